Source: an optimization exercise on an open RTL-to-GDS flow (aim: small area and a short achievable clock period). Production flows keep margins and buffers that such runs may drop. Where RTL was checked, it was by simulation tests only, not by an equivalence proof against the original. The runs stand in the order in which they began. Some may have run side by side, so a run need not build on the results above it, and the first need not be the original design. Not every run is shown, and edits may drop behaviour that the tests do not exercise. The RTL of runs 2 to 5, 7, 11 and 14 was laid out without a check of its function. The flow treats the clock pin as an ideal source, which a real chip does not have. Power is estimated from default activity; no workload was simulated.

==> flow/design.v <==
`default_nettype none
module dmem_pipe #(
  parameter int ADDR_W = 6,
  parameter int DATA_W = 32,
  parameter int LAT    = 2
) (
  input  logic              clk,
  input  logic              rst,
  input  logic              req,
  input  logic              wr,
  input  logic [ADDR_W-1:0] addr,
  input  logic [DATA_W-1:0] din,
  input  logic [DATA_W/8-1:0] be,
  output logic              ready,
  output logic              rvalid,
  output logic [DATA_W-1:0] dout
);
  localparam int DEPTH = 1 << ADDR_W;
  localparam int NB    = DATA_W / 8;
  localparam int CNT_W = 3;
  localparam logic [CNT_W-1:0] CNT_INIT = (LAT > 1) ? CNT_W'(LAT - 2) : '0;
  typedef enum logic [1:0] {
    S_IDLE = 2'd0,
    S_WAIT = 2'd1,
    S_RESP = 2'd2
  } state_t;
  state_t            state_q;
  logic [CNT_W-1:0]  cnt_q;
  logic              ready_q;
  logic              rvalid_q;
  logic [DATA_W-1:0] dout_q;
  logic [DATA_W-1:0] rdata_q;
  logic [DATA_W-1:0] mem_q [DEPTH];
  logic              w_acc;
  logic              w_wr_en;
  logic [NB-1:0]     w_wbe;
  assign w_acc   = req & ready_q;
  assign w_wr_en = w_acc & wr & ~rst;
  assign w_wbe = be;
  always_ff @(posedge clk) begin
    if (w_wr_en) begin
      for (int b = 0; b < NB; b++) begin
        if (w_wbe[b]) begin
          mem_q[addr][8*b +: 8] <= din[8*b +: 8];
        end
      end
    end
  end
  always_ff @(posedge clk or posedge rst) begin
    if (rst) begin
      state_q  <= S_IDLE;
      cnt_q    <= '0;
      ready_q  <= 1'b1;
      rvalid_q <= 1'b0;
      dout_q   <= '0;
      rdata_q  <= '0;
    end else begin
      rvalid_q <= 1'b0;
      ready_q  <= 1'b1;
      case (state_q)
        S_IDLE, S_RESP: begin
          if (w_acc && !wr) begin
            rdata_q <= mem_q[addr];
            if (LAT == 1) begin
              state_q  <= S_RESP;
              rvalid_q <= 1'b1;
              dout_q   <= mem_q[addr];
            end else begin
              state_q <= S_WAIT;
              cnt_q   <= CNT_INIT;
              ready_q <= 1'b0;
            end
          end else begin
            state_q <= S_IDLE;
          end
        end
        S_WAIT: begin
          if (cnt_q == '0) begin
            state_q  <= S_RESP;
            rvalid_q <= 1'b1;
            dout_q   <= rdata_q;
          end else begin
            cnt_q   <= cnt_q - 1'b1;
            ready_q <= 1'b0;
          end
        end
        default: begin
          state_q <= S_IDLE;
        end
      endcase
    end
  end
  assign ready  = ready_q;
  assign rvalid = rvalid_q;
  assign dout   = dout_q;
endmodule
`default_nettype wire
==> flow/run.sh <==
#!/bin/bash
# synth_recipe.tcl (not shown) runs the flow's synth.tcl, then flattens the netlist and writes it again
# the make line also repeats each setting of config.mk as NAME=value (left out here)
make -C /OpenROAD-flow-scripts/flow DESIGN_CONFIG=/design/flow/config.mk WORK_HOME=/design/flow/orfs CLKGATE_MAP_FILE= SYNTH_SCRIPT=/design/flow/synth_recipe.tcl finish
==> flow/config.mk <==
export PLATFORM = sky130hd
export DESIGN_NAME = dmem_pipe
export DESIGN_NICKNAME = dmem_pipe
export VERILOG_FILES = /design/flow/design.v
export SDC_FILE = /design/flow/constraint.sdc
export NUM_CORES = 4
export LEC_CHECK = 0
export CAP_MARGIN = 20
export CORE_MARGIN = 2
export CORE_UTILIZATION = 40
export SLEW_MARGIN = 20
==> flow/constraint.sdc <==
create_clock -name core_clock -period 3.2 [get_ports {clk}]
set_input_delay 0.6400 -clock core_clock [delete_from_list [all_inputs] [get_ports {clk}]]
set_output_delay 0.6400 -clock core_clock [all_outputs]
set_load 0.01 [all_outputs]
==> flow_summary.toml, run 1 <==
[run_status]
status = "timing/DRC/antenna clean"

[finish]
stdcell_area_um2 = 98000
syn2layout_area_growth_pct = 19.8
multi_input_comb_area_um2 = 17100
drive_gt1_share_pct = 25.4
fillers = 16900
nNetsFinal = 5174
seqCellArea_um2 = 63300

[global_route]
grt_pass1_wl_mm = 368
grt_pass1_vias = 47000
grt_usage_pct = 24.9
grt-ovfl-total = 0
antenna_found_initial = 8
grt_max_degree = 65

[synthesis]
yosysUniqueCellTypes = 58
yosysSeqAreaShare_pct = 77.4
ys_top_cells_by_count = "edfxtp_1 (2048), nor2_1 (398), mux2i_1 (336)"
syn_area_um2 = 81800
synth_edf_count = 2048
avgSynthCellArea_um2 = 18.4
synth_simple_gate_area_share_pct = 3.32
synth-seq-cells = 2119
synth-xor-area-share_pct = 0.0107
synth-compound-area-share_pct = 6.84
synth.top_cell.area_share_pct = 75.2
ys_warn_count = 1
synth_comb_area_leader = "multiplexers"
synth_area_leaders = "edfxtp_1 (75%), mux4_2 (5.4%), mux2i_1 (4.1%), a221oi_1 (2.6%), dfrtp_1 (2.1%)"
syn_inst = 4452
muxShareOfSynthArea_pct = 10.6
yosys.cell_count.top_type = "edfxtp_1"
async_flop_share_pct = 3.35
yosysTopAreaCell = "edfxtp_1"
yosys_most_used_dff = "edfxtp_1"
yosys.area_share.adder_pct = 0.0306

[drt]
vias = 48000
via_per_inst = 6.01
wl_per_cell_um = 33.2
drt_wl_total_mm = 265
ant_nets = 0
drc = 0
drtIter0Drc = 6863
drt_first_pass_iters = 6

[worst_setup_path]
required_ns = 3.75
path_buf_inv = 3
crit_path_max_incr_delay_ns = 0.78
worstPathArrival_ns = 3.64
endpoint_kind = "register"
start_kind = "input pin"
crit_chain = "clkdlybuf4s50_1 -> nor3_2 -> buf_12 -> nand2_1 -> nor2_1 -> buf_4"
critical-path-top-delay-family = "simple AND/OR/NAND/NOR gates"
critPathKind = "in2reg"
crit_fanout = 19
crit_slowest_cell = "nand2_1"

[sta]
clock_skew_ns = 0.0592
drv_slew = 0
holdWs_ns = 0.0516
hold_violations = 0
setup_ws_ns = 0.114
relSlewSlack_pct = 16.8
rsz0062_at_grt = "false"
post-route-period-util_pct = 96.4
finalSetupViolCount = 0
tightest_slew_ns = 1.25
period_needed_ns = 3.09
fmax_mhz = 324

[clock_network]
clk_latency_ns = 0.89
cts_buffers = 207
cts_resized = 0
clock_path_buffers = 3
htree_levels = 4
clk_pin_slew_ns = 0.06
cts_tree = "done"
cts_root_buf = "clkbuf_16"
cts_sinks = 2119

[die]
initial_core_util_pct = 40.3
row_count = 165
dieWidth_um = 456
die_area_um2 = 208000
io_pins = 80
core_area_um2 = 203000
die_h_um = 456

[pwr]
irDropWorstVdd_v = 0.000581
p_per_area_nw_per_um2 = 623
leakagePower_uw = 0.0324

[placement]
place.gp.congestion = 0.962
dp_hpwl_mm = 176
postPlaceCellArea_um2 = 91000
numPortBuffers = 79
dp_slack_ns = -0.632

[run]
maxCapViolCount = 0

[min_path]
worstHoldPathType = "in2reg"
## routing by layer
layer / GRT usage [%] / wire [um]
met4: 12.5 / 14900
met5: 0 / 96
met2: 38.2 / 120000
met3: 5.52 / 26200
met1: 33.7 / 103000
## state kept, by name (all words and copies together), names as in the netlist
name,count
rvalid_q,1
state_q,2
rdata_q,32
dout_q,32
mem_q,2048
cnt_q,3
ready_q,1
## worst reg2reg max path: stages (launching register included)
cell and delay (ns):
edfxtp_1 0.42, mux4_2 0.46, mux2i_1 0.15, buf_4 0.17, o22ai_1 0.15, a2111oi_2 0.35, buf_4 0.17, o211ai_1 0.20
o32a_1 0.40
## cell families after synthesis
| kind of cell | count (synthesis) |
|---|---|
| DFF | 2119 |
| AOI/OAI and AO/OA | 744 |
| and+or+nand+nor | 662 |
| muxes | 610 |
| buffers and inverters | 314 |
| adders and majority gates | 2 |
| xor gates and xnor gates | 1 |
## layout make-up
cell class,count,area share (%)
tap,2672,3.41
antenna,3,0.00766
clock buffer,262,5.65
clock inverter,125,1.47
multi-input combinational,2019,17.5
timing repair buffer,770,7.36
sequential,2119,64.6
inverter,9,0.0447
## layout by cell type (no fill, tap or decap), types with 20 or more instances in the layout
master / count
clkinv_1: 34
a31oi_1: 22
nand2_1: 141
edfxtp_1: 2048
clkinv_2: 41
a221oi_1: 244
dfrtp_1: 70
a221o_1: 20
clkbuf_1: 41
clkbuf_16: 208
mux2i_1: 336
bufinv_16: 22
o32a_1: 20
a22oi_1: 138
buf_2: 31
nand3_1: 60
clkdlybuf4s50_1: 44
buf_12: 110
mux4_2: 195
a21oi_1: 54
o21ai_0: 105
buf_4: 581
o22ai_1: 59
nor2_1: 393
mux2_2: 79
## per-stage QoR
step                setup TNS (ns)  util [%]  total power (uW)  cells
detailed placement         -145.32      44.9             36700   7588
global route                     0      48.3             62500   7976
finish                           0      48.3             61000   7979
floorplan                        0         -             33800   4452
global placement           -115.00      44.9             36600   7587
CTS                              0      48.3             61200   7976
## path summary, 6_finish.rpt
kind / slack [ns] / cells past startpoint / endpoint / startpoint
max in group asynchronous: 2.21 / 3 / ready_q / rst
setup reg to reg: 0.61 / 8 / rdata_q[17] / mem_q[3][17]
hold reg to reg: 0.49 / 1 / cnt_q[0] / cnt_q[0]
hold / removal: 0.05 / 1 / mem_q[37][28] / din[28]
min in group asynchronous: 0.32 / 2 / rdata_q[11] / rst
setup / recovery: 0.11 / 6 / mem_q[3][29] / addr[3]
## repair_timing
action,4_1_cts,5_1_grt
hold endpoints to repair,2,0
hold buffers,1,0
setup buffers,0,0
## report_power, final
part           switching (uW)  leakage [uW]  internal (uW)  total [uW]
clock                   10800       0.00339          14100       24900
sequential                494        0.0192          30900       31400
combinational            2840       0.00983           1900        4740
==> inputs of run 2 (changes only) <==
==> flow/design.v (replaced) <==
`default_nettype none
module dmem_pipe #(
  parameter int ADDR_W = 6,
  parameter int DATA_W = 32,
  parameter int LAT    = 2
) (
  input  logic              clk,
  input  logic              rst,
  input  logic              req,
  input  logic              wr,
  input  logic [ADDR_W-1:0] addr,
  input  logic [DATA_W-1:0] din,
  input  logic [DATA_W/8-1:0] be,
  output logic              ready,
  output logic              rvalid,
  output logic [DATA_W-1:0] dout
);
  localparam int DEPTH = 1 << ADDR_W;
  localparam int NB    = DATA_W / 8;
  logic              ready_q;
  logic              rvalid_q;
  logic [DATA_W-1:0] dout_q;
  logic [DEPTH-1:0]  rsel_q;      
  logic [DATA_W-1:0] mem_q [DEPTH];
  logic              w_acc;
  logic              w_wr_en;
  logic              w_rd_en;
  logic [NB-1:0]     w_wbe;
  assign w_acc   = req & ready_q;
  assign w_wr_en = w_acc & wr & ~rst;
  assign w_rd_en = w_acc & ~wr;
  assign w_wbe = be;
  always_ff @(posedge clk) begin
    for (int w = 0; w < DEPTH; w++) begin
      for (int b = 0; b < NB; b++) begin
        if (w_wr_en && addr == ADDR_W'(w) && w_wbe[b]) begin
          mem_q[w][8*b +: 8] <= din[8*b +: 8];
        end
      end
    end
  end
  always_ff @(posedge clk) begin
    for (int w = 0; w < DEPTH; w++) begin
      rsel_q[w] <= (addr == ADDR_W'(w));
    end
  end
  logic [DATA_W-1:0] w_rdata;
  always_comb begin
    w_rdata = '0;
    for (int w = 0; w < DEPTH; w++) begin
      w_rdata = w_rdata | (mem_q[w] & {DATA_W{rsel_q[w]}});
    end
  end
  always_ff @(posedge clk or posedge rst) begin
    if (rst) begin
      ready_q  <= 1'b1;
      rvalid_q <= 1'b0;
      dout_q   <= '0;
    end else begin
      ready_q  <= ~w_rd_en;
      rvalid_q <= ~ready_q;
      if (!ready_q) begin
        dout_q <= w_rdata;
      end
    end
  end
  assign ready  = ready_q;
  assign rvalid = rvalid_q;
  assign dout   = dout_q;
endmodule
`default_nettype wire
--- a/flow/config.mk
+++ b/flow/config.mk
@@ -8,4 +8,7 @@
 export CAP_MARGIN = 20
 export CORE_MARGIN = 2
-export CORE_UTILIZATION = 40
+export CORE_UTILIZATION = 65
+export CTS_CLUSTER_DIAMETER = 60
+export CTS_CLUSTER_SIZE = 30
+export SETUP_SLACK_MARGIN = 1.0
 export SLEW_MARGIN = 20
==> run 2 against run 1 <==
Effect of this change: count of clock-buffer cells in the layout fell by 105; core utilization rose by 29 points; non-clock buffer count fell by 123; critical path depth rose by 1; final cell count fell by 21%; die area fell by 42%; wire length rose by 19%; clock skew fell by 0.035 ns; setup slack improved by 0.77 ns; fmax rose by 33%; critical endpoint is now dout_q[25]; largest cell class unchanged; highest routed layer unchanged.
==> flow_summary.toml, run 2 <==
[run_status]
status = "timing/DRC/antenna clean"

[die]
io_pins = 80
die_area_um2 = 121000
core_area_um2 = 118000
dieWidth_um = 348
die_h_um = 348
row_count = 126
initial_core_util_pct = 65.3

[pwr]
leakagePower_uw = 0.0298
irDropWorstVdd_v = 0.000742
p_sw_uw = 11800
p_total_uw = 52800
pwr-share-seq_pct = 58.6
comb_power_share_pct = 3.8
p_per_area_nw_per_um2 = 583
intPower_uw = 40900
swShare_pct = 22.4
pwr-share-clk_pct = 37.6

[sta]
tightest_slew_ns = 1.03
period_needed_ns = 2.32
clock_skew_ns = 0.0242
drv_slew = 0
setup_tns_ns = 0
post-route-period-util_pct = 72.4
hold_violations = 0
fmax_mhz = 432
relSlewSlack_pct = 31.3
finalSetupViolCount = 0
rsz0062_at_grt = "true"

[global_route]
grt_pass1_wl_mm = 410
grt_usage_pct = 51.2
grt_pass1_vias = 48100
grt-ovfl-total = 0
antenna_found_initial = 19
grt_max_degree = 65

[drt]
drt_wl_total_mm = 314
vias = 52300
drtIter0Drc = 12600
drt_first_pass_iters = 8
ant_nets = 0
wl_per_cell_um = 49.7
via_per_inst = 8.28
drc = 0

[finish]
drive_gt1_share_pct = 23.8
nNetsFinal = 4698
reg_top3 = "mem_q (2048), rsel_q (64), dout_q (32)"
mostFrequentLayoutCells = "edfxtp_1 (2048), a22oi_1 (551), buf_4 (387), a22o_1 (200), nand4_1 (158)"
final_core_util_pct = 76.9
layout_commonest_cell = "edfxtp_1"
syn2layout_area_growth_pct = 17.7
stdcell_count = 6311
largest_reg_flops = 2048
largest_register = "mem_q"

[worst_setup_path]
crit_path_max_incr_delay_ns = 0.51
crit_fanout = 8
start_kind = "register"
endpoint_kind = "register"
crit_slowest_cell = "a221oi_2"
required_ns = 3.91
worstPathArrival_ns = 3.03
critPathKind = "reg2reg"
critical-path-top-delay-family = "simple AND/OR/NAND/NOR gates"
path_buf_inv = 3
worst_path_most_repeated_cell = "buf_4"
crit_chain = "buf_4 -> buf_4 -> a221oi_2 -> nand3_1 -> nor4_2 -> buf_4 -> a2bb2oi_1"

[synthesis]
synth_simple_gate_area_share_pct = 4.88
syn_inst = 4140
async_flop_share_pct = 1.58
ys_top_cells_by_count = "edfxtp_1 (2048), a22oi_1 (556), and3_1 (256)"
avgSynthCellArea_um2 = 18.6
yosys.area_share.adder_pct = 0
yosys_most_used_dff = "edfxtp_1"
syn_area_um2 = 77000
yosys.cell_count.top_type = "edfxtp_1"
synth.top_cell.area_share_pct = 79.9
muxShareOfSynthArea_pct = 0
yosysSeqAreaShare_pct = 82.7
synth_edf_count = 2048
yosysUniqueCellTypes = 27
synth-seq-cells = 2146
ys_warn_count = 2
synth_comb_area_leader = "compound AO/OA/AOI/OAI gates"
synth-xor-area-share_pct = 0
synth_area_leaders = "edfxtp_1 (80%), a22oi_1 (5.4%), a22o_1 (2.3%), a221oi_1 (2.2%), and3_1 (2.1%)"
yosysTopAreaCell = "edfxtp_1"
synth-compound-area-share_pct = 11.1

[placement]
numPortBuffers = 79
dp_hpwl_mm = 190
dp_cells = 5923
place.gp.congestion = 1.04

[clock_network]
clk_latency_ns = 0.84
clk_pin_slew_ns = 0.09
cts_root_buf = "clkbuf_16"
htree_levels = 4
cts_tree = "done"
cts_sinks = 2146
cts_buffers = 141
clock_path_buffers = 3

[min_path]
worstHoldPathType = "in2reg"

[run]
maxCapViolCount = 0
run 2: changes by cell type in the layout (fill, tap and decap cells not counted), sizes merged, moves of 125 or more:
cell   change
a22o     +187
and3     +249
nor2     -321
mux4     -195
mux2i    -336
nand4    +149
buf      -125
a22oi    +418
nand2    -133
run 2: per-layer routing:
metal	vias to the layer above	track usage (%)	wire (um)
met1	25500	66.3	93500
met4	16	35.8	29500
li1	18600	-	-
met3	1583	21.7	61900
met5	-	0.800	286
met2	6610	70.4	129000
run 2: logic make-up (layout without fill, tap and decap cells):
logic type | after synthesis | after routing
buf+inv | 280 | 899
simple gates | 658 | 658
compound gates | 1056 | 1056
flops | 2146 | 2146
other cells | 0 | 16
run 2: worst paths after layout:
check	end	cells after the start	slack (ns)	from
worst max register to register	dout_q[25]	7	0.88	rsel_q[11]
max in group asynchronous	dout_q[23]	3	1.97	rst
worst max-delay path	dout_q[25]	7	0.88	rsel_q[11]
min in group asynchronous	dout_q[12]	3	0.53	rst
worst min register to register	dout_q[1]	1	0.54	dout_q[1]
worst min-delay path	mem_q[61][14]	1	0.18	din[14]
run 2: stage by stage:
step	worst slack, ns	hold WS [ns]	area [um^2]
global route	0.953	0.168	90500
finish	0.884	0.176	90600
CTS	0.908	0.145	89300
global placement	-0.353	0.515	82500
floorplan	0.716	0.554	77000
detailed placement	-0.377	0.523	82500
run 2: area by class of cell:
| class | count | area (um^2) |
|---|---|---|
| clock inverters | 93 | 1170 |
| inverters | 2 | 11.3 |
| clock buffers | 157 | 3680 |
| well taps | 1536 | 1920 |
| fillers | 6520 | 27200 |
| repair buffers | 647 | 6540 |
| diodes | 16 | 40.0 |
| multi-input cells | 1714 | 13400 |
| flip-flops and latches | 2146 | 63900 |
run 2: power by group through the flow:
stage / Sequential [uW] / Clock [uW] / Combinational [uW]
after floorplan: 31500 / 0 / 463
after global placement: 31600 / 0 / 1710
after detailed placement: 31600 / 0 / 1740
after CTS: 30900 / 19600 / 1800
after global routing: 30900 / 20600 / 1960
final: 30900 / 19900 / 1980
run 2: what timing repair did:
action                                  4_1_cts  5_1_grt
setup buffers                                73       37
hold endpoints to repair                      0        0
pin swaps                                    29       27
cloned                                        7        5
endpoints found under the setup margin     2108     1017
hold buffers                                  0        0
gates resized for setup                     302      182
run 2: worst register-to-register path: cells and delay by family, from the launching register on:
| family | cells | cell delay [ns] |
|---|---|---|
| flops | 1 | 0.42 |
| buf+inv | 3 | 0.54 |
| simple gates | 2 | 0.65 |
| compound gates | 2 | 0.58 |
==> inputs of run 3 (changes only) <==
==> flow/design.v (replaced) <==
`default_nettype none
module dmem_pipe #(
  parameter int ADDR_W = 6,
  parameter int DATA_W = 32,
  parameter int LAT    = 2
) (
  input  logic              clk,
  input  logic              rst,
  input  logic              req,
  input  logic              wr,
  input  logic [ADDR_W-1:0] addr,
  input  logic [DATA_W-1:0] din,
  input  logic [DATA_W/8-1:0] be,
  output logic              ready,
  output logic              rvalid,
  output logic [DATA_W-1:0] dout
);
  localparam int DEPTH = 1 << ADDR_W;
  localparam int NB    = DATA_W / 8;
  logic              busy_q;      
  logic              rvalid_q;
  logic [DATA_W-1:0] dout_q;
  logic [DEPTH-1:0]  sel_q;       
  logic [NB-1:0]     wbe_q;       
  logic [DATA_W-1:0] wdata_q;     
  logic [DATA_W-1:0] mem_q [DEPTH];
  logic              w_acc;
  logic              w_wr_en;
  logic              w_rd_en;
  logic [NB-1:0]     w_wbe;
  assign w_acc   = req & ~busy_q;
  assign w_wr_en = w_acc & wr & ~rst;
  assign w_rd_en = w_acc & ~wr;
  assign w_wbe = be;
  always_ff @(posedge clk) begin
    for (int w = 0; w < DEPTH; w++) begin
      sel_q[w] <= (addr == ADDR_W'(w));
    end
    wbe_q   <= w_wr_en ? w_wbe : '0;
    wdata_q <= din;
  end
  always_ff @(posedge clk) begin
    for (int w = 0; w < DEPTH; w++) begin
      for (int b = 0; b < NB; b++) begin
        if (sel_q[w] && wbe_q[b]) begin
          mem_q[w][8*b +: 8] <= wdata_q[8*b +: 8];
        end
      end
    end
  end
  logic [DATA_W-1:0] w_rdata;
  always_comb begin
    w_rdata = '0;
    for (int w = 0; w < DEPTH; w++) begin
      w_rdata = w_rdata | (mem_q[w] & {DATA_W{sel_q[w]}});
    end
  end
  always_ff @(posedge clk or posedge rst) begin
    if (rst) begin
      busy_q   <= 1'b0;
      rvalid_q <= 1'b0;
      dout_q   <= '0;
    end else begin
      busy_q   <= w_rd_en;
      rvalid_q <= busy_q;
      if (busy_q) begin
        dout_q <= w_rdata;
      end
    end
  end
  assign ready  = ~busy_q;
  assign rvalid = rvalid_q;
  assign dout   = dout_q;
endmodule
`default_nettype wire
--- a/flow/config.mk
+++ b/flow/config.mk
@@ -9,6 +9,4 @@
 export CORE_MARGIN = 2
 export CORE_UTILIZATION = 65
-export CTS_CLUSTER_DIAMETER = 60
-export CTS_CLUSTER_SIZE = 30
-export SETUP_SLACK_MARGIN = 1.0
+export SETUP_SLACK_MARGIN = 1.2
 export SLEW_MARGIN = 20
==> run 3 against run 2 <==
Effect of this change: synthesized area grew 1.6%; highest routed layer unchanged; clock skew grew 0.0085 ns; flip-flop and latch count grew 36; critical endpoint is now dout_q[11]; count of clock-buffer cells in the layout grew 105; die area grew 1.6%; still clean on timing, DRC and antenna; largest cell class unchanged; wire length shrank 7.0%; clock power grew 21%.
==> flow_summary.toml, run 3 <==
[run_status]
status = "timing/DRC/antenna clean"

[synthesis]
yosysSeqAreaShare_pct = 82.3
synth-seq-cells = 2182
ys_warn_count = 2
ys_top_cells_by_count = "edfxtp_1 (2048), a22oi_1 (664), and2_1 (260)"
syn_area_um2 = 78200
syn_inst = 4232
synth_area_leaders = "edfxtp_1 (79%), a22oi_1 (6.4%), dfxtp_1 (2.6%), and2_1 (2.1%), a22o_1 (1.7%)"
synth.top_cell.area_share_pct = 78.6
async_flop_share_pct = 1.56
yosys.cell_count.top_type = "edfxtp_1"
synth_edf_count = 2048
yosysUniqueCellTypes = 31
avgSynthCellArea_um2 = 18.5
yosysTopAreaCell = "edfxtp_1"
yosys_most_used_dff = "edfxtp_1"

[finish]
reg_top3 = "mem_q (2048), sel_q (64)"
stdcell_count = 6455
drive_gt1_share_pct = 21.3
largest_reg_flops = 2048
stdcell_area_um2 = 91400
largest_register = "mem_q"
syn2layout_area_growth_pct = 16.9
mostFrequentLayoutCells = "edfxtp_1 (2048), a22oi_1 (650), buf_4 (335), clkbuf_16 (214), and2_1 (200)"
layout_commonest_cell = "edfxtp_1"
nNetsFinal = 4698
final_core_util_pct = 76.4

[sta]
drv_slew = 0
fmax_mhz = 414
clock_skew_ns = 0.0327
rsz0062_at_grt = "true"
period_needed_ns = 2.42
holdWs_ns = 0.232
tightest_slew_ns = 1.17
hold_violations = 0
setup_tns_ns = 0
relSlewSlack_pct = 21.7
finalSetupViolCount = 0
post-route-period-util_pct = 75.5

[clock_network]
htree_levels = 4
hold_buffers = 0
clock_path_buffers = 3
clk_pin_slew_ns = 0.06
cts_root_buf = "clkbuf_16"
cts_buffers = 206
cts_tree = "done"
cts_sinks = 2182
clk_latency_ns = 0.86

[worst_setup_path]
endpoint_kind = "register"
critPathKind = "reg2reg"
worstPathArrival_ns = 3.11
start_kind = "register"
crit_fanout = 8
required_ns = 3.90

[drt]
drt_wl_total_mm = 292
drc = 0
vias = 49600
via_per_inst = 7.68
wl_per_cell_um = 45.2
ant_nets = 0
drt_first_pass_iters = 10
drtIter0Drc = 10100

[run]
maxCapViolCount = 0

[die]
die_area_um2 = 123000
dieWidth_um = 351
row_count = 127
initial_core_util_pct = 65.4
die_h_um = 351
io_pins = 80
core_area_um2 = 120000

[pwr]
leakagePower_uw = 0.0296
irDropWorstVdd_v = 0.000639
p_per_area_nw_per_um2 = 628

[placement]
dp_hpwl_mm = 174
numPortBuffers = 79
place.gp.congestion = 0.978
postPlaceCellArea_um2 = 81600
dp_cells = 5860

[global_route]
grt_pass1_wl_mm = 382
grt-ovfl-total = 0
grt_max_degree = 65
grt_usage_pct = 47.1
antenna_found_initial = 14
grt_pass1_vias = 45600

[min_path]
worstHoldPathType = "in2reg"
[run 3: final timing paths]
| check | from | endpoint | slack [ns] | cells past startpoint |
|---|---|---|---|---|
| setup reg to reg | sel_q[31] | dout_q[11] | 0.78 | 5 |
| max in group asynchronous | rst | dout_q[15] | 2.01 | 3 |
| hold / removal | din[16] | wdata_q[16] | 0.23 | 1 |
| hold reg to reg | dout_q[19] | dout_q[19] | 0.55 | 2 |
| min in group asynchronous | rst | dout_q[23] | 0.43 | 3 |
| setup / recovery | sel_q[31] | dout_q[11] | 0.78 | 5 |
[run 3: power breakdown]
group / internal, uW / total (uW) / switching (uW) / leakage [uW]
Combinational: 563 / 1560 / 1000 / 0.00672
Clock: 13600 / 24100 / 10500 / 0.00321
Sequential: 31300 / 31700 / 451 / 0.0197
Total: 45400 / 57400 / 12000 / 0.0296
[run 3: cells by family (layout without fill, tap and decap cells)]
kind of cell / Yosys count / in the layout / synth area share [%]
other: 0 / 14 / 0
flip-flops: 2182 / 2182 / 82.3
AND/OR/NAND/NOR: 704 / 704 / 4.98
buffers and inverters: 300 / 897 / 2.03
AO/OA/AOI/OAI: 1046 / 1046 / 10.7
[run 3: timing repair]
item,4_1_cts,5_1_grt
setup endpoints to repair,987,248
gates resized for setup,344,103
setup buffers,119,77
pin swaps,35,49
[run 3: metrics by stage]
step | total power [uW] | setup WS (ns)
after global routing | 58300 | 0.952
after global placement | 33600 | 0.0743
after CTS | 56900 | 0.880
after detailed placement | 33600 | 0.0709
after floorplan | 32600 | 1.34
final | 57400 | 0.784
[run 3: layer usage]
metal / track usage, % / share of wire [%]
met1: 61.3 / 32
met2: 67.3 / 43
met3: 16.3 / 17
met4: 32.6 / 8.4
met5: 0 / 0.020
[run 3: critical path, stage by stage (launching register included)]
cell and delay (ns):
dfxtp_4 0.38, buf_12 0.15, a222oi_1 0.74, nand4_1 0.32
nor4_4 0.52, a21oi_1 0.15
[run 3: area by class of cell]
cell class / instances / area, um^2
multi-input combinational: 1750 / 13100
antenna: 14 / 35.0
tap: 1612 / 2020
fill: 6784 / 28300
sequential: 2182 / 64600
inverter: 2 / 10.0
clock inverter: 123 / 1010
clock buffer: 262 / 5560
timing repair buffer: 510 / 5020
==> inputs of run 4 (changes only) <==
--- a/flow/design.v
+++ b/flow/design.v
@@ -22,6 +22,8 @@
   logic [DATA_W-1:0] dout_q;
   logic [DEPTH-1:0]  sel_q;       
+  logic [7:0]        lo_q, hi_q;  
   logic [NB-1:0]     wbe_q;       
   logic [DATA_W-1:0] wdata_q;     
+  logic              pol_q;       
   logic [DATA_W-1:0] mem_q [DEPTH];
   logic              w_acc;
@@ -37,13 +39,29 @@
       sel_q[w] <= (addr == ADDR_W'(w));
     end
+    for (int i = 0; i < 8; i++) begin
+      lo_q[i] <= (addr[2:0] == 3'(i));
+      hi_q[i] <= (addr[5:3] == 3'(i));
+    end
     wbe_q   <= w_wr_en ? w_wbe : '0;
-    wdata_q <= din;
+    wdata_q <= din ^ {DATA_W{~pol_q}};
+  end
+  always_ff @(posedge clk) begin
+    pol_q <= ~pol_q;
+  end
+  logic [NB-1:0] w_row   [DEPTH];
+  logic [NB-1:0] w_row_n [DEPTH];
+  always_comb begin
+    for (int w = 0; w < DEPTH; w++) begin
+      for (int b = 0; b < NB; b++) begin
+        w_row[w][b]   = sel_q[w] & wbe_q[b];
+        w_row_n[w][b] = ~(lo_q[w % 8] & hi_q[w / 8] & wbe_q[b]);
+      end
+    end
   end
   always_ff @(posedge clk) begin
     for (int w = 0; w < DEPTH; w++) begin
       for (int b = 0; b < NB; b++) begin
-        if (sel_q[w] && wbe_q[b]) begin
-          mem_q[w][8*b +: 8] <= wdata_q[8*b +: 8];
-        end
+        mem_q[w][8*b +: 8] <= ~((mem_q[w][8*b +: 8] | {8{w_row[w][b]}}) &
+                                (wdata_q[8*b +: 8] | {8{w_row_n[w][b]}}));
       end
     end
@@ -65,5 +83,5 @@
       rvalid_q <= busy_q;
       if (busy_q) begin
-        dout_q <= w_rdata;
+        dout_q <= w_rdata ^ {DATA_W{pol_q}};
       end
     end
--- a/flow/config.mk
+++ b/flow/config.mk
@@ -8,5 +8,7 @@
 export CAP_MARGIN = 20
 export CORE_MARGIN = 2
-export CORE_UTILIZATION = 65
+export CORE_UTILIZATION = 70
+export CTS_CLUSTER_DIAMETER = 60
+export CTS_CLUSTER_SIZE = 30
 export SETUP_SLACK_MARGIN = 1.2
 export SLEW_MARGIN = 20
==> run 4 against run 3 <==
Effect of this change: setup slack got worse by 0.082 ns; register-to-register slack got worse by 0.08 ns; synthesized area shrank 4.2%; power decreased by 9.4%; combinational power grew 88%; sequential share of layout area down 18 points; via count is 34% higher; hold slack improved by 0.16 ns; wire length decreased by 0.28%; fmax decreased by 3.3%; sequential power decreased by 7.6%; highest routed layer unchanged.
==> flow_summary.toml, run 4 <==
[placement]
dp_slack_ns = 0.516
dp_hpwl_mm = 160
place.gp.congestion = 0.937
numPortBuffers = 79

[synthesis]
yosysUniqueCellTypes = 28
synth_edf_count = 0
yosys.cell_count.top_type = "dfxtp_1"
synth-seq-cells = 2199
avgSynthCellArea_um2 = 10.6
synth_area_leaders = "dfxtp_1 (58%), o22ai_1 (17%), a22o_1 (6.0%), a221oi_1 (6.0%), clkbuf_1 (3.3%)"
synth.top_cell.area_share_pct = 57.9
yosysTopAreaCell = "dfxtp_1"
ys_warn_count = 4
yosysSeqAreaShare_pct = 59.0
syn_inst = 7037
ys_top_cells_by_count = "dfxtp_1 (2165), o22ai_1 (2048), clkbuf_1 (663)"
yosys_most_used_dff = "dfxtp_1"
async_flop_share_pct = 1.55
syn_area_um2 = 74900

[finish]
syn2layout_area_growth_pct = 12.0
multi_input_comb_area_um2 = 28200
nNetsFinal = 6761
drive_gt1_share_pct = 14.2
reg_top3 = "mem_q (2048), sel_q (64)"
seqCellArea_um2 = 44500
largest_reg_flops = 2048
mostFrequentLayoutCells = "dfxtp_1 (2052), o22ai_1 (2048), a22o_1 (509), a221oi_1 (335), and2_1 (271)"
largest_register = "mem_q"
fillers = 6701
layout_commonest_cell = "dfxtp_1"

[pwr]
p_per_area_nw_per_um2 = 619
leakagePower_uw = 0.0315
irDropWorstVdd_v = 0.000621

[drt]
drt_wl_total_mm = 291
drt_first_pass_iters = 10
vias = 66600
drc = 0
ant_nets = 0
drtIter0Drc = 11000
via_per_inst = 8.08
wl_per_cell_um = 35.3

[die]
core_area_um2 = 107000
row_count = 120
die_h_um = 331
dieWidth_um = 331
io_pins = 80
die_area_um2 = 110000
initial_core_util_pct = 70.3

[sta]
drv_slew = 0
relSlewSlack_pct = 21.1
tightest_slew_ns = 1.18
fmax_mhz = 400
rsz0062_at_grt = "true"
clock_skew_ns = 0.0307
holdWs_ns = 0.389
setup_tns_ns = 0
setup_ws_ns = 0.702
period_needed_ns = 2.50
finalSetupViolCount = 0
hold_violations = 0
post-route-period-util_pct = 78.1

[run_status]
status = "timing/DRC/antenna clean"

[global_route]
grt_usage_pct = 50.1
grt_pass1_vias = 61500
grt_pass1_wl_mm = 408
antenna_found_initial = 14
grt_max_degree = 65
grt-ovfl-total = 0

[run]
maxCapViolCount = 0

[worst_setup_path]
crit_fanout = 5
start_kind = "register"
ff2ff_path_depth = 8
critPathKind = "reg2reg"
endpoint_kind = "register"
required_ns = 3.87
worstPathArrival_ns = 3.17

[clock_network]
cts_sinks = 2199
cts_root_buf = "clkbuf_16"
clk_latency_ns = 0.80
htree_levels = 4
clock_path_buffers = 3
cts_tree = "done"
clk_pin_slew_ns = 0.10
hold_buffers = 0
cts_buffers = 135

[min_path]
whs_path_depth = 2
worstHoldPathType = "in2reg"
run 4: cell families after synthesis:
logic type,Yosys count,share of synthesized area [%]
AO/OA/AOI/OAI,3103,29.5
multiplexers,1,0.0150
buffers and inverters,873,5.08
flip-flops,2199,59.0
AND/OR/NAND/NOR,828,6.03
XOR/XNOR,33,0.386
run 4: cell type report:
class,count,share of cell area (%)
Antenna cell,12,0.0358
Clock buffer,160,4.43
Clock inverter,86,1.24
Inverter,19,0.0879
Multi-Input combinational cell,3965,33.6
Sequential cell,2199,53.1
Tap cell,1403,2.09
Timing Repair Buffer,395,5.41
run 4: layer usage:
metal,vias to the layer above,share of wire [%],GRT usage (%)
met3,1492,15,16.0
met2,5627,40,69.6
li1,27300,-,-
met5,-,0.066,0
met4,6,10,41.7
met1,32100,34,63.3
run 4: repair_timing:
item / 4_1_cts / 5_1_grt
resized for setup: 413 / 104
pin swaps: 79 / 68
gates cloned: 3 / 2
setup buffers: 168 / 41
endpoints found under the setup margin: 834 / 693
run 4: through the flow:
step | total power [uW] | area [um^2] | cells | utilization (%)
after floorplan | 30900 | 74900 | 7037 | -
after global placement | 32200 | 74700 | 7767 | 70.1
after detailed placement | 32300 | 74700 | 7767 | 70.1
after CTS | 51300 | 82800 | 8184 | 77.7
after global routing | 52900 | 83900 | 8231 | 78.7
final | 52000 | 83900 | 8239 | 78.7
run 4: where the power goes:
part | total [uW] | switching (uW) | internal [uW]
sequential | 29300 | 1060 | 28300
combinational | 2930 | 1720 | 1210
clock | 19700 | 10300 | 9440
total | 52000 | 13100 | 38900
run 4: path summary, 6_finish.rpt:
path                          startpoint             to  slack [ns]
max in group asynchronous            rst      dout_q[6]        2.03
min                                   wr         busy_q        0.39
min in group asynchronous            rst         busy_q        0.48
max reg2reg                     sel_q[5]     dout_q[26]        0.70
max                             sel_q[5]     dout_q[26]        0.70
min reg2reg                mem_q[29][27]  mem_q[29][27]        0.44
run 4: worst max-delay path, cell delays in order, from the launching register on:
cell and delay [ns]:
dfxtp_4 0.40, buf_12 0.15, buf_4 0.13, a22o_1 0.24, a221oi_2 0.26, nand4_1 0.48, nor4_4 0.33, nor3_1 0.08
a221o_1 0.30
==> inputs of run 5 (changes only) <==
==> flow/design.v (replaced) <==
`default_nettype none
module dmem_pipe #(
  parameter int ADDR_W = 6,
  parameter int DATA_W = 32,
  parameter int LAT    = 2
) (
  input  logic              clk,
  input  logic              rst,
  input  logic              req,
  input  logic              wr,
  input  logic [ADDR_W-1:0] addr,
  input  logic [DATA_W-1:0] din,
  input  logic [DATA_W/8-1:0] be,
  output logic              ready,
  output logic              rvalid,
  output logic [DATA_W-1:0] dout
);
  localparam int DEPTH = 1 << ADDR_W;
  localparam int NB    = DATA_W / 8;
  logic              busy_q;      
  logic              ready_q;     
  logic              rvalid_q;
  logic [DATA_W-1:0] dout_q;
  logic [DATA_W-1:0] rdata_q;     
  logic              pol_q;       
  logic [DATA_W-1:0] mem_q [DEPTH];
  logic              w_rd_en;
  logic [NB-1:0]     w_wbe;
  logic [NB-1:0]     w_we;        
  logic [NB-1:0]     w_we_b;      
  assign w_wbe = be;
  assign w_rd_en = req & ~wr & ~busy_q;
  assign w_we    = {NB{req & wr & ~rst & ready_q}} & w_wbe;
  assign w_we_b  = {NB{req & wr & ~rst & ~busy_q}} & w_wbe;
  logic [NB-1:0] w_row   [DEPTH];
  logic [NB-1:0] w_row_n [DEPTH];
  always_comb begin
    for (int w = 0; w < DEPTH; w++) begin
      for (int b = 0; b < NB; b++) begin
        w_row[w][b]   = (addr == ADDR_W'(w)) & w_we[b];
        w_row_n[w][b] = ~((addr == ADDR_W'(w)) & w_we_b[b]);
      end
    end
  end
  logic [DATA_W-1:0] w_col;
  assign w_col = din ^ {DATA_W{pol_q}};
  always_ff @(posedge clk) begin
    pol_q <= (pol_q !== 1'b1);   
  end
  always_ff @(posedge clk) begin
    for (int w = 0; w < DEPTH; w++) begin
      for (int b = 0; b < NB; b++) begin
        mem_q[w][8*b +: 8] <= ~((mem_q[w][8*b +: 8] | {8{w_row[w][b]}}) &
                                (w_col[8*b +: 8] | {8{w_row_n[w][b]}}));
      end
    end
  end
  always_ff @(posedge clk) begin
    rdata_q <= mem_q[addr] ^ {DATA_W{pol_q}};
  end
  always_ff @(posedge clk or posedge rst) begin
    if (rst) begin
      busy_q   <= 1'b0;
      ready_q  <= 1'b1;
      rvalid_q <= 1'b0;
      dout_q   <= '0;
    end else begin
      busy_q   <= w_rd_en;
      ready_q  <= ~w_rd_en;
      rvalid_q <= busy_q;
      if (busy_q) begin
        dout_q <= rdata_q;
      end
    end
  end
  assign ready  = ~busy_q;
  assign rvalid = rvalid_q;
  assign dout   = dout_q;
endmodule
`default_nettype wire
==> run 5 against run 4 <==
Effect of this change: the run now fails in global routing (5_1_grt); synthesized area decreased by 2.6%; synthesized cell count increased by 0.31%.
==> flow_summary.toml, run 5 <==
[clock_network]
cts_buffers = 132
htree_levels = 4
cts_root_buf = "clkbuf_16"
cts_sinks = 2116
clock_path_buffers = 3
hold_buffers = 0

[synthesis]
synth-seq-cells = 2116
syn_inst = 7059
ys_warn_count = 4
yosys_most_used_dff = "dfxtp_1"
async_flop_share_pct = 1.65
avgSynthCellArea_um2 = 10.3
ys_top_cells_by_count = "dfxtp_1 (2081), o22ai_1 (2052), a22oi_1 (634)"
yosys.cell_count.top_type = "dfxtp_1"
synth_area_leaders = "dfxtp_1 (57%), o22ai_1 (18%), a22oi_1 (6.5%), clkbuf_1 (2.8%), nor2_1 (1.7%)"
yosysTopAreaCell = "dfxtp_1"
synth.top_cell.area_share_pct = 57.1
syn_area_um2 = 73000
synth_edf_count = 0
yosysSeqAreaShare_pct = 58.3
yosysUniqueCellTypes = 70

[placement]
dp_slack_ns = -0.678
numPortBuffers = 79
place.gp.congestion = 1.24
dp_cells = 8741
dp_hpwl_mm = 275

[run_status]
firstError = "[ERROR GRT-0116] Global routing finished with congestion. Check the congestion regions in the DRC Viewer."
stop_stage = "global routing (5_1_grt)"
status = "did not finish"

[die]
dieWidth_um = 327
die_h_um = 327
row_count = 118
initial_core_util_pct = 70.5
io_pins = 80

[global_route]
grt-ovfl-total = 1908
grt_max_degree = 65
grt_usage_pct = 93.6
grt_pass1_vias = 95200
grt_pass1_wl_mm = 739
run 5: cell count changes after synthesis, moves of 124 or more:
| cell | change |
|---|---|
| and2_1 | -286 |
| a221oi_1 | -452 |
| nor2_1 | +271 |
| a22o_1 | -441 |
| clkbuf_1 | -124 |
| a22oi_1 | +634 |
run 5: power by group through the flow:
stage	clock, uW	sequential (uW)	combinational [uW]
2_1_floorplan	0	28400	1260
3_3_place_gp	0	28800	2440
3_5_place_dp	0	28800	2530
4_1_cts	19500	28200	2920
run 5: how the worst max path moves through the flow:
stage,endpoint,start,depth (start not counted),slack (ns)
after detailed placement,rdata_q[22],addr[2],12,-0.68
after CTS,rdata_q[25],mem_q[51][25],9,0.94
after global placement,rdata_q[27],addr[5],13,-0.68
after floorplan,rdata_q[15],addr[3],9,0.55
run 5: what timing repair did:
action / in CTS
gates resized for setup: 770
pin swaps: 332
gates cloned: 31
setup endpoints to repair: 1749
setup buffers: 304
run 5: cell families after synthesis:
logic type	synth area share [%]
AOI/OAI and AO/OA	27.9
xor gates and xnor gates	0.768
buffers and inverters	3.84
DFF	58.3
muxes	1.99
and+or+nand+nor	7.23
run 5: through the flow:
| step | instance area, um^2 | util (%) |
|---|---|---|
| floorplan | 75400 | - |
| global placement | 83700 | 80.9 |
| detailed placement | 83700 | 80.9 |
| CTS | 95700 | 92.4 |
run 5: metal layers:
metal | GRT overflow | GRT usage [%]
met1 | 162 | 93.3
met2 | 818 | 101
met3 | 198 | 88.2
met4 | 687 | 92.6
met5 | 43 | 74.7
==> inputs of run 6 (changes only) <==
==> flow/design.v (replaced) <==
`default_nettype none
module dmem_pipe #(
  parameter int ADDR_W = 6,
  parameter int DATA_W = 32,
  parameter int LAT    = 2
) (
  input  logic              clk,
  input  logic              rst,
  input  logic              req,
  input  logic              wr,
  input  logic [ADDR_W-1:0] addr,
  input  logic [DATA_W-1:0] din,
  input  logic [DATA_W/8-1:0] be,
  output logic              ready,
  output logic              rvalid,
  output logic [DATA_W-1:0] dout
);
  localparam int DEPTH = 1 << ADDR_W;
  localparam int NB    = DATA_W / 8;
  logic              busy_q;      
  logic              rvalid_q;
  logic [DATA_W-1:0] dout_q;
  logic [DEPTH-1:0]  rsel_q;      
  logic [DATA_W-1:0] mem_q [DEPTH];
  logic              w_acc;
  logic              w_wr_en;
  logic              w_rd_en;
  logic [NB-1:0]     w_wbe;
  assign w_acc   = req & ~busy_q;
  assign w_wr_en = w_acc & wr & ~rst;
  assign w_rd_en = w_acc & ~wr;
  assign w_wbe = be;
  always_ff @(posedge clk) begin
    for (int w = 0; w < DEPTH; w++) begin
      for (int b = 0; b < NB; b++) begin
        if (w_wr_en && addr == ADDR_W'(w) && w_wbe[b]) begin
          mem_q[w][8*b +: 8] <= din[8*b +: 8];
        end
      end
    end
  end
  always_ff @(posedge clk) begin
    for (int w = 0; w < DEPTH; w++) begin
      rsel_q[w] <= (addr == ADDR_W'(w));
    end
  end
  logic [DATA_W-1:0] w_rdata;
  always_comb begin
    w_rdata = '0;
    for (int w = 0; w < DEPTH; w++) begin
      w_rdata = w_rdata | (mem_q[w] & {DATA_W{rsel_q[w]}});
    end
  end
  always_ff @(posedge clk or posedge rst) begin
    if (rst) begin
      busy_q   <= 1'b0;
      rvalid_q <= 1'b0;
      dout_q   <= '0;
    end else begin
      busy_q   <= w_rd_en;
      rvalid_q <= busy_q;
      if (busy_q) begin
        dout_q <= w_rdata;
      end
    end
  end
  assign ready  = ~busy_q;
  assign rvalid = rvalid_q;
  assign dout   = dout_q;
endmodule
`default_nettype wire
--- a/flow/config.mk
+++ b/flow/config.mk
@@ -8,7 +8,5 @@
 export CAP_MARGIN = 20
 export CORE_MARGIN = 2
-export CORE_UTILIZATION = 70
-export CTS_CLUSTER_DIAMETER = 60
-export CTS_CLUSTER_SIZE = 30
-export SETUP_SLACK_MARGIN = 1.2
+export CORE_UTILIZATION = 65
+export SETUP_SLACK_MARGIN = 1.3
 export SLEW_MARGIN = 20
==> run 6 against run 5 <==
Effect of this change: now clean on timing, DRC and antenna; synthesized cell count fell by 40%; synthesized area is 5.8% higher.
==> flow_summary.toml, run 6 <==
[finish]
nNetsFinal = 4742
syn2layout_area_growth_pct = 22.7
layout_commonest_cell = "edfxtp_1"
largest_reg_flops = 2048
mostFrequentLayoutCells = "edfxtp_1 (2048), a22oi_1 (623), buf_4 (319), and3_4 (256), clkbuf_16 (209)"
reg_top3 = "mem_q (2048), rsel_q (64), dout_q (32)"
largest_register = "mem_q"
drive_gt1_share_pct = 30.0

[drt]
drc = 0
drt_first_pass_iters = 12
drtIter0Drc = 14300
vias = 54400
wl_per_cell_um = 53.1
via_per_inst = 8.46
ant_nets = 0
drt_wl_total_mm = 341

[worst_setup_path]
crit_fanout = 8
start_kind = "register"
required_ns = 3.72
worstPathArrival_ns = 2.74
endpoint_kind = "register"
critPathKind = "reg2reg"

[placement]
place.gp.congestion = 1.11
dp_hpwl_mm = 198
dp_slack_ns = 0.283
numPortBuffers = 79

[die]
die_h_um = 349
row_count = 126
initial_core_util_pct = 65.5
die_area_um2 = 122000
core_area_um2 = 118000
io_pins = 80
dieWidth_um = 349

[run]
maxCapViolCount = 0

[synthesis]
async_flop_share_pct = 1.58
yosys_most_used_dff = "edfxtp_1"
syn_inst = 4204
synth_edf_count = 2048
syn_area_um2 = 77200
yosysUniqueCellTypes = 34
synth-seq-cells = 2146
ys_warn_count = 2
yosysTopAreaCell = "edfxtp_1"
avgSynthCellArea_um2 = 18.4
ys_top_cells_by_count = "edfxtp_1 (2048), a22oi_1 (687), and3_1 (256)"
yosysSeqAreaShare_pct = 82.4
synth.top_cell.area_share_pct = 79.6
synth_area_leaders = "edfxtp_1 (80%), a22oi_1 (6.7%), and3_1 (2.1%), dfxtp_1 (1.7%), a22o_1 (1.5%)"
yosys.cell_count.top_type = "edfxtp_1"

[clock_network]
clk_pin_slew_ns = 0.07
cts_root_buf = "clkbuf_16"
cts_sinks = 2146
hold_buffers = 0
cts_tree = "done"
cts_buffers = 199
clock_path_buffers = 3
clk_latency_ns = 0.85
htree_levels = 4

[sta]
relSlewSlack_pct = 32.0
fmax_mhz = 450
finalSetupViolCount = 0
rsz0062_at_grt = "true"
setup_ws_ns = 0.976
holdWs_ns = 0.316
drv_slew = 0
tightest_slew_ns = 1.02
post-route-period-util_pct = 69.5
hold_violations = 0
clock_skew_ns = 0.0256
period_needed_ns = 2.22
setup_tns_ns = 0

[global_route]
antenna_found_initial = 29
grt_pass1_wl_mm = 434
grt-ovfl-total = 0
grt_max_degree = 65
grt_pass1_vias = 48700
grt_usage_pct = 54.8

[pwr]
p_per_area_nw_per_um2 = 612
irDropWorstVdd_v = 0.000624
leakagePower_uw = 0.0306

[min_path]
worstHoldPathType = "in2reg"

[run_status]
status = "timing/DRC/antenna clean"
## run 6: worst paths after layout
check / slack (ns) / end / startpoint / cells past startpoint
max in group asynchronous: 1.68 / dout_q[27] / rst / 3
min: 0.32 / mem_q[23][2] / din[2] / 1
min in group asynchronous: 0.81 / dout_q[6] / rst / 3
max: 0.98 / mem_q[27][7] / busy_q / 8
min reg2reg: 0.60 / dout_q[8] / dout_q[8] / 2
max reg2reg: 0.98 / mem_q[27][7] / busy_q / 8
## run 6: routing by layer
metal	GRT usage, %	routed length (um)
met3	29.4	72500
met2	72.1	132000
met1	68.6	99900
met5	1.28	188
met4	40.4	36800
## run 6: repair_timing
item | in CTS | in global routing
gates resized for setup | 655 | 187
pin swaps | 70 | 85
endpoints found under the setup margin | 2114 | 2114
setup buffers | 173 | 77
cloned | 30 | 2
hold endpoints to repair | 0 | 0
## run 6: area by class of cell
| class | count | area (um^2) |
|---|---|---|
| flip-flops and latches | 2146 | 63900 |
| fillers | 5955 | 23200 |
| multi-input cells | 1778 | 15600 |
| repair buffers | 569 | 6560 |
| clock buffers | 260 | 5510 |
| well taps | 1536 | 1920 |
| clock inverters | 114 | 1190 |
| diodes | 30 | 75.1 |
| inverters | 2 | 16.3 |
## run 6: power breakdown
part | switching [uW] | leakage (uW) | total (uW) | internal, uW
clock network | 10700 | 0.00328 | 24700 | 14000
logic | 1700 | 0.00801 | 2400 | 701
registers | 158 | 0.0194 | 31000 | 30800
## run 6: cell families (layout without fill, tap and decap cells)
family | Yosys count | in the layout | synth area share (%)
AO/OA/AOI/OAI | 1052 | 1052 | 10.8
flip-flops | 2146 | 2146 | 82.4
other | 0 | 30 | 0
AND/OR/NAND/NOR | 726 | 726 | 5.23
buffers and inverters | 280 | 945 | 1.59
## run 6: through the flow
step	total power (uW)	area [um^2]	utilization, %	instances
2_1_floorplan	32000	77800	-	4204
3_3_place_gp	33400	81400	69.0	5749
3_5_place_dp	33400	81400	69.0	5749
4_1_cts	57200	92700	78.6	6326
5_1_grt	58700	94700	80.3	6407
6_report	58000	94700	80.3	6435
## run 6: critical path, stage by stage, from the launching register on
cell and delay, ns:
dfrtp_2 0.43, clkinv_4 0.12, buf_6 0.13, nand4_4 0.19, nor2_4 0.25, buf_6 0.14, buf_6 0.14, buf_16 0.18
and3_4 0.32
==> inputs of run 7 (changes only) <==
--- a/flow/design.v
+++ b/flow/design.v
@@ -1,3 +1,31 @@
 `default_nettype none
+module dmem_pipe_bit (
+  input  logic q,
+  input  logic r,
+  input  logic rn,
+  input  logic c,
+  output logic d
+);
+  assign d = ~((q | r) & (c | rn));
+endmodule
+module dmem_pipe_rd3 (
+  input  logic [2:0] s,
+  input  logic [2:0] d,
+  output logic       y_n
+);
+  assign y_n = ~|(s & d);
+endmodule
+module dmem_pipe_nand (
+  input  logic [3:0] a,
+  output logic       y
+);
+  assign y = ~&a;
+endmodule
+module dmem_pipe_nor (
+  input  logic [2:0] a,
+  output logic       y_n
+);
+  assign y_n = ~|a;
+endmodule
 module dmem_pipe #(
   parameter int ADDR_W = 6,
@@ -21,5 +49,8 @@
   logic              rvalid_q;
   logic [DATA_W-1:0] dout_q;
-  logic [DEPTH-1:0]  rsel_q;      
+  logic [DEPTH-1:0]  sel_q;       
+  logic [NB-1:0]     wbe_q;       
+  logic [DATA_W-1:0] wcol_q;      
+  logic              pol_q;       
   logic [DATA_W-1:0] mem_q [DEPTH];
   logic              w_acc;
@@ -32,9 +63,28 @@
   assign w_wbe = be;
   always_ff @(posedge clk) begin
+    pol_q <= (pol_q !== 1'b1);   
+  end
+  always_ff @(posedge clk) begin
     for (int w = 0; w < DEPTH; w++) begin
-      for (int b = 0; b < NB; b++) begin
-        if (w_wr_en && addr == ADDR_W'(w) && w_wbe[b]) begin
-          mem_q[w][8*b +: 8] <= din[8*b +: 8];
-        end
+      sel_q[w] <= (addr == ADDR_W'(w));
+    end
+    wbe_q  <= w_wr_en ? w_wbe : '0;
+    wcol_q <= din ^ {DATA_W{~pol_q}};
+  end
+  logic [DATA_W-1:0] w_mem_d [DEPTH];
+  for (genvar w = 0; w < DEPTH; w++) begin : g_word
+    for (genvar b = 0; b < NB; b++) begin : g_byte
+      logic w_row;
+      logic w_row_n;
+      assign w_row   = sel_q[w] & wbe_q[b];
+      assign w_row_n = ~w_row;
+      for (genvar k = 0; k < 8; k++) begin : g_bit
+        dmem_pipe_bit u_bit (
+          .q (mem_q[w][8*b+k]),
+          .r (w_row),
+          .rn(w_row_n),
+          .c (wcol_q[8*b+k]),
+          .d (w_mem_d[w][8*b+k])
+        );
       end
     end
@@ -42,13 +92,32 @@
   always_ff @(posedge clk) begin
     for (int w = 0; w < DEPTH; w++) begin
-      rsel_q[w] <= (addr == ADDR_W'(w));
+      mem_q[w] <= w_mem_d[w];
     end
   end
   logic [DATA_W-1:0] w_rdata;
-  always_comb begin
-    w_rdata = '0;
-    for (int w = 0; w < DEPTH; w++) begin
-      w_rdata = w_rdata | (mem_q[w] & {DATA_W{rsel_q[w]}});
+  for (genvar i = 0; i < DATA_W; i++) begin : g_rd
+    logic [21:0] w_l1_n;
+    logic [5:0]  w_l2;
+    logic [1:0]  w_l3_n;
+    for (genvar j = 0; j < 21; j++) begin : g_l1
+      dmem_pipe_rd3 u_rd3 (
+        .s  (sel_q[3*j +: 3]),
+        .d  ({mem_q[3*j+2][i], mem_q[3*j+1][i], mem_q[3*j][i]}),
+        .y_n(w_l1_n[j])
+      );
     end
+    dmem_pipe_rd3 u_rd1 (
+      .s  ({2'b00, sel_q[63]}),
+      .d  ({2'b00, mem_q[63][i]}),
+      .y_n(w_l1_n[21])
+    );
+    for (genvar j = 0; j < 4; j++) begin : g_l2
+      dmem_pipe_nand u_nand (.a(w_l1_n[4*j +: 4]), .y(w_l2[j]));
+    end
+    dmem_pipe_nand u_nand4 (.a({1'b1, w_l1_n[18:16]}), .y(w_l2[4]));
+    dmem_pipe_nand u_nand5 (.a({1'b1, w_l1_n[21:19]}), .y(w_l2[5]));
+    dmem_pipe_nor u_nor0 (.a(w_l2[2:0]), .y_n(w_l3_n[0]));
+    dmem_pipe_nor u_nor1 (.a(w_l2[5:3]), .y_n(w_l3_n[1]));
+    assign w_rdata[i] = ~&w_l3_n;
   end
   always_ff @(posedge clk or posedge rst) begin
@@ -61,5 +130,5 @@
       rvalid_q <= busy_q;
       if (busy_q) begin
-        dout_q <= w_rdata;
+        dout_q <= w_rdata ^ {DATA_W{pol_q}};
       end
     end
--- a/flow/config.mk
+++ b/flow/config.mk
@@ -8,5 +8,8 @@
 export CAP_MARGIN = 20
 export CORE_MARGIN = 2
-export CORE_UTILIZATION = 65
-export SETUP_SLACK_MARGIN = 1.3
+export CORE_UTILIZATION = 70
+export CTS_CLUSTER_DIAMETER = 60
+export CTS_CLUSTER_SIZE = 30
+export SETUP_SLACK_MARGIN = 1.2
 export SLEW_MARGIN = 20
+export SYNTH_HIERARCHICAL = 1
==> run 7 against run 6 <==
Effect of this change: still clean on timing, DRC and antenna; synthesized cell count rose by 43%; power fell by 12%; sequential power fell by 6%; setup slack got worse by 0.14 ns; synthesized area fell by 10%; core utilization rose by 1.3 points; wire length fell by 31%; hold slack got worse by 0.19 ns; cell area fell by 15%; clock power fell by 23%; flip-flop and latch count rose by 37; largest cell class unchanged.
==> flow_summary.toml, run 7 <==
[finish]
mostFrequentLayoutCells = "dfxtp_1 (2064), o22ai_1 (2048), a222oi_1 (704), inv_1 (290), nand2_1 (257)"
syn2layout_area_growth_pct = 15.7
largest_reg_flops = 2048
seqCellArea_um2 = 44100
stdcell_count = 8020
largest_register = "mem_q"
reg_top3 = "mem_q (2048), sel_q (64)"
nNetsFinal = 6673
drive_gt1_share_pct = 10.4
fillers = 5809
multi_input_comb_area_um2 = 25000
layout_commonest_cell = "dfxtp_1"

[clock_network]
cts_buffers = 132
cts_tree = "done"
cts_sinks = 2183
clock_path_buffers = 3
htree_levels = 4
clk_latency_ns = 0.78
cts_root_buf = "clkbuf_16"
clk_pin_slew_ns = 0.11
hold_buffers = 0

[worst_setup_path]
critPathKind = "reg2reg"
crit_path_max_incr_delay_ns = 0.59
crit_chain = "buf_12 -> a222oi_1 -> nand4_1 -> nor3_2 -> and2_1 -> o221ai_1"
crit_fanout = 5
regToRegEndpoint = "dout_q[19]"
worstPathArrival_ns = 2.98
endpoint_kind = "register"
start_kind = "register"
crit_slowest_cell = "nand4_1"
path_buf_inv = 1
ff2ff_path_depth = 6
required_ns = 3.81
reg2reg_slack_ns = 0.83
startpoint = "sel_q[32]"
cp.depth = 6
reg2reg_from = "sel_q[32]"
critical-path-top-delay-family = "simple AND/OR/NAND/NOR gates"
endpoint = "dout_q[19]"

[sta]
rsz0062_at_grt = "true"
clock_skew_ns = 0.0334
period_needed_ns = 2.37
drv_slew = 0
post-route-period-util_pct = 74.0
relSlewSlack_pct = 23.8
hold_violations = 0
setup_tns_ns = 0
holdWs_ns = 0.130
fmax_mhz = 422
finalSetupViolCount = 0
tightest_slew_ns = 1.14

[synthesis]
ys_top_cells_by_count = "dfxtp_1 (2149), o22ai_1 (2048), a222oi_1 (704)"
synth_edf_count = 0
yosysTopAreaCell = "dfxtp_1"
yosys_most_used_dff = "dfxtp_1"
yosysUniqueCellTypes = 24
syn_inst = 6015
async_flop_share_pct = 1.56
synth.top_cell.area_share_pct = 62.1
syn_area_um2 = 69300
synth-seq-cells = 2183
synth_area_leaders = "dfxtp_1 (62%), o22ai_1 (18%), a222oi_1 (10%), nand4_1 (2.0%), inv_1 (1.6%)"
yosysSeqAreaShare_pct = 63.3
ys_warn_count = 10
avgSynthCellArea_um2 = 11.5
yosys.cell_count.top_type = "dfxtp_1"

[die]
core_area_um2 = 98300
die_area_um2 = 102000
dieWidth_um = 319
row_count = 115
io_pins = 80
initial_core_util_pct = 70.5
die_h_um = 319

[pwr]
irDropWorstVdd_v = 0.000667
leakagePower_uw = 0.0330
p_per_area_nw_per_um2 = 634
p_total_uw = 50800

[drt]
ant_nets = 0
drtIter0Drc = 12900
via_per_inst = 7.83
drt_first_pass_iters = 13
wl_per_cell_um = 29.4
vias = 62800
drt_wl_total_mm = 236
drc = 0

[run_status]
status = "timing/DRC/antenna clean"

[placement]
numPortBuffers = 79
dp_cells = 7677
place.gp.congestion = 0.953
dp_hpwl_mm = 148

[global_route]
grt-ovfl-total = 0
grt_usage_pct = 43.9
grt_pass1_vias = 58500
grt_pass1_wl_mm = 350
grt_max_degree = 65
antenna_found_initial = 5

[run]
maxCapViolCount = 0

[min_path]
worstHoldPathType = "in2async"
## run 7: final cells by class
| class | count | share of cell area [%] |
|---|---|---|
| inverters | 291 | 1.36 |
| repair buffers | 344 | 4.58 |
| multi-input cells | 3675 | 31.2 |
| clock buffers | 163 | 4.68 |
| well taps | 1287 | 2.01 |
| diodes | 1 | 0.00312 |
| clock inverters | 76 | 1.15 |
| flip-flops and latches | 2183 | 55.0 |
## run 7: cell families after synthesis
logic type,synth area share [%]
buffers and inverters,1.89
XOR/XNOR,0.405
AO/OA/AOI/OAI,29.1
AND/OR/NAND/NOR,5.30
flip-flops,63.3
other,0.0108
## run 7: how the worst min path moves through the flow
| stage | slack (ns) | to |
|---|---|---|
| finish | 0.13 | rvalid_q |
| detailed placement | 0.44 | mem_q[27][31] |
| global route | 0.14 | rvalid_q |
| floorplan | 0.42 | mem_q[0][0] |
| global placement | 0.43 | mem_q[15][8] |
| CTS | 0.12 | rvalid_q |
## run 7: per-module statistics from Yosys (local to each module, per instance)
| module | cells | times used |
|---|---|---|
| dmem_pipe_bit | 1 | 2048 |
| dmem_pipe_nand | 1 | 192 |
| dmem_pipe_rd3 | 1 | 704 |
| dmem_pipe | 3007 | 1 |
| dmem_pipe_nor | 1 | 64 |
## run 7: routing by layer
layer  routed length (um)  vias up  GRT usage, %
li1                     -    26800             -
met1                86000    30100          58.9
met2               102000     5023          65.8
met3                33800      859          11.0
met4                13700        6          23.1
met5                   40        -             0
## run 7: what timing repair did
action | in CTS | in global routing
pin swaps | 167 | 101
cloned | 6 | 4
setup endpoints to repair | 515 | 53
gates resized for setup | 327 | 62
hold endpoints to repair | 0 | 0
setup buffers | 55 | 38
## run 7: stage by stage
step	worst slack [ns]	utilization [%]	area, um^2
finish	0.832	81.6	80200
global route	0.876	81.6	80200
CTS	0.963	81.0	79600
detailed placement	0.560	75.1	73800
global placement	0.566	75.1	73800
floorplan	1.51	-	70000
## run 7: report_power, final
group,total (uW),internal (uW),switching (uW)
Clock,19100,9260,9830
Combinational,2760,1170,1590
Sequential,29000,28100,900
==> inputs of run 8 (changes only) <==
--- a/flow/design.v
+++ b/flow/design.v
@@ -16,6 +16,19 @@
   assign y_n = ~|(s & d);
 endmodule
+module dmem_pipe_rd1 (
+  input  logic s,
+  input  logic d,
+  output logic y_n
+);
+  assign y_n = ~(s & d);
+endmodule
 module dmem_pipe_nand (
   input  logic [3:0] a,
+  output logic       y
+);
+  assign y = ~&a;
+endmodule
+module dmem_pipe_nand3 (
+  input  logic [2:0] a,
   output logic       y
 );
@@ -107,7 +120,7 @@
       );
     end
-    dmem_pipe_rd3 u_rd1 (
-      .s  ({2'b00, sel_q[63]}),
-      .d  ({2'b00, mem_q[63][i]}),
+    dmem_pipe_rd1 u_rd1 (
+      .s  (sel_q[63]),
+      .d  (mem_q[63][i]),
       .y_n(w_l1_n[21])
     );
@@ -115,6 +128,6 @@
       dmem_pipe_nand u_nand (.a(w_l1_n[4*j +: 4]), .y(w_l2[j]));
     end
-    dmem_pipe_nand u_nand4 (.a({1'b1, w_l1_n[18:16]}), .y(w_l2[4]));
-    dmem_pipe_nand u_nand5 (.a({1'b1, w_l1_n[21:19]}), .y(w_l2[5]));
+    dmem_pipe_nand3 u_nand4 (.a(w_l1_n[18:16]), .y(w_l2[4]));
+    dmem_pipe_nand3 u_nand5 (.a(w_l1_n[21:19]), .y(w_l2[5]));
     dmem_pipe_nor u_nor0 (.a(w_l2[2:0]), .y_n(w_l3_n[0]));
     dmem_pipe_nor u_nor1 (.a(w_l2[5:3]), .y_n(w_l3_n[1]));
--- a/flow/config.mk
+++ b/flow/config.mk
@@ -11,5 +11,5 @@
 export CTS_CLUSTER_DIAMETER = 60
 export CTS_CLUSTER_SIZE = 30
-export SETUP_SLACK_MARGIN = 1.2
+export SETUP_SLACK_MARGIN = 1.1
 export SLEW_MARGIN = 20
 export SYNTH_HIERARCHICAL = 1
==> run 8 against run 7 <==
Effect of this change: sequential power hardly changed; core utilization fell by 0.39 points; via count fell by 0.50%; register-to-register slack gained 0.04 ns; highest routed layer unchanged; power grew 1.0%; hold slack improved by 0.23 ns; combinational power up 7.6%; flip-flop and latch count did not move; synthesized cell count barely moved.
==> flow_summary.toml, run 8 <==
[clock_network]
cts_buffers = 131
clock_path_buffers = 3
cts_sinks = 2183
cts_root_buf = "clkbuf_16"
clk_pin_slew_ns = 0.11
clk_latency_ns = 0.79
htree_levels = 4
cts_tree = "done"

[sta]
rsz0062_at_grt = "true"
fmax_mhz = 429
holdWs_ns = 0.364
setup_tns_ns = 0
post-route-period-util_pct = 72.8
period_needed_ns = 2.33
clock_skew_ns = 0.0337
hold_violations = 0
tightest_slew_ns = 1.17
finalSetupViolCount = 0
relSlewSlack_pct = 21.8
drv_slew = 0

[die]
die_h_um = 318
dieWidth_um = 318
die_area_um2 = 101000
core_area_um2 = 98000
initial_core_util_pct = 70.4
row_count = 115
io_pins = 80

[synthesis]
yosys.cell_count.top_type = "dfxtp_1"
syn_area_um2 = 69000
yosysSeqAreaShare_pct = 63.6
ys_top_cells_by_count = "dfxtp_1 (2149), o22ai_1 (2048), a222oi_1 (672)"
synth-seq-cells = 2183
syn_inst = 6013
yosysUniqueCellTypes = 24
avgSynthCellArea_um2 = 11.5
synth_edf_count = 0
ys_warn_count = 10
async_flop_share_pct = 1.56
synth_area_leaders = "dfxtp_1 (62%), o22ai_1 (19%), a222oi_1 (9.7%), inv_1 (1.6%), nand2_1 (1.6%)"
yosys_most_used_dff = "dfxtp_1"
yosysTopAreaCell = "dfxtp_1"
synth.top_cell.area_share_pct = 62.4

[worst_setup_path]
critPathKind = "reg2reg"
worstPathArrival_ns = 2.93
start_kind = "register"
reg2reg_from = "sel_q[21]"
crit_fanout = 8
endpoint_kind = "register"
required_ns = 3.80
ff2ff_path_depth = 7
regToRegEndpoint = "dout_q[27]"
reg2reg_slack_ns = 0.87

[placement]
numPortBuffers = 79
place.gp.congestion = 0.958
dp_hpwl_mm = 145

[finish]
fillers = 5818
largest_register = "mem_q"
nNetsFinal = 6501
mostFrequentLayoutCells = "dfxtp_1 (2058), o22ai_1 (2048), a222oi_1 (672), inv_1 (290), nand2_1 (289)"
syn2layout_area_growth_pct = 15.3
largest_reg_flops = 2048
drive_gt1_share_pct = 11.2
layout_commonest_cell = "dfxtp_1"
reg_top3 = "mem_q (2048), sel_q (64)"

[pwr]
intPower_uw = 38600
swShare_pct = 24.9
leakagePower_uw = 0.0328
p_per_area_nw_per_um2 = 645
p_sw_uw = 12800
comb_power_share_pct = 5.8
pwr-share-clk_pct = 37.8
pwr-share-seq_pct = 56.4
irDropWorstVdd_v = 0.000681

[drt]
drtIter0Drc = 14100
drt_wl_total_mm = 239
ant_nets = 0
drc = 0
drt_first_pass_iters = 16
vias = 62500
wl_per_cell_um = 30.4
via_per_inst = 7.96

[global_route]
grt_pass1_vias = 58100
grt-ovfl-total = 0
grt_pass1_wl_mm = 347
antenna_found_initial = 7
grt_usage_pct = 43.7
grt_max_degree = 66

[run]
maxCapViolCount = 0

[min_path]
worstHoldPathType = "in2async"

[run_status]
status = "timing/DRC/antenna clean"
==> run 8: changes by cell type after synthesis <==
cell / before / now
a222oi_1: 704 / 672
conb_1: 2 / 0
nand2_1: 257 / 289
nand3_1: 0 / 64
nand4_1: 225 / 161
==> run 8: cells by family (layout without fill, tap and decap cells) <==
family / count (synthesis) / in the layout / share of synthesized area [%]
AO/OA/AOI/OAI: 2752 / 2752 / 28.7
flip-flops: 2183 / 2183 / 63.6
AND/OR/NAND/NOR: 699 / 699 / 5.38
buffers and inverters: 347 / 894 / 1.90
XOR/XNOR: 32 / 32 / 0.406
other: 0 / 7 / 0
==> run 8: cell type report <==
type                            instances  area (um^2)  share of cell area [%]
Sequential cell                      2183        44100                    55.5
Antenna cell                            7         17.5                  0.0220
Clock buffer                          145         3510                    4.41
Inverter                              291         1090                    1.37
Multi-Input combinational cell       3483        24100                    30.3
Clock inverter                         93         1260                    1.58
Timing Repair Buffer                  365         3850                    4.84
Tap cell                             1287         1610                    2.02
==> run 8: what timing repair did <==
action                                  in CTS  in global routing
gates cloned                                 0                 11
endpoints found under the setup margin     265                 38
pin swaps                                  128                147
setup buffers                               56                 62
hold buffers                                 0                  0
gates resized for setup                    298                 56
==> run 8: worst max-delay path: stages (launching register included) <==
cell	delay, ns
dfxtp_4	0.36
buf_4	0.18
clkbuf_16	0.21
a222oi_1	0.46
nand4_1	0.32
nor3_4	0.34
and2_1	0.17
o221ai_1	0.10
==> run 8: metrics by stage <==
stage          setup slack [ns]  cell area (um^2)  std cells  util [%]  power [uW]
2_1_floorplan              1.51             69000       6013         -       30800
4_1_cts                    1.02             78600       7774      80.2       51000
3_5_place_dp              0.538             72800       7480      74.3       32200
3_3_place_gp              0.602             72800       7480      74.3       32100
6_report                  0.869             79600       7854      81.2       51400
5_1_grt                   0.920             79600       7848      81.2       52500
==> run 8: layer usage <==
layer	part of all wire [%]	wire, um	GRT usage [%]	vias up
li1	-	-	-	26500
met1	36	85600	58.9	29900
met2	42	101000	65.1	5162
met3	15	36100	11.1	963
met4	6.6	15800	22.9	2
met5	0.056	135	0	-
==> run 8: worst max-delay path by stage <==
stage	endpoint	slack, ns	start
floorplan	mem_q[10][0]	1.51	sel_q[10]
global placement	dout_q[9]	0.60	sel_q[52]
detailed placement	dout_q[9]	0.54	sel_q[45]
CTS	dout_q[17]	1.02	sel_q[39]
global route	dout_q[13]	0.92	sel_q[21]
finish	dout_q[27]	0.87	sel_q[21]
==> run 8: per-module statistics from Yosys (local to each module, per instance) <==
| module | times used | cells inside |
|---|---|---|
| dmem_pipe_bit | 2048 | 1 |
| dmem_pipe_rd1 | 32 | 1 |
| dmem_pipe_rd3 | 672 | 1 |
| dmem_pipe_nand3 | 64 | 1 |
| dmem_pipe | 1 | 3005 |
| dmem_pipe_nor | 64 | 1 |
| dmem_pipe_nand | 128 | 1 |
==> run 8: power by group through the flow <==
| stage | logic (uW) | registers [uW] | clock network, uW |
|---|---|---|---|
| global route | 3050 | 29100 | 20400 |
| floorplan | 1320 | 29500 | 0 |
| global placement | 2600 | 29500 | 0 |
| detailed placement | 2670 | 29600 | 0 |
| finish | 2970 | 29000 | 19400 |
| CTS | 2760 | 28900 | 19300 |
==> inputs of run 9 (changes only) <==
--- a/flow/design.v
+++ b/flow/design.v
@@ -62,7 +62,10 @@
   logic              rvalid_q;
   logic [DATA_W-1:0] dout_q;
-  logic [DEPTH-1:0]  sel_q;       
+  logic [7:0]        wlo_q;       
+  logic [7:0]        whi_q;
   logic [NB-1:0]     wbe_q;       
   logic [DATA_W-1:0] wcol_q;      
+  logic [NB-1:0]     hit_q;       
+  logic [1:0]        rd_q [DATA_W];  
   logic              pol_q;       
   logic [DATA_W-1:0] mem_q [DEPTH];
@@ -79,9 +82,12 @@
   end
   always_ff @(posedge clk) begin
-    for (int w = 0; w < DEPTH; w++) begin
-      sel_q[w] <= (addr == ADDR_W'(w));
+    for (int i = 0; i < 8; i++) begin
+      wlo_q[i] <= (addr[2:0] == 3'(i));
+      whi_q[i] <= (addr[5:3] == 3'(i));
     end
-    wbe_q  <= w_wr_en ? w_wbe : '0;
-    wcol_q <= din ^ {DATA_W{~pol_q}};
+    wbe_q <= w_wr_en ? w_wbe : '0;
+    if (w_wr_en) begin
+      wcol_q <= din ^ {DATA_W{~pol_q}};
+    end
   end
   logic [DATA_W-1:0] w_mem_d [DEPTH];
@@ -90,5 +96,5 @@
       logic w_row;
       logic w_row_n;
-      assign w_row   = sel_q[w] & wbe_q[b];
+      assign w_row   = wlo_q[w % 8] & whi_q[w / 8] & wbe_q[b];
       assign w_row_n = ~w_row;
       for (genvar k = 0; k < 8; k++) begin : g_bit
@@ -108,5 +114,10 @@
     end
   end
-  logic [DATA_W-1:0] w_rdata;
+  logic [DEPTH-1:0] w_sel;
+  always_comb begin
+    for (int w = 0; w < DEPTH; w++) begin
+      w_sel[w] = (addr == ADDR_W'(w));
+    end
+  end
   for (genvar i = 0; i < DATA_W; i++) begin : g_rd
     logic [21:0] w_l1_n;
@@ -115,5 +126,5 @@
     for (genvar j = 0; j < 21; j++) begin : g_l1
       dmem_pipe_rd3 u_rd3 (
-        .s  (sel_q[3*j +: 3]),
+        .s  (w_sel[3*j +: 3]),
         .d  ({mem_q[3*j+2][i], mem_q[3*j+1][i], mem_q[3*j][i]}),
         .y_n(w_l1_n[j])
@@ -121,5 +132,5 @@
     end
     dmem_pipe_rd1 u_rd1 (
-      .s  (sel_q[63]),
+      .s  (w_sel[63]),
       .d  (mem_q[63][i]),
       .y_n(w_l1_n[21])
@@ -132,5 +143,17 @@
     dmem_pipe_nor u_nor0 (.a(w_l2[2:0]), .y_n(w_l3_n[0]));
     dmem_pipe_nor u_nor1 (.a(w_l2[5:3]), .y_n(w_l3_n[1]));
-    assign w_rdata[i] = ~&w_l3_n;
+    always_ff @(posedge clk) begin
+      rd_q[i] <= w_l3_n;
+    end
+  end
+  always_ff @(posedge clk) begin
+    hit_q <= {NB{wlo_q[addr[2:0]] & whi_q[addr[5:3]]}} & wbe_q;
+  end
+  logic [DATA_W-1:0] w_rdata;
+  always_comb begin
+    for (int i = 0; i < DATA_W; i++) begin
+      w_rdata[i] = hit_q[i / 8] ? wcol_q[i] : ~&rd_q[i];
+    end
+    w_rdata = w_rdata ^ {DATA_W{~pol_q}};
   end
   always_ff @(posedge clk or posedge rst) begin
@@ -143,5 +166,5 @@
       rvalid_q <= busy_q;
       if (busy_q) begin
-        dout_q <= w_rdata ^ {DATA_W{pol_q}};
+        dout_q <= w_rdata;
       end
     end
==> run 9 against run 8 <==
Effect of this change: still clean on timing, DRC and antenna; non-clock buffer count grew 61; die area grew 2.5%; first-iteration DRC count grew 0.99%; setup slack gained 0.082 ns; hold slack gained 0.023 ns; via count grew 6.5%; synthesized cell count grew 2.0%; wire length grew 16%; global-route usage grew 7.6 points; fmax grew 3.7%; largest cell class unchanged.
==> flow_summary.toml, run 9 <==
[run_status]
status = "timing/DRC/antenna clean"

[finish]
final_core_util_pct = 82.2
reg_top3 = "mem_q (2048), rd_q (64)"
stdcell_count = 8029
mostFrequentLayoutCells = "dfxtp_1 (2120), o22ai_1 (2048), a222oi_1 (672), nand3_1 (302), inv_1 (256)"
largest_register = "mem_q"
stdcell_area_um2 = 82300
drive_gt1_share_pct = 13.2
largest_reg_flops = 2048
layout_commonest_cell = "dfxtp_1"
nNetsFinal = 6656
syn2layout_area_growth_pct = 16.4

[worst_setup_path]
crit_path_max_incr_delay_ns = 0.57
critical-path-top-delay-family = "buffers and inverters"
start_kind = "register"
crit_slowest_cell = "nand3_1"
path_buf_inv = 2
worstPathArrival_ns = 2.91
cp.depth = 4
crit_chain = "buf_4 -> nand3_1 -> inv_1 -> o22ai_1"
required_ns = 3.86
endpoint_kind = "register"
crit_fanout = 19
critPathKind = "reg2reg"
ff2ff_path_depth = 4
reg2reg_slack_ns = 0.95

[sta]
holdWs_ns = 0.387
tightest_slew_ns = 1.22
fmax_mhz = 445
clock_skew_ns = 0.0446
period_needed_ns = 2.25
relSlewSlack_pct = 17.9
finalSetupViolCount = 0
hold_violations = 0
post-route-period-util_pct = 70.3
rsz0062_at_grt = "true"
drv_slew = 0

[synthesis]
ys_warn_count = 12
synth-xor-area-share_pct = 0.792
async_flop_share_pct = 1.54
yosysTopAreaCell = "dfxtp_1"
synth_area_leaders = "dfxtp_1 (60%), o22ai_1 (18%), a222oi_1 (9.5%), nand3_1 (2.3%), inv_1 (1.5%)"
synth_edf_count = 32
synth_comb_area_leader = "compound AO/OA/AOI/OAI gates"
avgSynthCellArea_um2 = 11.5
syn_area_um2 = 70800
yosys_most_used_dff = "dfxtp_1"
yosysUniqueCellTypes = 37
synth_simple_gate_area_share_pct = 5.28
synth-compound-area-share_pct = 27.7
ys_top_cells_by_count = "dfxtp_1 (2137), o22ai_1 (2048), a222oi_1 (672)"
yosysSeqAreaShare_pct = 63.0
muxShareOfSynthArea_pct = 1.05
syn_inst = 6133
synth.top_cell.area_share_pct = 60.5
yosys.area_share.adder_pct = 0
yosys.cell_count.top_type = "dfxtp_1"
synth-seq-cells = 2203

[pwr]
p_per_area_nw_per_um2 = 627
irDropWorstVdd_v = 0.000650
leakagePower_uw = 0.0336

[global_route]
grt-ovfl-total = 0
antenna_found_initial = 19
grt_pass1_wl_mm = 399
grt_usage_pct = 51.2
grt_pass1_vias = 61600
grt_max_degree = 66

[die]
die_h_um = 322
dieWidth_um = 322
initial_core_util_pct = 70.6
die_area_um2 = 104000
core_area_um2 = 100000
row_count = 116
io_pins = 80

[min_path]
worstHoldPathType = "in2reg"
whs_path_depth = 2

[clock_network]
hold_buffers = 0
clk_pin_slew_ns = 0.10
clk_latency_ns = 0.81
cts_buffers = 136
clock_path_buffers = 3
htree_levels = 4
cts_tree = "done"
cts_sinks = 2203
cts_root_buf = "clkbuf_16"

[drt]
drtIter0Drc = 14300
vias = 66600
ant_nets = 0
drc = 0
drt_first_pass_iters = 17
wl_per_cell_um = 34.6
via_per_inst = 8.29
drt_wl_total_mm = 277

[placement]
dp_hpwl_mm = 164
numPortBuffers = 79
dp_cells = 7658
place.gp.congestion = 0.979
postPlaceCellArea_um2 = 76000

[run]
maxCapViolCount = 0
## run 9: cell count changes after synthesis, moves of 33 or more
| cell | previous run | this run |
|---|---|---|
| nand3_1 | 64 | 324 |
| nand2_1 | 289 | 66 |
| mux2i_1 | 0 | 38 |
| nand4_1 | 161 | 128 |
| clkbuf_1 | 43 | 85 |
## run 9: power breakdown
part / total [uW] / switching, uW / internal (uW)
sequential: 29200 / 737 / 28500
combinational: 2880 / 1670 / 1210
clock: 19500 / 10300 / 9230
total: 51600 / 12700 / 38900
## run 9: through the flow
step           setup TNS (ns)  worst slack, ns  power (uW)
2_1_floorplan               0            0.875       31000
3_3_place_gp           -12.22           -0.279       32300
3_5_place_dp           -12.87           -0.311       32400
4_1_cts                     0             1.10       51100
5_1_grt                     0            0.993       52600
6_report                    0            0.951       51600
## run 9: repair_timing
action | 4_1_cts | 5_1_grt
resized for setup | 177 | 76
setup buffers | 32 | 44
setup endpoints to repair | 217 | 242
cloned | 34 | 2
pin swaps | 70 | 54
## run 9: kinds of logic after synthesis
| logic type | count (synthesis) |
|---|---|
| AO/OA/AOI/OAI | 2726 |
| XOR/XNOR | 64 |
| AND/OR/NAND/NOR | 672 |
| flip-flops | 2203 |
| buffers and inverters | 398 |
| multiplexers | 70 |
## run 9: routing by layer
metal  vias to the layer above  wire [um]  GRT usage [%]
met5                         -        203           1.18
met4                        16      25100           35.6
met3                      1654      50100           22.2
met2                      6334     110000           70.4
met1                     31500      92200           64.5
li1                      27100          -              -
## run 9: layout make-up
class	instances	area [um^2]
flip-flops and latches	2203	44600
multi-input cells	3566	25700
fillers	5890	17800
repair buffers	426	4580
clock buffers	155	3690
well taps	1298	1620
inverters	277	1050
clock inverters	91	1050
diodes	13	32.5
## run 9: final timing paths
path,from,to
worst max-delay path,wlo_q[0],mem_q[56][12]
worst min-delay path,be[1],wbe_q[1]
worst max register to register,wlo_q[0],mem_q[56][12]
worst min register to register,mem_q[19][6],mem_q[19][6]
max in group asynchronous,rst,dout_q[21]
min in group asynchronous,rst,dout_q[1]
## run 9: Yosys stat by module (local to each module, per instance)
module,flip-flops and latches,copies in the design,cells inside,area [um^2]
dmem_pipe,2203,1,3125,49300
dmem_pipe_nor,0,64,1,10.0
dmem_pipe_rd3,0,672,1,10.0
dmem_pipe_bit,0,2048,1,6.26
dmem_pipe_nand,0,128,1,6.26
dmem_pipe_nand3,0,64,1,5.00
dmem_pipe_rd1,0,32,1,3.75
==> inputs of run 10 (changes only) <==
==> flow/flow/run.sh (new file) <==
#!/bin/bash
# The standard layout, in stages, with a different setup margin for timing
# repair before and after clock tree synthesis: before it the clock is ideal,
# so paths from the inputs look slower than they are and paths to the
# outputs faster; repair then works with the real clock tree only.
# Each stage's full output goes to its own log in this folder.
set -euo pipefail
PRE_MARGIN=0
POST_MARGIN=1.2
bash standard.sh synth > log_1_synth.txt 2>&1
bash standard.sh SETUP_SLACK_MARGIN=$PRE_MARGIN floorplan > log_2_floorplan.txt 2>&1
bash standard.sh SETUP_SLACK_MARGIN=$PRE_MARGIN place > log_3_place.txt 2>&1
bash standard.sh SETUP_SLACK_MARGIN=$POST_MARGIN cts > log_4_cts.txt 2>&1
bash standard.sh SETUP_SLACK_MARGIN=$POST_MARGIN route > log_5_route.txt 2>&1
bash standard.sh SETUP_SLACK_MARGIN=$POST_MARGIN finish > log_6_finish.txt 2>&1
test -f out/final.def
==> flow/standard.sh (new file) <==
#!/bin/bash
# synth_recipe.tcl (not shown) runs the flow's synth.tcl, then flattens the netlist and writes it again
# the make line also repeats each setting of config.mk as NAME=value (left out here)
make -C /OpenROAD-flow-scripts/flow DESIGN_CONFIG=/design/flow/config.mk WORK_HOME=/design/flow/orfs CLKGATE_MAP_FILE= SYNTH_SCRIPT=/design/flow/synth_recipe.tcl "${@:-finish}"
--- a/flow/config.mk
+++ b/flow/config.mk
@@ -11,5 +11,4 @@
 export CTS_CLUSTER_DIAMETER = 60
 export CTS_CLUSTER_SIZE = 30
-export SETUP_SLACK_MARGIN = 1.1
 export SLEW_MARGIN = 20
 export SYNTH_HIERARCHICAL = 1
removed: flow/run.sh
==> run 10 against run 9 <==
Effect of this change: non-clock buffer count up 41; synthesized area unchanged; sequential share of layout area down 0.14 points; largest power group unchanged; highest routed layer unchanged.
==> flow_summary.toml, run 10 <==
[run_status]
status = "timing/DRC/antenna clean"

[global_route]
grt_max_degree = 66
grt_pass1_vias = 59800
grt-ovfl-total = 0
grt_usage_pct = 46.1
antenna_found_initial = 4
grt_pass1_wl_mm = 368

[finish]
nNetsFinal = 6664
reg_top3 = "mem_q (2048), rd_q (64)"
largest_reg_flops = 2048
drive_gt1_share_pct = 13.7
syn2layout_area_growth_pct = 16.7
mostFrequentLayoutCells = "dfxtp_1 (2119), o22ai_1 (2048), a222oi_1 (672), nand3_1 (299), buf_4 (251)"
largest_register = "mem_q"
layout_commonest_cell = "dfxtp_1"

[synthesis]
ys_top_cells_by_count = "dfxtp_1 (2137), o22ai_1 (2048), a222oi_1 (672)"
yosysTopAreaCell = "dfxtp_1"
synth-seq-cells = 2203
yosys.area_share.adder_pct = 0
ys_warn_count = 12
async_flop_share_pct = 1.54
muxShareOfSynthArea_pct = 1.05
synth_edf_count = 32
yosys_most_used_dff = "dfxtp_1"
syn_inst = 6133
yosysSeqAreaShare_pct = 63.0
synth_simple_gate_area_share_pct = 5.28
syn_area_um2 = 70800
synth_comb_area_leader = "compound AO/OA/AOI/OAI gates"
synth.top_cell.area_share_pct = 60.5
yosysUniqueCellTypes = 37
yosys.cell_count.top_type = "dfxtp_1"
synth-compound-area-share_pct = 27.7
synth_area_leaders = "dfxtp_1 (60%), o22ai_1 (18%), a222oi_1 (9.5%), nand3_1 (2.3%), inv_1 (1.5%)"
synth-xor-area-share_pct = 0.792
avgSynthCellArea_um2 = 11.5

[min_path]
worstHoldPathType = "in2reg"

[worst_setup_path]
required_ns = 3.89
critPathKind = "in2reg"
start_kind = "input pin"
crit_slowest_cell = "a222oi_1"
endpoint_kind = "register"
crit_chain = "buf_12 -> buf_6 -> or3b_4 -> buf_8 -> buf_12 -> nor2_4 -> bufbuf_16 -> a222oi_1 -> nand4_1 -> nor3_2"
worstPathArrival_ns = 2.78
worst_path_most_repeated_cell = "buf_12"
crit_fanout = 14
crit_path_max_incr_delay_ns = 0.47

[sta]
period_needed_ns = 2.09
tightest_slew_ns = 1.04
relSlewSlack_pct = 30.8
hold_violations = 0
fmax_mhz = 478
post-route-period-util_pct = 65.3
setup_ws_ns = 1.11
clock_skew_ns = 0.0390
drv_slew = 0
rsz0062_at_grt = "true"
finalSetupViolCount = 0

[die]
dieWidth_um = 322
die_area_um2 = 104000
core_area_um2 = 100000
io_pins = 80
die_h_um = 322
initial_core_util_pct = 70.6
row_count = 116

[drt]
met2WireLength_mm = 106
wl_met3_mm = 36.0
drt_wl_total_mm = 249
top_layer = "met5"
wl_met1_mm = 90.6
wl_per_cell_um = 31.0
drt_first_pass_iters = 13
drc = 0
drtIter0Drc = 13700
via_per_inst = 7.99
ant_nets = 0
vias = 64200

[clock_network]
cts_buffers = 136
htree_levels = 4
clk_pin_slew_ns = 0.10
cts_root_buf = "clkbuf_16"
clk_latency_ns = 0.79
hold_buffers = 0
cts_sinks = 2203
cts_tree = "done"
clock_path_buffers = 3

[run]
maxCapViolCount = 0

[placement]
dp_slack_ns = -0.362
dp_hpwl_mm = 155
numPortBuffers = 79
place.gp.congestion = 0.968

[pwr]
leakagePower_uw = 0.0339
p_total_uw = 51700
p_per_area_nw_per_um2 = 626
irDropWorstVdd_v = 0.000716
-- run 10: changes by cell type in the layout (fill, tap and decap cells not counted), moves of 19 or more --
| cell | change |
|---|---|
| inv_2 | +19 |
| buf_4 | +20 |
| nor2_4 | -67 |
| buf_2 | +22 |
| nor2_2 | +34 |
-- run 10: critical path: cells and delay by family --
kind	cells	cell delay [ns]
buffers and inverters	5	0.78
and+or+nand+nor	4	0.87
AOI/OAI and AO/OA	1	0.47
-- run 10: metal layers --
layer  track usage (%)  vias to the layer above
met5                 0                        -
met4              23.9                        4
met3              12.9                     1034
met2              68.0                     5318
met1              61.9                    30700
li1                  -                    27100
-- run 10: path summary, 6_finish.rpt --
path	endpoint	depth (start not counted)	start	slack, ns
worst max-delay path	rd_q[22][0]	10	addr[3]	1.11
worst max register to register	mem_q[10][5]	4	wbe_q[0]	1.13
max in group asynchronous	dout_q[31]	3	rst	2.26
worst min-delay path	whi_q[6]	5	addr[3]	0.34
worst min register to register	mem_q[37][18]	1	mem_q[37][18]	0.45
min in group asynchronous	busy_q	3	rst	0.41
-- run 10: report_power, final --
group	leakage [uW]	internal (uW)	total, uW	switching, uW
Clock	0.00238	9510	19800	10300
Sequential	0.0187	28500	29100	660
Combinational	0.0128	1230	2750	1530
Total	0.0339	39200	51700	12500
-- run 10: logic make-up (layout without fill, tap and decap cells) --
group / Yosys count / count (layout)
AOI/OAI and AO/OA: 2726 / 2726
xor gates and xnor gates: 64 / 64
buffers and inverters: 398 / 991
DFF: 2203 / 2203
muxes: 70 / 70
other: 0 / 7
and+or+nand+nor: 672 / 673
-- run 10: cell type report --
type | count | area, um^2
clock buffer | 158 | 3760
antenna | 7 | 17.5
fill | 5901 | 17600
timing repair buffer | 467 | 5240
multi-input combinational | 3533 | 25100
tap | 1298 | 1620
clock inverter | 89 | 1140
sequential | 2203 | 44600
inverter | 277 | 1040
-- run 10: metrics by stage --
stage               instances  utilization, %  setup TNS (ns)  area (um^2)  hold slack [ns]
finish                   8032            82.4               0        82500            0.339
global route             8026            82.4               0        82500            0.355
CTS                      8003            82.0               0        82100            0.353
detailed placement       7706            76.2           -8.34        76300            0.436
global placement         7706            76.2           -7.79        76300            0.428
floorplan                6133               -               0        70800            0.352
-- run 10: what timing repair did --
| action | 4_1_cts | 5_1_grt |
|---|---|---|
| pin swaps | 106 | 32 |
| resized for setup | 233 | 85 |
| setup buffers | 35 | 18 |
| endpoints found under the setup margin | 744 | 497 |
| cloned | 15 | 4 |
-- run 10: Yosys stat by module (local to each module, per instance), excerpt --
| module | area, um^2 | flip-flops and latches | cells | times used |
|---|---|---|---|---|
| dmem_pipe_bit | 6.26 | 0 | 1 | 2048 |
| dmem_pipe_nand | 6.26 | 0 | 1 | 128 |
| dmem_pipe_nand3 | 5.00 | 0 | 1 | 64 |
| dmem_pipe_nor | 10.0 | 0 | 1 | 64 |
| dmem_pipe_rd1 | 3.75 | 0 | 1 | 32 |
| dmem_pipe_rd3 | 10.0 | 0 | 1 | 672 |
==> inputs of run 11 (changes only) <==
--- a/flow/design.v
+++ b/flow/design.v
@@ -64,5 +64,8 @@
   logic [7:0]        wlo_q;       
   logic [7:0]        whi_q;
+  logic [7:0]        nwlo_q;      
+  logic [7:0]        nwhi_q;
   logic [NB-1:0]     wbe_q;       
+  logic [NB-1:0]     nwbe_q;      
   logic [DATA_W-1:0] wcol_q;      
   logic [NB-1:0]     hit_q;       
@@ -83,8 +86,11 @@
   always_ff @(posedge clk) begin
     for (int i = 0; i < 8; i++) begin
-      wlo_q[i] <= (addr[2:0] == 3'(i));
-      whi_q[i] <= (addr[5:3] == 3'(i));
+      wlo_q[i]  <= (addr[2:0] == 3'(i));
+      whi_q[i]  <= (addr[5:3] == 3'(i));
+      nwlo_q[i] <= (addr[2:0] != 3'(i));
+      nwhi_q[i] <= (addr[5:3] != 3'(i));
     end
-    wbe_q <= w_wr_en ? w_wbe : '0;
+    wbe_q  <= w_wr_en ? w_wbe : '0;
+    nwbe_q <= w_wr_en ? ~w_wbe : '1;
     if (w_wr_en) begin
       wcol_q <= din ^ {DATA_W{~pol_q}};
@@ -96,6 +102,6 @@
       logic w_row;
       logic w_row_n;
-      assign w_row   = wlo_q[w % 8] & whi_q[w / 8] & wbe_q[b];
-      assign w_row_n = ~w_row;
+      assign w_row   = ~(nwlo_q[w % 8] | nwhi_q[w / 8] | nwbe_q[b]);
+      assign w_row_n = ~(wlo_q[w % 8] & whi_q[w / 8] & wbe_q[b]);
       for (genvar k = 0; k < 8; k++) begin : g_bit
         dmem_pipe_bit u_bit (
==> run 11 against run 10 <==
Effect of this change: sequential share of layout area up 0.14 points; synthesized cell count rose by 3.1%; power rose by 0.69%; synthesized area grew 1.6%; die area increased by 1.6%; flip-flop and latch count rose by 20; core utilization fell by 0.80 points; combinational power about the same; fmax shrank 2.9%; count of clock-buffer cells in the layout fell by 5; final cell count is 2.1% higher; cell area grew 0.60%; largest power group unchanged.
==> flow_summary.toml, run 11 <==
[run_status]
status = "timing/DRC/antenna clean"

[drt]
ant_nets = 0
wl_met3_mm = 48.2
drt_wl_total_mm = 282
wl_met1_mm = 93.3
wl_per_cell_um = 34.3
top_layer = "met5"
drt_first_pass_iters = 15
drtIter0Drc = 16700
drc = 0
vias = 68500
via_per_inst = 8.35
met2WireLength_mm = 113

[worst_setup_path]
crit_slowest_cell = "dfxtp_1"
start_kind = "register"
crit_path_max_incr_delay_ns = 0.80
critPathKind = "reg2reg"
required_ns = 3.90
crit_chain = "or2_2 -> nor2_1 -> o22ai_1"
path_buf_inv = 0
crit_fanout = 8
worstPathArrival_ns = 2.85
critical-path-top-delay-family = "simple AND/OR/NAND/NOR gates"
endpoint_kind = "register"

[global_route]
antenna_found_initial = 15
grt-ovfl-total = 0
grt_max_degree = 67
grt_usage_pct = 50.7
grt_pass1_wl_mm = 408
grt_pass1_vias = 63600

[sta]
holdWs_ns = 0.308
tightest_slew_ns = 1.15
fmax_mhz = 465
rsz0062_at_grt = "true"
finalSetupViolCount = 0
clock_skew_ns = 0.0353
relSlewSlack_pct = 22.7
post-route-period-util_pct = 67.2
period_needed_ns = 2.15
drv_slew = 0
hold_violations = 0

[clock_network]
htree_levels = 4
clk_latency_ns = 0.80
clock_path_buffers = 3
cts_buffers = 130
cts_tree = "done"
hold_buffers = 0
clk_pin_slew_ns = 0.10
cts_sinks = 2223
cts_root_buf = "clkbuf_16"

[synthesis]
synth_edf_count = 32
async_flop_share_pct = 1.53
synth_area_leaders = "dfxtp_1 (60%), o22ai_1 (18%), a222oi_1 (9.4%), nand3_1 (2.5%), nor2_1 (1.7%)"
synth.top_cell.area_share_pct = 60.1
yosys.cell_count.top_type = "dfxtp_1"
avgSynthCellArea_um2 = 11.4
yosysSeqAreaShare_pct = 62.6
syn_area_um2 = 71900
synth-seq-cells = 2223
yosys_most_used_dff = "dfxtp_1"
ys_warn_count = 12
ys_top_cells_by_count = "dfxtp_1 (2157), o22ai_1 (2048), a222oi_1 (672)"
yosysUniqueCellTypes = 36
yosysTopAreaCell = "dfxtp_1"
syn_inst = 6321

[placement]
place.gp.congestion = 1.01
numPortBuffers = 79
dp_hpwl_mm = 175

[die]
dieWidth_um = 324
die_h_um = 324
initial_core_util_pct = 70.6
io_pins = 80
die_area_um2 = 105000
row_count = 117
core_area_um2 = 102000

[finish]
multi_input_comb_area_um2 = 26800
nNetsFinal = 6764
seqCellArea_um2 = 45000
reg_top3 = "mem_q (2048), rd_q (64)"
fillers = 5962
layout_commonest_cell = "dfxtp_1"
final_core_util_pct = 81.6
drive_gt1_share_pct = 14.5
largest_register = "mem_q"
largest_reg_flops = 2048
syn2layout_area_growth_pct = 15.5
mostFrequentLayoutCells = "dfxtp_1 (2136), o22ai_1 (2048), a222oi_1 (672), nand3_1 (352), buf_4 (250)"

[pwr]
irDropWorstVdd_v = 0.000574
p_per_area_nw_per_um2 = 627
leakagePower_uw = 0.0316

[run]
maxCapViolCount = 0

[min_path]
worstHoldPathType = "in2reg"
-- run 11: power by group --
| group | internal (uW) | switching [uW] | leakage (uW) |
|---|---|---|---|
| Sequential | 28700 | 728 | 0.0189 |
| Clock | 9540 | 10300 | 0.00234 |
| Combinational | 1160 | 1600 | 0.0104 |
-- run 11: cells by family (layout without fill, tap and decap cells) --
group / count (synthesis) / after routing / synth area share [%]
DFF: 2223 / 2223 / 62.6
AOI/OAI and AO/OA: 2789 / 2789 / 28.0
and+or+nand+nor: 1067 / 1068 / 7.80
muxes: 6 / 6 / 0.122
xor gates and xnor gates: 32 / 32 / 0.390
buffers and inverters: 204 / 708 / 1.11
other: 0 / 10 / 0
-- run 11: worst paths after layout --
check	start	to	slack [ns]	cells after the start
setup / recovery	nwlo_q[4]	mem_q[44][1]	1.05	3
hold / removal	addr[1]	nwlo_q[7]	0.31	3
setup reg to reg	nwlo_q[4]	mem_q[44][1]	1.05	3
hold reg to reg	mem_q[62][30]	mem_q[62][30]	0.45	1
max in group asynchronous	rst	dout_q[31]	2.32	3
min in group asynchronous	rst	dout_q[13]	0.36	3
-- run 11: layout make-up --
type | count | share of cell area [%]
antenna | 10 | 0.0301
clock buffer | 153 | 4.39
clock inverter | 87 | 1.43
inverter | 19 | 0.0859
multi-input combinational | 3895 | 32.2
sequential | 2223 | 54.2
tap | 1368 | 2.06
timing repair buffer | 449 | 5.55
-- run 11: tightest hold or removal path, delay by kind of cell --
family        cells  cell delay [ns]
simple gates      1             0.11
buf+inv           2             0.29
-- run 11: modules after synthesis, one instance, submodules excluded --
| module | cells inside | flops+latches | cell area (um^2) | times used |
|---|---|---|---|---|
| dmem_pipe | 3313 | 2223 | 50500 | 1 |
| dmem_pipe_nor | 1 | 0 | 10.0 | 64 |
| dmem_pipe_rd3 | 1 | 0 | 10.0 | 672 |
| dmem_pipe_bit | 1 | 0 | 6.26 | 2048 |
| dmem_pipe_nand | 1 | 0 | 6.26 | 128 |
| dmem_pipe_nand3 | 1 | 0 | 5.00 | 64 |
| dmem_pipe_rd1 | 1 | 0 | 3.75 | 32 |
-- run 11: through the flow --
step / instances / setup slack [ns] / power, uW / area, um^2 / setup TNS, ns
detailed placement: 7882 / -0.179 / 32600 / 76800 / -5.29
CTS: 8165 / 1.08 / 51600 / 82400 / 0
floorplan: 6321 / 0.0999 / 31200 / 71900 / 0
finish: 8204 / 1.05 / 52100 / 83000 / 0
global placement: 7882 / -0.166 / 32500 / 76800 / -3.42
global route: 8194 / 1.05 / 53100 / 83000 / 0
-- run 11: per-layer routing --
metal  track usage (%)  vias to the layer above
met5                 0                        -
met4              37.8                       18
met3              17.9                     1651
met2              71.1                     6728
met1              64.5                    32300
li1                  -                    27800
-- run 11: what timing repair did --
item	in CTS	in global routing
pin swaps	51	56
hold endpoints to repair	0	0
endpoints found under the setup margin	98	757
gates resized for setup	232	153
cloned	9	1
setup buffers	34	28
==> inputs of run 12 (changes only) <==
--- a/flow/design.v
+++ b/flow/design.v
@@ -64,8 +64,5 @@
   logic [7:0]        wlo_q;       
   logic [7:0]        whi_q;
-  logic [7:0]        nwlo_q;      
-  logic [7:0]        nwhi_q;
   logic [NB-1:0]     wbe_q;       
-  logic [NB-1:0]     nwbe_q;      
   logic [DATA_W-1:0] wcol_q;      
   logic [NB-1:0]     hit_q;       
@@ -86,11 +83,8 @@
   always_ff @(posedge clk) begin
     for (int i = 0; i < 8; i++) begin
-      wlo_q[i]  <= (addr[2:0] == 3'(i));
-      whi_q[i]  <= (addr[5:3] == 3'(i));
-      nwlo_q[i] <= (addr[2:0] != 3'(i));
-      nwhi_q[i] <= (addr[5:3] != 3'(i));
+      wlo_q[i] <= (addr[2:0] == 3'(i));
+      whi_q[i] <= (addr[5:3] == 3'(i));
     end
-    wbe_q  <= w_wr_en ? w_wbe : '0;
-    nwbe_q <= w_wr_en ? ~w_wbe : '1;
+    wbe_q <= w_wr_en ? w_wbe : '0;
     if (w_wr_en) begin
       wcol_q <= din ^ {DATA_W{~pol_q}};
@@ -102,6 +96,6 @@
       logic w_row;
       logic w_row_n;
-      assign w_row   = ~(nwlo_q[w % 8] | nwhi_q[w / 8] | nwbe_q[b]);
-      assign w_row_n = ~(wlo_q[w % 8] & whi_q[w / 8] & wbe_q[b]);
+      assign w_row   = wlo_q[w % 8] & whi_q[w / 8] & wbe_q[b];
+      assign w_row_n = ~w_row;
       for (genvar k = 0; k < 8; k++) begin : g_bit
         dmem_pipe_bit u_bit (
--- a/flow/config.mk
+++ b/flow/config.mk
@@ -11,4 +11,5 @@
 export CTS_CLUSTER_DIAMETER = 60
 export CTS_CLUSTER_SIZE = 30
+export GPL_TIMING_DRIVEN = 0
 export SLEW_MARGIN = 20
 export SYNTH_HIERARCHICAL = 1
==> run 12 against run 11 <==
Effect of this change: highest routed layer unchanged; hold slack worse by 0.024 ns; power is 0.16% higher; still clean; critical endpoint is now mem_q[39][17]; critical path type unchanged; flip-flop and latch count is 20 lower.
==> flow_summary.toml, run 12 <==
[run_status]
status = "timing/DRC/antenna clean"

[clock_network]
htree_levels = 4
cts_sinks = 2203
clk_latency_ns = 0.79
clock_path_buffers = 3
clk_pin_slew_ns = 0.09
cts_tree = "done"
cts_root_buf = "clkbuf_16"
cts_buffers = 136

[synthesis]
synth.top_cell.area_share_pct = 60.5
synth_area_leaders = "dfxtp_1 (60%), o22ai_1 (18%), a222oi_1 (9.5%), nand3_1 (2.3%), inv_1 (1.5%)"
async_flop_share_pct = 1.54
yosysSeqAreaShare_pct = 63.0
synth-seq-cells = 2203
synth_edf_count = 32
yosysTopAreaCell = "dfxtp_1"
syn_inst = 6133
ys_warn_count = 12
yosys.cell_count.top_type = "dfxtp_1"
yosysUniqueCellTypes = 37
avgSynthCellArea_um2 = 11.5
yosys_most_used_dff = "dfxtp_1"
ys_top_cells_by_count = "dfxtp_1 (2137), o22ai_1 (2048), a222oi_1 (672)"
syn_area_um2 = 70800

[die]
row_count = 116
initial_core_util_pct = 70.6
io_pins = 80
die_area_um2 = 104000
die_h_um = 322
core_area_um2 = 100000
dieWidth_um = 322

[drt]
drc = 0
via_per_inst = 8.29
wl_per_cell_um = 33.2
drtIter0Drc = 15700
drt_wl_total_mm = 268
vias = 67000
ant_nets = 0
drt_first_pass_iters = 13

[run]
maxCapViolCount = 0

[sta]
setup_ws_ns = 0.884
fmax_mhz = 432
drv_slew = 0
rsz0062_at_grt = "true"
finalSetupViolCount = 0
hold_violations = 0
clock_skew_ns = 0.0332
holdWs_ns = 0.285
tightest_slew_ns = 0.977
relSlewSlack_pct = 34.9
period_needed_ns = 2.32
post-route-period-util_pct = 72.4

[worst_setup_path]
worst_path_most_repeated_cell = "clkbuf_4"
reg2reg_slack_ns = 0.88
worstPathArrival_ns = 2.93
critical-path-top-delay-family = "buffers and inverters"
endpoint_kind = "register"
crit_path_max_incr_delay_ns = 0.44
crit_slowest_cell = "dfxtp_1"
start_kind = "register"
path_buf_inv = 3
critPathKind = "reg2reg"
crit_fanout = 10
required_ns = 3.82
crit_chain = "clkbuf_4 -> clkbuf_4 -> nand3_1 -> inv_2 -> o22ai_1"

[pwr]
irDropWorstVdd_v = 0.000583
swShare_pct = 24.5
intPower_uw = 39400
p_per_area_nw_per_um2 = 611
p_total_uw = 52200
pwr-share-clk_pct = 38.1
leakagePower_uw = 0.0342
p_sw_uw = 12800
comb_power_share_pct = 6.1
pwr-share-seq_pct = 55.8

[finish]
stdcell_area_um2 = 85400
final_core_util_pct = 85.3
largest_register = "mem_q"
drive_gt1_share_pct = 18.6
reg_top3 = "mem_q (2048), rd_q (64)"
syn2layout_area_growth_pct = 20.7
nNetsFinal = 6712
largest_reg_flops = 2048
layout_commonest_cell = "dfxtp_1"
mostFrequentLayoutCells = "dfxtp_1 (2137), o22ai_1 (2048), a222oi_1 (672), nand3_2 (201), clkbuf_16 (170)"

[global_route]
grt_usage_pct = 45.7
grt_pass1_wl_mm = 367
grt_pass1_vias = 60200
antenna_found_initial = 9
grt-ovfl-total = 0
grt_max_degree = 35

[placement]
place.gp.congestion = 0.926
dp_hpwl_mm = 162
postPlaceCellArea_um2 = 77100
dp_slack_ns = -1.08
numPortBuffers = 76

[min_path]
worstHoldPathType = "in2async"
run 12: worst min-delay path, cell delays in order:
cell and delay, ns:
clkdlybuf4s50_1 0.45, inv_4 0.09, buf_16 0.27
run 12: power by group through the flow:
stage                     Sequential [uW]  Combinational, uW  Clock, uW
after floorplan                     29600               1320          0
after global placement              29800               2250          0
after detailed placement            29700               2730          0
after CTS                           29000               2800      19600
after global routing                29200               3240      20800
final                               29100               3200      19900
run 12: worst paths after layout:
check,startpoint,endpoint,cells past startpoint
setup reg to reg,wbe_q[2],mem_q[39][17],5
hold / removal,rst,busy_q,3
hold reg to reg,mem_q[19][2],mem_q[19][2],1
setup / recovery,wbe_q[2],mem_q[39][17],5
max in group asynchronous,rst,dout_q[25],3
min in group core_clock,addr[2],hit_q[1],3
run 12: repair_timing:
action,CTS,global route
pin swaps,68,89
gates resized for setup,310,497
endpoints found under the setup margin,2217,1872
setup buffers,30,83
hold buffers,0,0
cloned,8,25
run 12: cell families (layout without fill, tap and decap cells):
group,Yosys count,after routing,synth area share [%]
flip-flops,2203,2203,63.0
multiplexers,70,70,1.05
AO/OA/AOI/OAI,2726,2726,27.7
other,0,5,0
buffers and inverters,398,1034,2.17
XOR/XNOR,64,64,0.792
AND/OR/NAND/NOR,672,676,5.28
run 12: area by class of cell:
class | instances | area [um^2]
clock inverters | 88 | 1140
well taps | 1298 | 1620
multi-input cells | 3536 | 26400
fillers | 5113 | 14700
inverters | 277 | 1140
repair buffers | 391 | 5760
clock buffers | 157 | 3740
diodes | 5 | 12.5
plain buffers | 121 | 1000
flip-flops and latches | 2203 | 44600
run 12: stage by stage:
step	std cells	TNS, ns
3_5_place_dp	7680	-56.90
3_3_place_gp	7507	-221.13
5_1_grt	8071	0
6_report	8076	0
2_1_floorplan	6133	0
4_1_cts	7963	0
run 12: modules after synthesis (local to each module, per instance):
module           copies in the design  cells  flops+latches  cell area (um^2)
dmem_pipe_nand                    128      1              0              6.26
dmem_pipe_nand3                    64      1              0              5.00
dmem_pipe_nor                      64      1              0              10.0
dmem_pipe_rd3                     672      1              0              10.0
dmem_pipe                           1   3125           2203             49300
dmem_pipe_bit                    2048      1              0              6.26
dmem_pipe_rd1                      32      1              0              3.75
run 12: metal layers:
layer / vias up / wire length [um] / GRT usage [%]
met5: - / 304 / 1.28
met4: 12 / 25300 / 25.8
met3: 1800 / 38800 / 11.6
met2: 6326 / 114000 / 70.2
met1: 31600 / 89500 / 58.9
li1: 27200 / - / -
==> inputs of run 13 (changes only) <==
--- a/flow/flow/run.sh
+++ b/flow/flow/run.sh
@@ -7,5 +7,5 @@
 set -euo pipefail
 PRE_MARGIN=0
-POST_MARGIN=1.2
+POST_MARGIN=1.35
 bash standard.sh synth > log_1_synth.txt 2>&1
 bash standard.sh SETUP_SLACK_MARGIN=$PRE_MARGIN floorplan > log_2_floorplan.txt 2>&1
--- a/flow/config.mk
+++ b/flow/config.mk
@@ -11,5 +11,4 @@
 export CTS_CLUSTER_DIAMETER = 60
 export CTS_CLUSTER_SIZE = 30
-export GPL_TIMING_DRIVEN = 0
 export SLEW_MARGIN = 20
 export SYNTH_HIERARCHICAL = 1
==> run 13 against run 12 <==
Effect of this change: setup slack better by 0.17 ns; critical endpoint is now rd_q[30][0]; largest cell class unchanged; power down 0.33%; still clean; via count down 1.8%; flip-flop and latch count unchanged; clock power about the same; cell area down 0.63%; final cell count up 0.51%; highest routed layer unchanged; non-clock buffer count up 44; first-iteration DRC count down 11%; synthesized area unchanged.
==> flow_summary.toml, run 13 <==
[run_status]
status = "timing/DRC/antenna clean"

[sta]
fmax_mhz = 466
rsz0062_at_grt = "true"
setup_tns_ns = 0
post-route-period-util_pct = 67.1
tightest_slew_ns = 1.04
finalSetupViolCount = 0
hold_violations = 0
holdWs_ns = 0.393
drv_slew = 0
relSlewSlack_pct = 30.9
clock_skew_ns = 0.0374
period_needed_ns = 2.15

[drt]
via_per_inst = 8.10
drt_first_pass_iters = 13
vias = 65800
drtIter0Drc = 13900
drc = 0
drt_wl_total_mm = 263
wl_per_cell_um = 32.4
ant_nets = 0

[run]
maxCapViolCount = 0

[clock_network]
cts_sinks = 2203
cts_root_buf = "clkbuf_16"
clock_path_buffers = 3
cts_buffers = 136
clk_latency_ns = 0.80
clk_pin_slew_ns = 0.09
cts_tree = "done"
hold_buffers = 0
htree_levels = 4

[finish]
nNetsFinal = 6754
drive_gt1_share_pct = 18.4
fillers = 5429
syn2layout_area_growth_pct = 19.9
mostFrequentLayoutCells = "dfxtp_1 (2119), o22ai_1 (2048), a222oi_1 (672), buf_4 (264), nand3_2 (177)"
largest_reg_flops = 2048
largest_register = "mem_q"
stdcell_area_um2 = 84900
layout_commonest_cell = "dfxtp_1"
reg_top3 = "mem_q (2048), rd_q (64)"

[synthesis]
ys_top_cells_by_count = "dfxtp_1 (2137), o22ai_1 (2048), a222oi_1 (672)"
synth-xor-area-share_pct = 0.792
yosys_most_used_dff = "dfxtp_1"
yosysSeqAreaShare_pct = 63.0
yosysUniqueCellTypes = 37
synth_comb_area_leader = "compound AO/OA/AOI/OAI gates"
async_flop_share_pct = 1.54
ys_warn_count = 12
yosysTopAreaCell = "dfxtp_1"
yosys.area_share.adder_pct = 0
avgSynthCellArea_um2 = 11.5
synth-seq-cells = 2203
synth-compound-area-share_pct = 27.7
synth_area_leaders = "dfxtp_1 (60%), o22ai_1 (18%), a222oi_1 (9.5%), nand3_1 (2.3%), inv_1 (1.5%)"
synth.top_cell.area_share_pct = 60.5
syn_area_um2 = 70800
syn_inst = 6133
synth_simple_gate_area_share_pct = 5.28
muxShareOfSynthArea_pct = 1.05
synth_edf_count = 32
yosys.cell_count.top_type = "dfxtp_1"

[die]
die_h_um = 322
core_area_um2 = 100000
die_area_um2 = 104000
io_pins = 80
row_count = 116
dieWidth_um = 322
initial_core_util_pct = 70.6

[global_route]
grt_pass1_wl_mm = 372
antenna_found_initial = 4
grt_usage_pct = 46.5
grt-ovfl-total = 0
grt_max_degree = 66
grt_pass1_vias = 60200

[pwr]
p_total_uw = 52000
irDropWorstVdd_v = 0.000713
leakagePower_uw = 0.0344
p_per_area_nw_per_um2 = 613

[worst_setup_path]
critPathKind = "in2reg"
endpoint_kind = "register"
start_kind = "input pin"
worstPathArrival_ns = 2.86
crit_fanout = 4
required_ns = 3.91

[placement]
numPortBuffers = 79
place.gp.congestion = 0.968
postPlaceCellArea_um2 = 76300
dp_hpwl_mm = 155

[min_path]
worstHoldPathType = "in2async"
==> run 13: cell types whose count changed in the layout (fill, tap and decap cells not counted), sizes merged <==
cell	delta
buf	+153
bufbuf	+1
bufinv	-3
clkbuf	-109
clkinv	-3
clkinvlp	-23
diode	-3
inv	+30
nand2	-1
nor2	-1
==> run 13: critical path, cell delays in order <==
cell and delay (ns):
buf_12 0.11, buf_6 0.12, or3b_4 0.27, buf_8 0.13
buf_12 0.11, nor2_4 0.04, buf_4 0.14, buf_16 0.12
a222oi_1 0.54, nand4_1 0.37, nor3_2 0.25
==> run 13: power breakdown <==
part,internal (uW),switching [uW],total [uW]
Clock,9510,10400,19900
Combinational,1320,1630,2950
Sequential,28500,673,29100
==> run 13: through the flow <==
stage	cells	setup WS, ns	utilization (%)
final	8117	1.05	84.7
after CTS	8036	1.14	82.5
after detailed placement	7706	-0.362	76.2
after global routing	8116	1.12	84.7
after global placement	7706	-0.330	76.2
after floorplan	6133	0.187	-
==> run 13: layer usage <==
layer | up-vias | wire (um) | share of wire, % | global-route usage, %
met5 | - | 13 | 0.0049 | 0
met4 | 2 | 21500 | 8.2 | 24.2
met3 | 1327 | 39400 | 15 | 13.3
met2 | 5730 | 110000 | 42 | 68.9
met1 | 31400 | 91700 | 35 | 61.9
li1 | 27300 | - | - | -
==> run 13: Yosys stat by module (local to each module, per instance), excerpt <==
module           flops+latches  cells inside
dmem_pipe                 2203          3125
dmem_pipe_rd3                0             1
dmem_pipe_bit                0             1
dmem_pipe_nand               0             1
dmem_pipe_nand3              0             1
dmem_pipe_rd1                0             1
==> run 13: area by class of cell <==
cell class,count,area [um^2],share of cell area (%)
timing repair buffer,556,6650,7.84
multi-input combinational,3534,26000,30.6
sequential,2203,44600,52.6
clock buffer,158,3760,4.43
clock inverter,89,1140,1.35
tap,1298,1620,1.91
antenna,2,5.00,0.00590
inverter,277,1050,1.23
==> run 13: worst paths after layout <==
path,end,startpoint,depth (start not counted),slack [ns]
worst max-delay path,rd_q[30][0],addr[3],11,1.05
worst min-delay path,busy_q,rst,3,0.39
worst max register to register,mem_q[8][22],wlo_q[0],4,1.18
worst min register to register,mem_q[58][24],mem_q[58][24],1,0.45
max in group asynchronous,dout_q[31],rst,3,2.28
min in group core_clock,wlo_q[3],addr[1],4,0.39
==> run 13: logic make-up (layout without fill, tap and decap cells) <==
kind of cell / count (synthesis) / count (layout)
flops: 2203 / 2203
buf+inv: 398 / 1080
mux: 70 / 70
other cells: 0 / 2
compound gates: 2726 / 2726
simple gates: 672 / 674
xor+xnor: 64 / 64
==> run 13: repair_timing <==
item                                    in CTS  in global routing
endpoints found under the setup margin    1624               1330
setup buffers                               68                 52
pin swaps                                  130                221
cloned                                      15                 27
resized for setup                          335                330
==> inputs of run 14 (changes only) <==
--- a/flow/design.v
+++ b/flow/design.v
@@ -63,6 +63,5 @@
   logic [DATA_W-1:0] dout_q;
   logic [7:0]        wlo_q;       
-  logic [7:0]        whi_q;
-  logic [NB-1:0]     wbe_q;       
+  logic [NB-1:0]     wbe_q [8];   
   logic [DATA_W-1:0] wcol_q;      
   logic [NB-1:0]     hit_q;       
@@ -84,7 +83,6 @@
     for (int i = 0; i < 8; i++) begin
       wlo_q[i] <= (addr[2:0] == 3'(i));
-      whi_q[i] <= (addr[5:3] == 3'(i));
+      wbe_q[i] <= (w_wr_en && addr[5:3] == 3'(i)) ? w_wbe : '0;
     end
-    wbe_q <= w_wr_en ? w_wbe : '0;
     if (w_wr_en) begin
       wcol_q <= din ^ {DATA_W{~pol_q}};
@@ -96,5 +94,5 @@
       logic w_row;
       logic w_row_n;
-      assign w_row   = wlo_q[w % 8] & whi_q[w / 8] & wbe_q[b];
+      assign w_row   = wlo_q[w % 8] & wbe_q[w / 8][b];
       assign w_row_n = ~w_row;
       for (genvar k = 0; k < 8; k++) begin : g_bit
@@ -148,5 +146,5 @@
   end
   always_ff @(posedge clk) begin
-    hit_q <= {NB{wlo_q[addr[2:0]] & whi_q[addr[5:3]]}} & wbe_q;
+    hit_q <= {NB{wlo_q[addr[2:0]]}} & wbe_q[addr[5:3]];
   end
   logic [DATA_W-1:0] w_rdata;
--- a/flow/flow/run.sh
+++ b/flow/flow/run.sh
@@ -7,5 +7,5 @@
 set -euo pipefail
 PRE_MARGIN=0
-POST_MARGIN=1.35
+POST_MARGIN=1.2
 bash standard.sh synth > log_1_synth.txt 2>&1
 bash standard.sh SETUP_SLACK_MARGIN=$PRE_MARGIN floorplan > log_2_floorplan.txt 2>&1
==> run 14 against run 13 <==
Effect of this change: critical path depth increased by 2; power down 1.3%; wire length down 6.4%; global-route usage decreased by 2.1 points; via count fell by 2.3%; final cell count up 1.3%; flip-flop and latch count increased by 20; sequential share of layout area increased by 1.5 points; critical endpoint is now rd_q[13][0].
==> flow_summary.toml, run 14 <==
[worst_setup_path]
required_ns = 3.88
crit_chain = "buf_6 -> buf_6 -> buf_12 -> nor2b_4 -> buf_6 -> nand2_8 -> buf_6 -> buf_6 -> nor2_4 -> clkbuf_16 -> a222oi_1 -> nand4_1 -> nor3_2"
crit_path_max_incr_delay_ns = 0.74
reg2reg_from = "wlo_q[1]"
crit_fanout = 16
path_buf_inv = 7
endpoint_kind = "register"
start_kind = "input pin"
crit_slowest_cell = "a222oi_1"
critPathKind = "in2reg"
critical-path-top-delay-family = "buffers and inverters"
worstPathArrival_ns = 2.97
regToRegEndpoint = "mem_q[25][7]"
reg2reg_slack_ns = 1.10
ff2ff_path_depth = 4
worst_path_most_repeated_cell = "buf_6"

[clock_network]
clk_latency_ns = 0.77
hold_buffers = 0
clk_pin_slew_ns = 0.09
clock_path_buffers = 3
cts_sinks = 2223
cts_buffers = 121
cts_tree = "done"
htree_levels = 3
cts_root_buf = "clkbuf_16"

[synthesis]
yosysTopAreaCell = "dfxtp_1"
synth.top_cell.area_share_pct = 60.7
ys_warn_count = 14
synth_area_leaders = "dfxtp_1 (61%), o22ai_1 (18%), a222oi_1 (9.5%), nand2_1 (1.7%), inv_1 (1.4%)"
synth_edf_count = 32
avgSynthCellArea_um2 = 11.5
syn_area_um2 = 71100
syn_inst = 6192
yosysUniqueCellTypes = 37
yosysSeqAreaShare_pct = 63.3
yosys.cell_count.top_type = "dfxtp_1"
ys_top_cells_by_count = "dfxtp_1 (2157), o22ai_1 (2052), a222oi_1 (672)"
synth-seq-cells = 2223
yosys_most_used_dff = "dfxtp_1"
async_flop_share_pct = 1.53

[placement]
numPortBuffers = 79
postPlaceCellArea_um2 = 76600
dp_hpwl_mm = 156
place.gp.congestion = 1.01

[run]
maxCapViolCount = 0

[finish]
largest_register = "mem_q"
layout_commonest_cell = "dfxtp_1"
nNetsFinal = 6803
syn2layout_area_growth_pct = 17.1
largest_reg_flops = 2048
mostFrequentLayoutCells = "dfxtp_1 (2148), o22ai_1 (2052), a222oi_1 (672), nand2_1 (324), buf_4 (297)"
reg_top3 = "mem_q (2048), rd_q (64)"
drive_gt1_share_pct = 13.4
stdcell_area_um2 = 83300

[die]
io_pins = 80
core_area_um2 = 100000
initial_core_util_pct = 70.8
die_area_um2 = 104000
row_count = 116
dieWidth_um = 323
die_h_um = 323

[global_route]
grtUsageMet2_pct = 67.1
busiest_layer = "met2"
use_met1_pct = 59.7
grt_max_degree = 66
grt_pass1_vias = 58900
grt-ovfl-total = 0
grt_usage_pct = 44.4
grt_pass1_wl_mm = 360
use_met3_pct = 12.5
antenna_found_initial = 12

[min_path]
worstHoldPathType = "reg2reg"
min_from = "mem_q[46][6]"
whs_path_depth = 1
holdPathEnd = "mem_q[46][6]"

[sta]
tightest_slew_ns = 1.01
finalSetupViolCount = 0
relSlewSlack_pct = 32.5
clock_skew_ns = 0.0388
rsz0062_at_grt = "true"
fmax_mhz = 437
period_needed_ns = 2.29
drv_slew = 0
post-route-period-util_pct = 71.5
setup_tns_ns = 0
hold_violations = 0

[drt]
drc = 0
ant_nets = 0
drtIter0Drc = 14200
drt_wl_total_mm = 246
wl_per_cell_um = 29.9
vias = 64200
drt_first_pass_iters = 13
via_per_inst = 7.81

[pwr]
p_per_area_nw_per_um2 = 616
irDropWorstVdd_v = 0.000690
leakagePower_uw = 0.0344

[run_status]
status = "timing/DRC/antenna clean"
-- run 14: cell count changes in the layout (fill, tap and decap cells not counted), moves of 15 or more --
cell / before / now
nand2_1: 65 / 324
nand3_2: 177 / 2
inv_2: 120 / 8
inv_1: 155 / 261
nand3_1: 144 / 64
clkbuf_16: 171 / 132
buf_4: 264 / 297
dfxtp_1: 2119 / 2148
and2_1: 4 / 29
nor2_1: 0 / 15
-- run 14: worst max path at each step --
stage,from,end,cells past startpoint
floorplan,addr[2],rd_q[0][1],7
global placement,addr[4],rd_q[3][0],10
detailed placement,addr[0],rd_q[5][0],9
CTS,dout_q[27],dout[27],1
global route,addr[5],rd_q[13][0],13
finish,addr[5],rd_q[13][0],13
-- run 14: where the power goes --
group          leakage, uW  internal [uW]  switching, uW  total (uW)
clock network      0.00223           8530          10500       19100
logic               0.0133           1290           1510        2800
registers           0.0188          28700            702       29400
-- run 14: area by class of cell --
class	instances	area, um^2
Tap cell	1357	1700
Multi-Input combinational cell	3610	25200
Antenna cell	3	7.51
Fill cell	5817	17200
Clock inverter	99	1460
Sequential cell	2223	45000
Timing Repair Buffer	532	5690
Inverter	269	1010
Clock buffer	130	3170
-- run 14: routing by layer --
layer  vias to the layer above  share of wire [%]
met4                        20                6.0
met3                      1047                 15
met1                     30600                 36
li1                      27200                  -
met5                         -              0.057
met2                      5273                 43
-- run 14: cell families after synthesis --
logic type                Yosys count  synth area share (%)
buffers and inverters             363                  1.98
xor gates and xnor gates           64                 0.788
DFF                              2223                  63.3
and+or+nand+nor                   733                  5.24
muxes                              69                  1.03
AOI/OAI and AO/OA                2740                  27.7
-- run 14: per-stage QoR --
stage	power, uW	worst slack [ns]	hold slack [ns]	std cells	util (%)
global route	52500	0.968	0.458	8220	82.9
global placement	32500	-0.223	0.428	7846	76.2
finish	51300	0.913	0.447	8223	82.9
floorplan	31200	0.244	0.352	6192	-
detailed placement	32600	-0.250	0.436	7846	76.2
CTS	51000	1.17	0.447	8146	82.0
-- run 14: timing repair --
item                       in CTS  in global routing
setup buffers                  63                 63
setup endpoints to repair     452                150
cloned                          8                 11
pin swaps                      71                127
hold endpoints to repair        0                  0
resized for setup             245                 63
-- run 14: modules after synthesis, one instance, submodules excluded --
| module | cell area [um^2] | flops+latches | cells inside | times used |
|---|---|---|---|---|
| dmem_pipe | 49700 | 2223 | 3184 | 1 |
| dmem_pipe_nor | 10.0 | 0 | 1 | 64 |
| dmem_pipe_rd3 | 10.0 | 0 | 1 | 672 |
| dmem_pipe_bit | 6.26 | 0 | 1 | 2048 |
| dmem_pipe_nand | 6.26 | 0 | 1 | 128 |
| dmem_pipe_nand3 | 5.00 | 0 | 1 | 64 |
| dmem_pipe_rd1 | 3.75 | 0 | 1 | 32 |

[re-timing with driven ports]
In the flow no input, the clock included, has a driving cell. The finished layouts below were timed again as built, in two steps.
Step 1 assumes that a clkbuf_16 drives the clock port and a buf_2 every other input.
Step 2 also shifts input and output timing later by t, the mid clock arrival at the registers, as if the neighbouring blocks saw the same clock.
a / b / c = no drivers / after step 1 / after step 2; a / b = the first two.
run | shift t [ns] | setup WS [ns] | worst hold slack (ns) | worst register clock-pin slew, ns | worst data-port slew with drivers (ns)
run 1 | 0.939 | 0.114 / 0.168 / -0.770 | 0.052 / 0.020 / 0.494 | 0.07 / 0.07 | 0.22
run 2 | 0.904 | 0.884 / 0.884 / 0.034 | 0.176 / 0.126 / 0.537 | 0.11 / 0.11 | 0.18
run 3 | 0.921 | 0.784 / 0.784 / 0.784 | 0.232 / 0.173 / 0.551 | 0.07 / 0.07 | 0.04
run 4 | 0.862 | 0.702 / 0.702 / 0.702 | 0.389 / 0.337 / 0.436 | 0.11 / 0.11 | 0.04
run 6 | 0.909 | 0.976 / 0.976 / 0.140 | 0.316 / 0.262 / 0.599 | 0.07 / 0.07 | 0.22
run 7 | 0.839 | 0.832 / 0.832 / 0.693 | 0.130 / 0.073 / 0.447 | 0.11 / 0.11 | 0.07
run 8 | 0.849 | 0.869 / 0.869 / 0.448 | 0.364 / 0.312 / 0.445 | 0.11 / 0.11 | 0.08
run 9 | 0.873 | 0.951 / 0.951 / 0.180 | 0.387 / 0.335 / 0.445 | 0.11 / 0.11 | 0.07
run 10 | 0.849 | 1.110 / 1.076 / 0.227 | 0.339 / 0.348 / 0.446 | 0.11 / 0.11 | 0.19
run 11 | 0.859 | 1.048 / 0.988 / 0.144 | 0.308 / 0.291 / 0.447 | 0.11 / 0.11 | 0.19
run 12 | 0.855 | 0.884 / 0.804 / -0.051 | 0.285 / 0.228 / 0.445 | 0.11 / 0.11 | 0.22
run 13 | 0.859 | 1.054 / 1.010 / 0.151 | 0.393 / 0.336 / 0.446 | 0.11 / 0.11 | 0.19
run 14 | 0.830 | 0.913 / 0.949 / 0.120 | 0.447 / 0.439 / 0.447 | 0.11 / 0.11 | 0.11
With both steps, setup timing fails in run 1 and run 12, where it was met with ideal ports. The setup slack of run 12, which loses most, moves by -0.080 ns with the drivers and by -0.935 ns with both steps.
